From an optimization exercise on the open Yosys and OpenROAD flow, aimed at small area, a short achievable clock period and few clock cycles; shortcuts taken in it are not production practice.
Where RTL was checked, it was by simulation tests only, not by an equivalence proof against the original.
The runs stand in the order in which they began. Some may have run side by side, so a run need not build on the results above it, and the first need not be the original design.
The series may have gaps, and a smaller design here may also do less where the tests do not look.
Function not checked in run 1: the RTL went through the layout flow alone.
Power and IR drop assume default switching activity.

## flow/config.mk

```make
export PLATFORM = sky130hd
export DESIGN_NAME = binary_max_heap_queue
export DESIGN_NICKNAME = binary_max_heap_queue
export VERILOG_FILES = /design/flow/design.v
export SDC_FILE = /design/flow/constraint.sdc
export NUM_CORES = 4
export LEC_CHECK = 0
export CAP_MARGIN = 20
export CORE_MARGIN = 2
export CORE_UTILIZATION = 30
export MIN_ROUTING_LAYER = met2
export PLACE_DENSITY = 0.5
export SLEW_MARGIN = 20
```

## flow/constraint.sdc

```tcl
create_clock -name core_clock -period 9.0 [get_ports {clk}]
set_input_delay 1.8000 -clock core_clock [delete_from_list [all_inputs] [get_ports {clk}]]
set_output_delay 1.8000 -clock core_clock [all_outputs]
set_load 0.01 [all_outputs]
```

## flow/design.v

```verilog
package hmq_pkg;
  localparam int CAPACITY_DEF = 64;
  localparam int KEY_W        = 32;
  localparam int FUNC_W       = 2;
  localparam int SLOT_W       = 6;
  localparam int STATUS_W     = 2;
  localparam int COUNT_W      = 7;
  localparam logic [FUNC_W-1:0] FUNC_INSERT  = 2'd0;
  localparam logic [FUNC_W-1:0] FUNC_EXTRACT = 2'd1;
  localparam logic [FUNC_W-1:0] FUNC_REMOVE  = 2'd2;
  localparam logic [STATUS_W-1:0] ST_OK    = 2'd0;
  localparam logic [STATUS_W-1:0] ST_FULL  = 2'd1;
  localparam logic [STATUS_W-1:0] ST_EMPTY = 2'd2;
  localparam logic [STATUS_W-1:0] ST_INDEX = 2'd3;
  typedef struct packed {
    logic [FUNC_W-1:0]       func;
    logic signed [KEY_W-1:0] key;
    logic [SLOT_W-1:0]       slot;
  } req_t;
  typedef struct packed {
    logic signed [KEY_W-1:0] removed_key;
    logic [STATUS_W-1:0]     status;
    logic [COUNT_W-1:0]      count_after;
    logic signed [KEY_W-1:0] top_key;
  } rsp_t;
endpackage
module hmq_ctrl (
  input  logic          clk,
  input  logic          rst_n,
  input  logic          start,
  input  logic [39:0]   req,
  output logic          busy,
  output logic          rsp_valid,
  output logic [72:0]   rsp
);
  localparam int NN = 64;      
  localparam int NQ = 31;      
  localparam int NL = 7;       
  localparam int KW = 32;
  function automatic logic kgt(input logic [KW-1:0] a, input logic [KW-1:0] b,
                               input logic ge);
    logic [63:0] g, e;
    logic [KW:0] ua, ub;
    ua = {a[KW-1] ^ 1'b1, a[KW-2:0], ge};
    ub = {b[KW-1] ^ 1'b1, b[KW-2:0], 1'b0};
    g = '0;
    e = '1;
    for (int i = 0; i <= KW; i++) begin
      g[i] = ua[i] & ~ub[i];
      e[i] = ~(ua[i] ^ ub[i]);
    end
    for (int s = 0; s < 6; s++) begin
      for (int i = 0; i < (32 >> s); i++) begin
        g[i] = g[2*i+1] | (e[2*i+1] & g[2*i]);
        e[i] = e[2*i+1] & e[2*i];
      end
    end
    kgt = g[0];
  endfunction
  logic [NN-1:0][KW-1:0] H;
  logic [NQ-1:0]         gt;
  logic [6:0]            cnt;
  logic [KW-1:0]         xl;           
  logic                  hv;           
  logic                  m_ins, m_rmv, m_shift;
  logic [1:0]            h_st;         
  logic                  ph;           
  logic [KW-1:0]         h_key;
  logic [6:0]            tgt1;         
  logic [KW-1:0]         rem_sv;
  logic                  sk_v;         
  logic [39:0]           sk_req;
  logic                  rsp_v;
  logic [72:0]           rsp_r;
  assign busy = sk_v;
  logic [NN:0]   ex;         
  logic [NN-1:0] anc;        
  logic [NN-1:0] cn;         
  logic [NN-1:0] on;
  logic [NL+1:0] al;         
  always_comb begin
    for (int l = 0; l <= NL + 1; l++) al[l] = (tgt1 >= (9'd1 << l));
  end
  always_comb begin
    on[0] = 1'b1;
    for (int n = 1; n < NN; n++) begin
      if (n % 2 == 0)
        on[n] = anc[n] | (on[(n-1)/2] & cn[(n-1)/2] & ex[n] & gt[(n-1)/2]);
      else if (n + 1 < NN)
        on[n] = anc[n] | (on[(n-1)/2] & cn[(n-1)/2] & ex[n] & ~(gt[(n-1)/2] & ex[n+1]));
      else
        on[n] = anc[n] | (on[(n-1)/2] & cn[(n-1)/2] & ex[n]);
    end
  end
  logic [NL-1:0][KW-1:0] P, S, CL, CR;
  logic [NL:0]           lv;
  logic [NL-1:0]         side;
  logic [NL-1:0]         gto;       
  always_comb begin
    CL   = '0;
    CR   = '0;
    side = '0;
    gto  = '0;
    lv   = '0;
    lv[0] = 1'b1;
    for (int l = 1; l < NL; l++) begin
      for (int q = (1 << (l-1)) - 1; q <= (1 << l) - 2 && 2*q+1 < NN; q++) begin
        if (on[q]) begin
          CL[l] = CL[l] | H[2*q+1];
          if (2*q+2 < NN) CR[l] = CR[l] | H[2*q+2];
        end
        if (2*q+2 < NN) begin
          side[l] = side[l] | (on[q] & (cn[q] ? (gt[q] & ex[2*q+2]) : anc[2*q+2]));
          lv[l]   = lv[l]   | (on[q] & (cn[q] ? ex[2*q+1] : (anc[2*q+1] | anc[2*q+2])));
          gto[l]  = gto[l]  | (on[q] & gt[q]);
        end else begin
          lv[l]   = lv[l]   | (on[q] & (cn[q] ? ex[2*q+1] : anc[2*q+1]));
        end
      end
    end
  end
  always_comb begin
    P[0] = H[0];
    S[0] = '0;
    for (int l = 1; l < NL; l++) begin
      P[l] = side[l] ? CR[l] : CL[l];
      S[l] = side[l] ? CL[l] : CR[l];
    end
  end
  logic [NL-1:0][KW-1:0] Pup, Pdn;
  assign Pup = {P[NL-2:0], P[0]};
  assign Pdn = {{KW{1'b0}}, P[NL-1:1]};
  logic [KW-1:0]         y;
  logic [NL-1:0]         c1;      
  logic [NL:0]           c1x;     
  logic [NL-1:0]         eqU;     
  logic [NL-1:0]         cy, cq;  
  logic [NL:0]           gk;      
  logic [NL:0]           mvb;     
  logic [NL-1:0]         hole;
  logic                  tex;     
  logic                  fb;      
  logic [NL-1:0]         up, xin, dn;
  logic [NL-1:0][KW-1:0] newP;
  logic [NL-1:0]         nb;
  assign y = m_rmv ? xl : h_key;
  always_comb begin
    c1x = '0;
    eqU = '0;
    cy  = '0;
    cq  = '0;
    for (int l = 0; l < NL; l++) begin
      c1[l]  = kgt(P[l], y, m_ins);
      c1x[l] = c1[l];
      if (l > 0) begin
        eqU[l] = (Pup[l] == S[l]);
        cy[l]  = side[l] ~^ kgt(y,      S[l], ~side[l]);
        cq[l]  = side[l] ~^ kgt(Pdn[l], S[l], ~side[l]);
      end
    end
  end
  always_comb begin
    gk  = '0;
    mvb = '0;
    tex = 1'b0;
    fb  = 1'b0;
    for (int l = 0; l < NL; l++) begin
      gk[l]  = lv[l] & (~lv[l+1] | ~c1[l]);
      mvb[l] = lv[l] & c1[l] & ~al[l];
      if (al[l+1] && !al[l+2]) tex = ~c1[l];
      if (l > 0) fb = fb | (al[l] & side[l] & eqU[l] & c1[l-1]);
    end
    fb = fb & m_rmv;
    for (int l = 0; l < NL; l++) mvb[l] = mvb[l] & ~tex;
    for (int l = 0; l < NL; l++) hole[l] = (al[l] & ~al[l+1] & ~tex) | mvb[l];
  end
  always_comb begin
    up  = '0;
    xin = '0;
    dn  = '0;
    for (int l = 0; l < NL; l++) begin
      if (m_ins) begin
        xin[l] = gk[l] & ~((l > 0) ? gk[(l > 0) ? l-1 : 0] : 1'b0);
        dn[l]  = gk[l] &  ((l > 0) ? gk[(l > 0) ? l-1 : 0] : 1'b0);
      end else if (m_shift || fb) begin
        dn[l]  = (l > 0) & al[l];
      end else if (m_rmv) begin
        if (al[l+1]) begin
          xin[l] = ~c1[l] & ((l > 0) ? c1[(l > 0) ? l-1 : 0] : 1'b1);
          dn[l]  = (l > 0) & ~c1x[(l > 0) ? l-1 : 0];
        end else begin
          up[l]  = hole[l] & mvb[l+1];
          xin[l] = hole[l] & ~mvb[l+1];
          dn[l]  = al[l] & (l > 0) & ~c1x[(l > 0) ? l-1 : 0];
        end
      end
    end
  end
  always_comb begin
    for (int l = 0; l < NL; l++) begin
      if (up[l])       newP[l] = Pdn[l];
      else if (xin[l]) newP[l] = y;
      else if (dn[l])  newP[l] = Pup[l];
      else             newP[l] = P[l];
      if (up[l])       nb[l] = cq[l];
      else if (xin[l]) nb[l] = cy[l];
      else if (dn[l])  nb[l] = side[l] & ~eqU[l];
      else             nb[l] = gto[l];
    end
  end
  logic [KW-1:0] rem_at;
  always_comb begin
    rem_at = '0;
    for (int l = 0; l < NL; l++)
      if (al[l] && !al[l+1]) rem_at = rem_at | P[l];
  end
  logic op_any, hd;
  assign op_any = m_ins | m_rmv | m_shift;
  assign hd     = ~(m_shift | fb);       
  always_ff @(posedge clk) begin
    for (int n = 0; n < NN; n++)
      if (op_any && on[n]) H[n] <= newP[$clog2(n + 2) - 1];
    for (int q = 0; q < NQ; q++)
      if (op_any && (on[2*q+1] || on[2*q+2])) gt[q] <= nb[$clog2(2*q + 3) - 1];
  end
  logic [6:0]    cnt_d;
  logic [KW-1:0] xl_old, xl_new;
  logic [NN-1:0] lsel;
  logic [NL-1:0] lhit;
  always_comb begin
    cnt_d = cnt;
    if (m_ins) cnt_d = cnt + 7'd1;
    if (m_rmv) cnt_d = cnt - 7'd1;
  end
  always_comb begin
    xl_old = '0;
    lhit   = '0;
    for (int n = 0; n < NN; n++) begin
      lsel[n] = (cnt_d == 7'(n + 1));
      if (lsel[n]) xl_old = xl_old | H[n];
      lhit[$clog2(n + 2) - 1] = lhit[$clog2(n + 2) - 1] | (lsel[n] & on[n] & op_any);
    end
    xl_new = xl_old;
    for (int l = 0; l < NL; l++)
      if (lhit[l]) xl_new = newP[l];
    if (fb) xl_new = xl;
  end
  logic [72:0]   rsp_nxt;
  logic [KW-1:0] top_old;
  logic          acc;
  logic [39:0]   src;
  logic [1:0]    d_func;
  logic [5:0]    d_slot;
  logic          d_full, d_empty, d_bad, d_last;
  assign top_old = (cnt == 7'd0) ? '0 : H[0];
  always_comb begin
    if (m_ins)
      rsp_nxt = {32'd0, hmq_pkg::ST_OK, cnt_d, newP[0]};
    else if (m_rmv)
      rsp_nxt = {(ph ? rem_sv : rem_at), hmq_pkg::ST_OK, cnt_d,
                 (cnt_d == 7'd0) ? 32'd0 : newP[0]};
    else
      rsp_nxt = {32'd0, h_st, cnt, top_old};
  end
  assign acc     = start & ~sk_v;
  assign src     = sk_v ? sk_req : req;
  assign d_func  = src[39:38];
  assign d_slot  = src[5:0];
  assign d_full  = cnt_d[6];
  assign d_empty = (cnt_d == 7'd0);
  assign d_bad   = ({1'b0, d_slot} >= cnt_d);
  assign d_last  = ({1'b0, d_slot} + 7'd1 == cnt_d) && (d_slot != 6'd0);
  always_ff @(posedge clk) begin
    if (!rst_n) begin
      cnt     <= '0;
      hv      <= 1'b0;
      m_ins   <= 1'b0;
      m_rmv   <= 1'b0;
      m_shift <= 1'b0;
      ph      <= 1'b0;
      sk_v    <= 1'b0;
      rsp_v   <= 1'b0;
    end else begin
      cnt   <= hd ? cnt_d : cnt;
      rsp_v <= hv & hd;
      if (!hd) begin
        m_ins   <= 1'b0;
        m_rmv   <= 1'b1;
        m_shift <= 1'b0;
        ph      <= 1'b1;
        if (acc) sk_v <= 1'b1;
      end else begin
        hv      <= sk_v | acc;
        ph      <= 1'b0;
        sk_v    <= 1'b0;
        m_ins   <= 1'b0;
        m_rmv   <= 1'b0;
        m_shift <= 1'b0;
        if (sk_v || acc) begin
          case (d_func)
            hmq_pkg::FUNC_INSERT:  m_ins <= ~d_full;
            hmq_pkg::FUNC_EXTRACT: m_rmv <= ~d_empty;
            hmq_pkg::FUNC_REMOVE: begin
              if (!d_empty && !d_bad) begin
                if (d_last) m_shift <= 1'b1;
                else        m_rmv   <= 1'b1;
              end
            end
            default: ;
          endcase
        end
      end
    end
  end
  logic [6:0]    tgt1_d, cnt_n;
  logic          rmv_d;
  logic [NN:0]   ex_n;
  logic [NN-1:0] anc_n, cn_n;
  assign tgt1_d = (d_func == hmq_pkg::FUNC_INSERT) ? (cnt_d + 7'd1) :
                  (d_func == hmq_pkg::FUNC_REMOVE) ? ({1'b0, d_slot} + 7'd1) : 7'd1;
  assign rmv_d  = (sk_v | acc) & ~d_empty &
                  ((d_func == hmq_pkg::FUNC_EXTRACT) ||
                   (d_func == hmq_pkg::FUNC_REMOVE && !d_bad && !d_last));
  assign cnt_n  = hd ? cnt_d : cnt;
  always_comb begin
    for (int n = 0; n <= NN; n++) ex_n[n] = ({25'd0, cnt_n} > n + 1);
    for (int n = 0; n < NN; n++) begin
      if (hd) begin
        anc_n[n] = 1'b0;
        for (int dt = 0; dt < NL; dt++)
          if ((tgt1_d >> dt) == 7'(n + 1)) anc_n[n] = 1'b1;
        cn_n[n] = rmv_d & (~anc_n[n] | (tgt1_d == 7'(n + 1)));
      end else begin
        anc_n[n] = (n == 0);
        cn_n[n]  = 1'b1;
      end
    end
  end
  always_ff @(posedge clk) begin
    ex  <= ex_n;
    anc <= anc_n;
    cn  <= cn_n;
  end
  always_ff @(posedge clk) begin
    if (!hd) begin
      tgt1   <= 7'd1;
      rem_sv <= rem_at;
      if (acc) sk_req <= req;
    end else begin
      h_key <= src[37:6];
      tgt1  <= tgt1_d;
      h_st  <= hmq_pkg::ST_OK;
      case (d_func)
        hmq_pkg::FUNC_INSERT:  if (d_full) h_st <= hmq_pkg::ST_FULL;
        hmq_pkg::FUNC_EXTRACT: if (d_empty) h_st <= hmq_pkg::ST_EMPTY;
        hmq_pkg::FUNC_REMOVE: begin
          if (d_empty)    h_st <= hmq_pkg::ST_EMPTY;
          else if (d_bad) h_st <= hmq_pkg::ST_INDEX;
        end
        default: ;
      endcase
    end
    xl    <= xl_new;
    rsp_r <= rsp_nxt;
  end
  assign rsp_valid = rsp_v;
  assign rsp       = rsp_r;
endmodule
module binary_max_heap_queue (
  input  logic          clk,
  input  logic          rst_n,
  input  logic          start,
  output logic          busy,
  input  logic [39:0]   in_data,    
  output logic          out_valid,
  output logic [72:0]   out_data    
);
  hmq_ctrl u_ctrl (
    .clk       (clk),
    .rst_n     (rst_n),
    .start     (start),
    .req       (in_data),
    .busy      (busy),
    .rsp_valid (out_valid),
    .rsp       (out_data)
  );
endmodule
```

## flow/run.sh

```bash
#!/bin/bash
# synth_recipe.tcl (not shown) runs the flow's synth.tcl, then flattens the netlist and writes it again
# the make line also repeats each setting of config.mk as NAME=value (left out here)
make -C /OpenROAD-flow-scripts/flow DESIGN_CONFIG=/design/flow/config.mk WORK_HOME=/design/flow/orfs CLKGATE_MAP_FILE= SYNTH_SCRIPT=/design/flow/synth_recipe.tcl finish
```

==> results.toml, run 1 <==
[logic_synthesis]
post_synth_and_or_nand_nor_area_fraction_pct = 10.6
synth_compound_area_share_pct = 22.9
synth-main-ff-cell = "sky130_fd_sc_hd__edfxtp_1"
synth.area.mux_share_pct = 4.51
post_synth_instance_area_sq_mm = 0.138
number_of_enable_flip_flop_cells_after_synthesis = 2217
synth_fp_nets = 12835
synth_comb_area_leader = "compound AO/OA/AOI/OAI gates"
syn_avg_cell_area_sq_um = 11.2
xor_xnor_share_of_the_synthesized_area_pct = 1.20
seq_area_frac_synth_pct = 52.1
async_flop_share_pct = 0
synth_fa_ha_area_share_pct = 5.12
yosys.cell_types.count = 113
synthesis.instances = 12229
yosysWarnings = 1
synth.ff_latch_count = 2469

[placed_design]
dpl-instance-area_sq_mm = 0.166
i_o_buffers = 117
dp_hpwl_um = 1020000
dp_slack_ns = -0.282
globalplace.congestion = 1.38

[floorplanning]
die_w_um = 681
die_h_um = 681
start_util_pct = 30.1
floorplan.rows = 248
design.portCount = 118

[cts]
htree_num_levels = 5
clock-root-buffer = "sky130_fd_sc_hd__clkbuf_16"
cts-buffers-inserted = 314
max-clock-path-buffers = 4
cts_num_sinks = 2469

[outcome]
error_line = "[ERROR GRT-0116] Global routing finished with congestion. Check the congestion regions in the DRC Viewer."
haltStage = "global routing (5_1_grt)"
run_status = "stopped before the end"

[global_routing]
grtUsageTotal_pct = 96.2
grt_first_pass_wirelength_um = 2030000
first_global_vias = 237511
maximum_number_of_pins_on_one_net_before_global_route_repair = 69
grt-ovfl-total = 10177
-- worst max-delay path by stage --
stage,start,end,slack [ns],cells past startpoint
after floorplan,u_ctrl.m_rmv,u_ctrl.H[1023],0.39,23
after global placement,u_ctrl.ex[23],u_ctrl.xl[29],-0.28,36
after detailed placement,u_ctrl.cn[0],u_ctrl.ex[17],-0.28,33
after CTS,u_ctrl.gt[1],u_ctrl.xl[29],0.01,37
-- metrics by stage --
stage | instances | power [mW] | util, % | hold WS (ns)
after CTS | 20457 | 32.6 | 38.6 | 0.463
after detailed placement | 19882 | 19.5 | 36.3 | 0.449
after global placement | 19872 | 19.5 | 36.3 | 0.438
after floorplan | 12229 | 15.3 | - | 0.420
-- Yosys cell counts, types with 35 or more instances --
library cell | number | area share [%]
sky130_fd_sc_hd__and4_1 | 35 | 0.22
sky130_fd_sc_hd__o211ai_1 | 106 | 0.58
sky130_fd_sc_hd__inv_1 | 310 | 0.85
sky130_fd_sc_hd__and2_1 | 82 | 0.37
sky130_fd_sc_hd__nand2_1 | 944 | 2.6
sky130_fd_sc_hd__nand4_1 | 374 | 1.7
sky130_fd_sc_hd__nand2b_1 | 76 | 0.35
sky130_fd_sc_hd__edfxtp_1 | 2217 | 48
sky130_fd_sc_hd__o31ai_1 | 58 | 0.32
sky130_fd_sc_hd__o21ai_0 | 485 | 1.8
sky130_fd_sc_hd__a32oi_1 | 37 | 0.24
sky130_fd_sc_hd__a21o_1 | 180 | 0.98
sky130_fd_sc_hd__ha_1 | 563 | 5.1
sky130_fd_sc_hd__nand3_1 | 362 | 1.3
sky130_fd_sc_hd__nor4_1 | 77 | 0.35
sky130_fd_sc_hd__and3_1 | 112 | 0.51
sky130_fd_sc_hd__buf_1 | 133 | 0.36
sky130_fd_sc_hd__nor2b_1 | 69 | 0.31
sky130_fd_sc_hd__o221ai_1 | 70 | 0.45
sky130_fd_sc_hd__buf_2 | 108 | 0.39
sky130_fd_sc_hd__a2111oi_0 | 49 | 0.31
sky130_fd_sc_hd__clkbuf_1 | 638 | 1.7
sky130_fd_sc_hd__a22oi_1 | 1122 | 6.1
sky130_fd_sc_hd__xnor2_1 | 147 | 0.94
sky130_fd_sc_hd__a221oi_1 | 307 | 2.0
sky130_fd_sc_hd__a221o_1 | 128 | 0.93
sky130_fd_sc_hd__a211oi_1 | 150 | 0.82
sky130_fd_sc_hd__mux2i_1 | 379 | 2.8
sky130_fd_sc_hd__dfxtp_1 | 252 | 3.7
sky130_fd_sc_hd__mux2_2 | 191 | 1.6
sky130_fd_sc_hd__xor2_1 | 41 | 0.26
sky130_fd_sc_hd__a22o_1 | 309 | 2.0
sky130_fd_sc_hd__a21oi_1 | 482 | 1.8
sky130_fd_sc_hd__nor2_1 | 591 | 1.6
sky130_fd_sc_hd__a222oi_1 | 281 | 2.0
sky130_fd_sc_hd__a31oi_1 | 73 | 0.33
sky130_fd_sc_hd__nor3_1 | 150 | 0.55
-- layer usage --
metal,overflow,global-route usage [%]
met5,960,95.0
met4,966,86.9
met3,6830,104
met2,1421,94.8
met1,-,-
-- what timing repair did --
| item | 4_1_cts |
|---|---|
| pin swaps | 1 |
| setup buffers | 3 |
| hold buffers | 0 |
| endpoints found under the setup margin | 46 |
| resized for setup | 4 |
| gates cloned | 0 |
-- cell families after synthesis --
logic type      count (synthesis)
compound gates               4198
xor+xnor                      188
buf+inv                      1227
mux                           585
flops                        2469
simple gates                 2999
fa+ha+maj                     563
-- power by group through the flow --
stage          Sequential, mW  Combinational [mW]  Clock, mW
4_1_cts                  12.9                6.40       13.3
3_5_place_dp             13.1                6.37          0
3_3_place_gp             13.1                6.39          0
2_1_floorplan            13.1                2.26          0
==> inputs of run 2 (changes only) <==
--- a/flow/design.v
+++ b/flow/design.v
@@ -145,3 +145,6 @@
   logic [NL-1:0]         nb;
-  assign y = m_rmv ? xl : h_key;
+  logic [KW-1:0] xp, xe;
+  logic          fb_r;
+  assign xe = fb_r ? xp : xl;
+  assign y  = m_rmv ? xe : h_key;
   always_comb begin
@@ -245,3 +248,2 @@
       if (lhit[l]) xl_new = newP[l];
-    if (fb) xl_new = xl;
   end
@@ -282,3 +284,5 @@
       rsp_v   <= 1'b0;
+      fb_r    <= 1'b0;
     end else begin
+      fb_r  <= fb;
       cnt   <= hd ? cnt_d : cnt;
@@ -363,2 +367,3 @@
     xl    <= xl_new;
+    xp    <= xe;
     rsp_r <= rsp_nxt;
--- a/flow/config.mk
+++ b/flow/config.mk
@@ -9,5 +9,5 @@
 export CORE_MARGIN = 2
-export CORE_UTILIZATION = 30
+export CORE_UTILIZATION = 20
 export MIN_ROUTING_LAYER = met2
-export PLACE_DENSITY = 0.5
+export PLACE_DENSITY = 0.35
 export SLEW_MARGIN = 20
==> run 2 against run 1 <==
Effect of this change: the flow again stops in global routing (5_1_grt); area after synthesis is 0.81% higher; synthesized cell count is 1.3% higher.
==> results.toml, run 2 <==
[placed_design]
i_o_buffers = 117
globalplace.congestion = 1.28
dp_slack_ns = -1.37
dpl-instance-area_sq_mm = 0.177
dp_hpwl_um = 1320000

[cts]
max-clock-path-buffers = 4
cts-buffers-inserted = 337
cts_num_sinks = 2502
clock-root-buffer = "sky130_fd_sc_hd__clkbuf_16"
htree_num_levels = 5
holdBufCountCts = 0

[global_routing]
grt-ovfl-total = 1370
first_global_vias = 238828
grt_first_pass_wirelength_um = 2390000
grtUsageTotal_pct = 78.8
maximum_number_of_pins_on_one_net_before_global_route_repair = 71

[floorplanning]
design.portCount = 118
die_h_um = 837
start_util_pct = 20.1
floorplan.rows = 305
die_w_um = 837

[logic_synthesis]
yosys.cell_types.count = 103
ys_top_cells_by_count = "2185 x sky130_fd_sc_hd__edfxtp_1, 991 x sky130_fd_sc_hd__nand2_1, 904 x sky130_fd_sc_hd__a22oi_1"
synth_fp_nets = 12988
yosysWarnings = 1
synthDominantCellAreaShare_pct = 47.3
seq_area_frac_synth_pct = 51.9
post_synth_main_area_contributors = "sky130_fd_sc_hd__edfxtp_1 47%, sky130_fd_sc_hd__ha_1 5.1%, sky130_fd_sc_hd__a22oi_1 4.9%, sky130_fd_sc_hd__dfxtp_1 4.6%, sky130_fd_sc_hd__mux2i_1 2.8%"
synthesis.instances = 12383
syn_avg_cell_area_sq_um = 11.2
synthMostInstantiatedCell = "sky130_fd_sc_hd__edfxtp_1"
synth-main-ff-cell = "sky130_fd_sc_hd__edfxtp_1"
post_synth_instance_area_sq_mm = 0.139
synth.ff_latch_count = 2502
async_flop_share_pct = 0
number_of_enable_flip_flop_cells_after_synthesis = 2185
netlist.top_cell.by_area = "sky130_fd_sc_hd__edfxtp_1"

[outcome]
run_status = "stopped before the end"
error_line = "[ERROR GRT-0116] Global routing finished with congestion. Check the congestion regions in the DRC Viewer."
haltStage = "global routing (5_1_grt)"
==> run 2: worst max path at each step <==
stage / cells after the start / end / from
2_1_floorplan: 24 / u_ctrl.sk_req[0] / u_ctrl.gt[8]
3_3_place_gp: 32 / u_ctrl.H[373] / u_ctrl.gt[9]
3_5_place_dp: 29 / u_ctrl.xl[0] / u_ctrl.gt[5]
4_1_cts: 30 / u_ctrl.H[917] / u_ctrl.gt[5]
==> run 2: power groups by stage <==
stage,clock (mW),sequential [mW],combinational [mW]
detailed placement,0,13.4,8.53
floorplan,0,13.2,2.52
CTS,14.7,13.1,8.58
global placement,0,13.4,8.61
==> run 2: stage by stage <==
step | hold WS [ns] | utilization (%) | setup TNS, ns | std cells
detailed placement | 0.445 | 25.6 | -1172.35 | 23574
floorplan | 0.420 | - | 0 | 12383
CTS | 0.454 | 27.3 | -0.0120 | 24195
global placement | 0.440 | 25.6 | -2491.18 | 23564
==> run 2: logic make-up after synthesis <==
family,share of synthesized area (%)
flip-flops,51.9
AND/OR/NAND/NOR,10.9
adder cells (fa/ha/maj),5.07
XOR/XNOR,1.09
AO/OA/AOI/OAI,23.3
buffers and inverters,3.64
multiplexers,4.09
==> run 2: metal layers <==
metal / GRT usage [%] / GRT overflow
met5: 66.8 / 199
met4: 61.4 / 39
met3: 85.7 / 1091
met2: 83.0 / 41
met1: - / -
==> run 2: repair_timing <==
| item | in CTS |
|---|---|
| resized for setup | 65 |
| pin swaps | 4 |
| endpoints found under the setup margin | 2075 |
| setup buffers | 9 |
Testbench counts for the RTL of run 2, summed over its fixed seeds: cycles 8,067.
==> inputs of run 3 (changes only) <==
--- a/flow/config.mk
+++ b/flow/config.mk
@@ -9,5 +9,5 @@
 export CORE_MARGIN = 2
-export CORE_UTILIZATION = 20
+export CORE_UTILIZATION = 16
 export MIN_ROUTING_LAYER = met2
-export PLACE_DENSITY = 0.35
+export PLACE_DENSITY = 0.3
 export SLEW_MARGIN = 20
==> run 3 against run 2 <==
Effect of this change: the run again fails in global routing (5_1_grt); area after synthesis unchanged; synthesized cell count is the same.
==> results.toml, run 3 <==
[logic_synthesis]
syn_avg_cell_area_sq_um = 11.2
yosys.cell_types.count = 103
synth.ff_latch_count = 2502
yosysWarnings = 1
netlist.top_cell.by_area = "sky130_fd_sc_hd__edfxtp_1"
synth_fp_nets = 12988
synth-main-ff-cell = "sky130_fd_sc_hd__edfxtp_1"
async_flop_share_pct = 0
post_synth_instance_area_sq_mm = 0.139
ys_top_cells_by_count = "2185 x sky130_fd_sc_hd__edfxtp_1, 991 x sky130_fd_sc_hd__nand2_1, 904 x sky130_fd_sc_hd__a22oi_1"
synthDominantCellAreaShare_pct = 47.3
synthesis.instances = 12383
synthMostInstantiatedCell = "sky130_fd_sc_hd__edfxtp_1"
number_of_enable_flip_flop_cells_after_synthesis = 2185
seq_area_frac_synth_pct = 51.9
post_synth_main_area_contributors = "sky130_fd_sc_hd__edfxtp_1 47%, sky130_fd_sc_hd__ha_1 5.1%, sky130_fd_sc_hd__a22oi_1 4.9%, sky130_fd_sc_hd__dfxtp_1 4.6%, sky130_fd_sc_hd__mux2i_1 2.8%"

[placed_design]
dpl-instance-area_sq_mm = 0.183
globalplace.congestion = 1.19
dp_hpwl_um = 1490000
post-place-cells = 26243
i_o_buffers = 117

[global_routing]
maximum_number_of_pins_on_one_net_before_global_route_repair = 79
grt-ovfl-total = 14
first_global_vias = 229597
grtUsageTotal_pct = 67.3
grt_first_pass_wirelength_um = 2430000

[cts]
htree_num_levels = 5
clock-root-buffer = "sky130_fd_sc_hd__clkbuf_16"
holdBufCountCts = 0
cts-buffers-inserted = 355
max-clock-path-buffers = 4
cts_num_sinks = 2502

[floorplanning]
die_h_um = 935
die_w_um = 935
design.portCount = 118
floorplan.rows = 341
start_util_pct = 16.1

[outcome]
error_line = "[ERROR GRT-0116] Global routing finished with congestion. Check the congestion regions in the DRC Viewer."
haltStage = "global routing (5_1_grt)"
run_status = "stopped before the end"
==> run 3: per-layer routing <==
metal / global-route usage, % / overflow
met1: - / -
met2: 71.3 / 0
met3: 79.3 / 8
met4: 41.9 / 5
met5: 56.5 / 1
==> run 3: stage by stage <==
stage          setup slack (ns)  util [%]   TNS, ns  total power [mW]
2_1_floorplan             0.148         -         0              15.8
3_3_place_gp              -1.28      21.2  -1120.19              22.8
3_5_place_dp              -1.25      21.3  -1027.24              22.7
4_1_cts                0.000669      22.7         0              38.1
==> run 3: how the worst max path moves through the flow <==
stage,start,endpoint
detailed placement,u_ctrl.gt[0],u_ctrl.H[1150]
global placement,u_ctrl.gt[0],u_ctrl.H[1534]
floorplan,u_ctrl.gt[8],u_ctrl.sk_req[0]
CTS,u_ctrl.gt[8],u_ctrl.xl[31]
==> run 3: cells by family after synthesis <==
kind of cell    share of synthesized area (%)
xor+xnor                                 1.09
flops                                    51.9
mux                                      4.09
compound gates                           23.3
fa+ha+maj                                5.07
simple gates                             10.9
buf+inv                                  3.64
==> run 3: power groups by stage <==
stage          sequential (mW)  clock, mW  combinational [mW]
3_3_place_gp              13.4          0                9.42
2_1_floorplan             13.2          0                2.52
4_1_cts                   13.1       15.6                9.37
3_5_place_dp              13.4          0                9.32
==> run 3: timing repair <==
| action | in CTS |
|---|---|
| setup buffers | 11 |
| endpoints found under the setup margin | 2144 |
| gates resized for setup | 40 |
| pin swaps | 5 |
==> inputs of run 4 (changes only) <==
--- a/flow/config.mk
+++ b/flow/config.mk
@@ -9,5 +9,5 @@
 export CORE_MARGIN = 2
-export CORE_UTILIZATION = 16
-export MIN_ROUTING_LAYER = met2
-export PLACE_DENSITY = 0.3
+export CORE_UTILIZATION = 35
+export GPL_TIMING_DRIVEN = 0
+export PLACE_DENSITY = 0.5
 export SLEW_MARGIN = 20
==> run 4 against run 3 <==
Effect of this change: the run again fails in global routing (5_1_grt); synthesized cell count unchanged; area after synthesis did not move.
==> results.toml, run 4 <==
[placed_design]
dp_hpwl_um = 1120000
globalplace.congestion = 1.35
i_o_buffers = 117
dp_slack_ns = -5.97
post-place-cells = 18375

[floorplanning]
start_util_pct = 35.1
floorplan.rows = 231
die_h_um = 633
die_w_um = 633
design.portCount = 118

[logic_synthesis]
synth_fp_nets = 12988
synthMostInstantiatedCell = "sky130_fd_sc_hd__edfxtp_1"
netlist.top_cell.by_area = "sky130_fd_sc_hd__edfxtp_1"
synth.ff_latch_count = 2502
async_flop_share_pct = 0
number_of_enable_flip_flop_cells_after_synthesis = 2185
synth-main-ff-cell = "sky130_fd_sc_hd__edfxtp_1"
yosysWarnings = 1
synthDominantCellAreaShare_pct = 47.3
syn_avg_cell_area_sq_um = 11.2
ys_top_cells_by_count = "2185 x sky130_fd_sc_hd__edfxtp_1, 991 x sky130_fd_sc_hd__nand2_1, 904 x sky130_fd_sc_hd__a22oi_1"
seq_area_frac_synth_pct = 51.9
post_synth_main_area_contributors = "sky130_fd_sc_hd__edfxtp_1 47%, sky130_fd_sc_hd__ha_1 5.1%, sky130_fd_sc_hd__a22oi_1 4.9%, sky130_fd_sc_hd__dfxtp_1 4.6%, sky130_fd_sc_hd__mux2i_1 2.8%"
yosys.cell_types.count = 103
post_synth_instance_area_sq_mm = 0.139
synthesis.instances = 12383

[global_routing]
maximum_number_of_pins_on_one_net_before_global_route_repair = 42
first_global_vias = 162443
grt_first_pass_wirelength_um = 1980000
grtUsageTotal_pct = 75.9
grt-ovfl-total = 112

[cts]
max-clock-path-buffers = 4
cts-buffers-inserted = 299
clock-root-buffer = "sky130_fd_sc_hd__clkbuf_16"
htree_num_levels = 5
cts_num_sinks = 2502

[outcome]
error_line = "[ERROR GRT-0116] Global routing finished with congestion. Check the congestion regions in the DRC Viewer."
haltStage = "global routing (5_1_grt)"
run_status = "stopped before the end"
==> run 4: cells by family after synthesis <==
| family | count (synthesis) | synth area share, % |
|---|---|---|
| AO/OA/AOI/OAI | 4267 | 23.3 |
| AND/OR/NAND/NOR | 3054 | 10.9 |
| flip-flops | 2502 | 51.9 |
| buffers and inverters | 1280 | 3.64 |
| adder cells (fa/ha/maj) | 562 | 5.07 |
| multiplexers | 546 | 4.09 |
| XOR/XNOR | 172 | 1.09 |
==> run 4: timing repair <==
item / CTS
gates cloned: 2
resized for setup: 1205
setup endpoints to repair: 2430
hold buffers: 0
setup buffers: 247
endpoints found under the hold margin: 0
pin swaps: 125
==> run 4: through the flow <==
step           total power [mW]  instance area, sq um  setup TNS [ns]  utilization (%)
4_1_cts                    33.1                178000         -0.0778             44.9
2_1_floorplan              15.8                139000               0                -
3_5_place_dp               20.2                161000        -9988.77             40.8
3_3_place_gp               19.5                146000               -             37.0
==> run 4: power by group through the flow <==
stage	Clock, mW	Combinational (mW)	Sequential [mW]
floorplan	0	2.52	13.2
detailed placement	0	6.90	13.3
global placement	0	6.13	13.4
CTS	12.6	7.43	13.1
==> run 4: worst min path at each step <==
stage,start,to,slack (ns)
floorplan,u_ctrl.h_st[0],u_ctrl.rsp_r[39],0.42
global placement,u_ctrl.h_st[1],u_ctrl.rsp_r[40],0.44
detailed placement,u_ctrl.h_st[1],u_ctrl.rsp_r[40],0.43
CTS,u_ctrl.xl[29],u_ctrl.xp[29],0.45
==> run 4: routing by layer <==
layer	global-route usage (%)	overflow
met1	76.2	1
met2	88.1	59
met3	65.3	0
met4	72.9	52
met5	45.4	0
==> inputs of run 5 (changes only) <==
--- a/flow/design.v
+++ b/flow/design.v
@@ -65,2 +65,5 @@
   logic                  m_ins, m_rmv, m_shift;
+  logic                  m_fetch;      
+  logic [6:0]            tgt_sv;       
+  logic                  xv;           
   logic [1:0]            h_st;         
@@ -146,4 +149,6 @@
   logic [KW-1:0] xp, xe;
+  logic          xpv, xve;
   logic          fb_r;
-  assign xe = fb_r ? xp : xl;
+  assign xe  = fb_r ? xp  : xl;
+  assign xve = fb_r ? xpv : xv;
   assign y  = m_rmv ? xe : h_key;
@@ -221,3 +226,3 @@
   assign op_any = m_ins | m_rmv | m_shift;
-  assign hd     = ~(m_shift | fb);       
+  assign hd     = ~(m_shift | fb | m_fetch);   
   always_ff @(posedge clk) begin
@@ -238,3 +243,3 @@
   always_comb begin
-    xl_old = '0;
+    xl_old = xl;
     lhit   = '0;
@@ -242,3 +247,2 @@
       lsel[n] = (cnt_d == 7'(n + 1));
-      if (lsel[n]) xl_old = xl_old | H[n];
       lhit[$clog2(n + 2) - 1] = lhit[$clog2(n + 2) - 1] | (lsel[n] & on[n] & op_any);
@@ -248,2 +252,7 @@
       if (lhit[l]) xl_new = newP[l];
+    if (m_fetch) xl_new = rem_at;
+  end
+  logic xv_new;
+  always_comb begin
+    xv_new = (|lhit) | m_fetch | (xve & (cnt_d == cnt));
   end
@@ -281,2 +290,3 @@
       m_shift <= 1'b0;
+      m_fetch <= 1'b0;
       ph      <= 1'b0;
@@ -285,7 +295,15 @@
       fb_r    <= 1'b0;
+      xv      <= 1'b0;
+      xpv     <= 1'b0;
     end else begin
       fb_r  <= fb;
+      xv    <= xv_new;
+      xpv   <= xve;
       cnt   <= hd ? cnt_d : cnt;
       rsp_v <= hv & hd;
-      if (!hd) begin
+      if (m_fetch) begin
+        m_fetch <= 1'b0;
+        m_rmv   <= 1'b1;
+        if (acc) sk_v <= 1'b1;
+      end else if (!hd) begin
         m_ins   <= 1'b0;
@@ -302,2 +320,3 @@
         m_shift <= 1'b0;
+        m_fetch <= 1'b0;
         if (sk_v || acc) begin
@@ -305,8 +324,4 @@
             hmq_pkg::FUNC_INSERT:  m_ins <= ~d_full;
-            hmq_pkg::FUNC_EXTRACT: m_rmv <= ~d_empty;
             hmq_pkg::FUNC_REMOVE: begin
-              if (!d_empty && !d_bad) begin
-                if (d_last) m_shift <= 1'b1;
-                else        m_rmv   <= 1'b1;
-              end
+              if (!d_empty && !d_bad && d_last) m_shift <= 1'b1;
             end
@@ -314,2 +329,6 @@
           endcase
+          if (rmv_d) begin
+            if (xv_new) m_rmv   <= 1'b1;
+            else        m_fetch <= 1'b1;
+          end
         end
@@ -328,2 +347,4 @@
   assign cnt_n  = hd ? cnt_d : cnt;
+  logic [6:0] tgt1_f;
+  assign tgt1_f = (rmv_d && !xv_new) ? cnt_d : tgt1_d;
   always_comb begin
@@ -331,7 +352,12 @@
     for (int n = 0; n < NN; n++) begin
-      if (hd) begin
+      if (m_fetch) begin
         anc_n[n] = 1'b0;
         for (int dt = 0; dt < NL; dt++)
-          if ((tgt1_d >> dt) == 7'(n + 1)) anc_n[n] = 1'b1;
-        cn_n[n] = rmv_d & (~anc_n[n] | (tgt1_d == 7'(n + 1)));
+          if ((tgt_sv >> dt) == 7'(n + 1)) anc_n[n] = 1'b1;
+        cn_n[n] = ~anc_n[n] | (tgt_sv == 7'(n + 1));
+      end else if (hd) begin
+        anc_n[n] = 1'b0;
+        for (int dt = 0; dt < NL; dt++)
+          if ((tgt1_f >> dt) == 7'(n + 1)) anc_n[n] = 1'b1;
+        cn_n[n] = rmv_d & xv_new & (~anc_n[n] | (tgt1_f == 7'(n + 1)));
       end else begin
@@ -348,3 +374,6 @@
   always_ff @(posedge clk) begin
-    if (!hd) begin
+    if (m_fetch) begin
+      tgt1   <= tgt_sv;
+      if (acc) sk_req <= req;
+    end else if (!hd) begin
       tgt1   <= 7'd1;
@@ -353,4 +382,5 @@
     end else begin
-      h_key <= src[37:6];
-      tgt1  <= tgt1_d;
+      h_key  <= src[37:6];
+      tgt1   <= tgt1_f;
+      tgt_sv <= tgt1_d;
       h_st  <= hmq_pkg::ST_OK;
==> run 5 against run 4 <==
Effect of this change: synthesized cell count is 11% lower; now fails the layout checks on setup timing; area after synthesis down 6.8%.
==> results.toml, run 5 <==
[global_routing]
maximum_number_of_pins_on_one_net_before_global_route_repair = 36
first_global_vias = 112654
grt_first_pass_wirelength_um = 1200000
grt-ovfl-total = 0
initial_antenna_violation_count = 141
grtUsageTotal_pct = 49.3

[setup_path]
critPathArrivalTime_ns = 10.13
worst-endpoint-required_ns = 9.63
largest_stage_delay_on_the_critical_path_ns = 0.68
worst_r2r_startpoint = "u_ctrl.cn[7]"
worst-setup-path-type = "reg -> reg"
crit-reg2reg-capture = "u_ctrl.xl[15]"
slowest_stage = "sky130_fd_sc_hd__dfxtp_2"
startpoint_type = "flop"
setup.worst_path.end_class = "flop"
regToRegSetupSlack_ns = -0.50
worst_path_most_repeated_cell = "sky130_fd_sc_hd__and3_1"
worstRegToRegCells = 29
peak_fanout_along_the_critical_path = 12

[drt]
drt_iter0_drc = 23671
routed_wl_um = 950000
post_dr_wirelength_cell_um = 55.5
avgViaCountPerCell = 7.27
first_pass_iteration_count_of_the_detailed_router = 12
antenna_violating_nets_post_route = 0
post-route-drc-count = 0
routed-via-count = 124484

[floorplanning]
floorplan.rows = 223
design.portCount = 118
design.die.area_sq_mm = 0.374
die_w_um = 612
core_area_sq_mm = 0.368
die_h_um = 612
start_util_pct = 35.1

[logic_synthesis]
post_synth_and_or_nand_nor_area_fraction_pct = 10.5
yosys.cell_types.count = 118
synthMostInstantiatedCell = "sky130_fd_sc_hd__edfxtp_1"
post_synth_main_area_contributors = "sky130_fd_sc_hd__edfxtp_1 52%, sky130_fd_sc_hd__ha_1 5.4%, sky130_fd_sc_hd__dfxtp_1 4.5%, sky130_fd_sc_hd__mux2i_1 3.0%, sky130_fd_sc_hd__a22oi_1 2.8%"
synth_fa_ha_area_share_pct = 5.40
synth.ff_latch_count = 2512
netlist.top_cell.by_area = "sky130_fd_sc_hd__edfxtp_1"
seq_area_frac_synth_pct = 56.1
synthesis.instances = 11020
synth.area.mux_share_pct = 4.29
yosysWarnings = 1
synth_fp_nets = 11621
number_of_enable_flip_flop_cells_after_synthesis = 2224
synth_comb_area_leader = "compound AO/OA/AOI/OAI gates"
xor_xnor_share_of_the_synthesized_area_pct = 1.27
post_synth_instance_area_sq_mm = 0.129
async_flop_share_pct = 0
ys_top_cells_by_count = "2224 x sky130_fd_sc_hd__edfxtp_1, 881 x sky130_fd_sc_hd__nand2_1, 656 x sky130_fd_sc_hd__nor2_1"
synthDominantCellAreaShare_pct = 51.7
synth_compound_area_share_pct = 19.1
synth-main-ff-cell = "sky130_fd_sc_hd__edfxtp_1"
syn_avg_cell_area_sq_um = 11.7

[cts]
worst_setup_hold_path_clk_slew_ns = 0.06
max-clock-path-buffers = 4
tritoncts = "built"
cts_num_sinks = 2512
insertion_delay_ns = 1.01
htree_num_levels = 5
holdBufCountCts = 0
clock-root-buffer = "sky130_fd_sc_hd__clkbuf_16"
cts-buffers-inserted = 292

[sta]
fin_ws_ns = -0.496
clock.fmax_mhz = 105
worst_case_clock_skew_ns = 0.127
max-slew-margin-rel_pct = 10.4
report.final.hold_viol_count = 0
worst-slew-pin-transition_ns = 1.34
final_max_slew_viol_count = 0
final.hold.worst_slack_ns = 0.456
unrepaired_setup_endpoints_after_global_routing = "true"
period_share_pct = 106
setup_viol = 879
shortest_period_the_worst_path_allows_ns = 9.50

[placed_design]
dp_hpwl_um = 721000
globalplace.congestion = 1.07
i_o_buffers = 117
dp_slack_ns = -5.52

[final_layout]
regMostFlops = "u_ctrl.H"
largest_reg_flops = 2048
layout.filler_cells = 34134
drive_above_1_share_pct = 18.8
final_common_cell = "sky130_fd_sc_hd__edfxtp_1"
top_regs = "u_ctrl.H: 2048 flops, u_ctrl.rsp_r: 73 flops"
most-common-layout-cells = "2224 x sky130_fd_sc_hd__edfxtp_1, 861 x sky130_fd_sc_hd__nand2_1, 557 x sky130_fd_sc_hd__ha_1"
final_nets = 12547
synthToLayoutAreaGrowth_pct = 24.8

[power]
powerDensity_mw_per_mm2 = 257
power.ir.vdd_worst_mv = 0.184
p_leak_nw = 57.9

[hold_path]
worstHoldStart = "u_ctrl.h_st[0]"
worstHoldPathType = "reg -> reg"
worst_hold_path.endpoint = "u_ctrl.rsp_r[39]"
whs_path_depth = 1

[outcome]
run_status = "finished with violations"
so_faults = "setup timing"

[flow_run]
timing.max_cap.violations = 0
[run 5: cell count changes after synthesis, sizes merged, moves of 40 or more]
cell	delta
a22oi	-418
a22o	-222
a221oi	-193
clkbuf	-127
nand2	-108
nand4	-97
nor2	+84
buf	-62
nor3	-51
a221o	-45
and4	-45
o22ai	+40
[run 5: kinds of logic after synthesis]
kind of cell,after synthesis
AOI/OAI and AO/OA,3339
xor gates and xnor gates,184
adders and majority gates,558
muxes,530
DFF,2512
and+or+nand+nor,2815
buffers and inverters,1082
[run 5: critical path, delay by kind of cell, from the launching register on]
kind                       cells  cell delay [ns]
AOI/OAI and AO/OA             14             3.36
adders and majority gates      1             0.36
buffers and inverters          6             2.14
DFF                            1             0.68
muxes                          1             0.57
and+or+nand+nor                7             1.98
[run 5: worst max path at each step]
stage                  endpoint  slack, ns          from
6_report          u_ctrl.xl[15]      -0.50  u_ctrl.cn[7]
5_1_grt           u_ctrl.cn[17]      -0.08  u_ctrl.m_ins
4_1_cts           u_ctrl.xl[10]  -0.000007  u_ctrl.gt[3]
3_5_place_dp      u_ctrl.xl[26]      -5.52  u_ctrl.gt[0]
3_3_place_gp      u_ctrl.xl[17]     -12.31  u_ctrl.m_rmv
2_1_floorplan  u_ctrl.sk_req[0]       0.14  u_ctrl.gt[2]
[run 5: metal layers]
layer	wire, um	GRT usage [%]
met1	335000	58.0
met2	389000	69.7
met3	121000	17.8
met4	105000	45.3
met5	305	0.155
[run 5: layout make-up]
class	count	area, sq um	area share (%)
timing repair inverter	1	7.51	0.00465
sequential	2512	72600	45.0
tap	4837	6050	3.75
clock inverter	168	1750	1.08
antenna	118	295	0.183
buffer	702	3770	2.34
inverter	346	1390	0.859
multi-input combinational	7427	56800	35.2
timing repair buffer	664	10900	6.78
clock buffer	357	7750	4.80
[run 5: power by group]
part | internal [mW] | total (mW) | switching, mW | leakage [nW]
sequential | 13.7 | 13.9 | 0.258 | 22.8
clock | 6.85 | 12.2 | 5.34 | 4.63
combinational | 4.18 | 15.4 | 11.2 | 30.5
total | 24.7 | 41.5 | 16.8 | 57.9
[run 5: what timing repair did]
action,CTS,global route
resized for setup,682,155
setup buffers,105,21
cloned,2,0
endpoints found under the setup margin,2439,1006
pin swaps,67,27
[run 5: per-stage QoR]
step | total power, mW | util [%] | TNS [ns] | area [sq um] | instances
5_1_grt | 41.7 | 43.7 | -0.508 | 161000 | 17036
3_5_place_dp | 27.9 | 40.1 | -9395.26 | 148000 | 16391
2_1_floorplan | 19.5 | - | 0 | 129000 | 11020
3_3_place_gp | 26.5 | 37.1 | - | 136000 | 15974
6_report | 41.5 | 43.8 | -155.85 | 161000 | 17132
4_1_cts | 40.4 | 43.6 | -0.00000711 | 160000 | 16995
Testbench counts for the RTL of run 5, summed over its fixed seeds: cycles 9,287.
==> inputs of run 6 (changes only) <==
--- a/flow/config.mk
+++ b/flow/config.mk
@@ -10,4 +10,5 @@
 export CORE_UTILIZATION = 35
-export GPL_TIMING_DRIVEN = 0
 export PLACE_DENSITY = 0.5
+export SETUP_SLACK_MARGIN = 1.0
 export SLEW_MARGIN = 20
+export TNS_END_PERCENT = 20
==> run 6 against run 5 <==
Effect of this change: the run now finishes clean; largest power group unchanged; non-clock buffer count is 351 higher; wire length down 8.2%; clock-buffer cell count increased by 16.
==> results.toml, run 6 <==
[drt]
antenna_violating_nets_post_route = 0
routed_wl_um = 873000
drt_iter0_drc = 21410
post_dr_wirelength_cell_um = 49.9
avgViaCountPerCell = 6.88
first_pass_iteration_count_of_the_detailed_router = 13
routed-via-count = 120180
post-route-drc-count = 0

[power]
powerDensity_mw_per_mm2 = 256
p_leak_nw = 59.2
power_consumption_mw = 40.7
power.ir.vdd_worst_mv = 0.167

[cts]
max-clock-path-buffers = 4
holdBufCountCts = 0
cts-buffers-inserted = 293
cts_num_sinks = 2512
insertion_delay_ns = 0.99
clock-root-buffer = "sky130_fd_sc_hd__clkbuf_16"
worst_setup_hold_path_clk_slew_ns = 0.06
tritoncts = "built"
htree_num_levels = 5

[sta]
period_share_pct = 90.3
fin_ws_ns = 0.875
worst_case_clock_skew_ns = 0.0721
clock.fmax_mhz = 123
max-slew-margin-rel_pct = 10.3
setup_viol = 0
unrepaired_setup_endpoints_after_global_routing = "true"
report.final.hold_viol_count = 0
final_max_slew_viol_count = 0
shortest_period_the_worst_path_allows_ns = 8.13
worst-slew-pin-transition_ns = 1.35
finalSetupTns_ns = 0

[logic_synthesis]
synth_fa_ha_area_share_pct = 5.40
number_of_enable_flip_flop_cells_after_synthesis = 2224
post_synth_instance_area_sq_mm = 0.129
yosysWarnings = 1
syn_avg_cell_area_sq_um = 11.7
ys_top_cells_by_count = "2224 x sky130_fd_sc_hd__edfxtp_1, 881 x sky130_fd_sc_hd__nand2_1, 656 x sky130_fd_sc_hd__nor2_1"
synth_fp_nets = 11621
synth_comb_area_leader = "compound AO/OA/AOI/OAI gates"
xor_xnor_share_of_the_synthesized_area_pct = 1.27
post_synth_and_or_nand_nor_area_fraction_pct = 10.5
post_synth_main_area_contributors = "sky130_fd_sc_hd__edfxtp_1 52%, sky130_fd_sc_hd__ha_1 5.4%, sky130_fd_sc_hd__dfxtp_1 4.5%, sky130_fd_sc_hd__mux2i_1 3.0%, sky130_fd_sc_hd__a22oi_1 2.8%"
synthDominantCellAreaShare_pct = 51.7
synth.ff_latch_count = 2512
seq_area_frac_synth_pct = 56.1
netlist.top_cell.by_area = "sky130_fd_sc_hd__edfxtp_1"
synthesis.instances = 11020
synth-main-ff-cell = "sky130_fd_sc_hd__edfxtp_1"
synth.area.mux_share_pct = 4.29
synth_compound_area_share_pct = 19.1
synthMostInstantiatedCell = "sky130_fd_sc_hd__edfxtp_1"
yosys.cell_types.count = 118
async_flop_share_pct = 0

[setup_path]
setup.worst_path.end_class = "flop"
peak_fanout_along_the_critical_path = 19
worst-endpoint-required_ns = 9.77
critPathArrivalTime_ns = 8.90
startpoint_type = "flop"
worst-setup-path-type = "reg -> reg"

[global_routing]
maximum_number_of_pins_on_one_net_before_global_route_repair = 75
grt_first_pass_wirelength_um = 1120000
initial_antenna_violation_count = 111
first_global_vias = 111119
grtUsageTotal_pct = 45.3
grt-ovfl-total = 0

[final_layout]
synthToLayoutAreaGrowth_pct = 22.9
final_cell_area_sq_mm = 0.159
final_nets = 12900
final-instance-count-excl-fill = 17472
largest_reg_flops = 2048
final_common_cell = "sky130_fd_sc_hd__edfxtp_1"
regMostFlops = "u_ctrl.H"
most-common-layout-cells = "2224 x sky130_fd_sc_hd__edfxtp_1, 1445 x sky130_fd_sc_hd__buf_4, 876 x sky130_fd_sc_hd__nand2_1"
top_regs = "u_ctrl.H: 2048 flops, u_ctrl.rsp_r: 73 flops"
drive_above_1_share_pct = 20.9

[placed_design]
dp_hpwl_um = 628000
post-place-cells = 16778
dpl-instance-area_sq_mm = 0.148
globalplace.congestion = 1.07
dp_slack_ns = 0.0243
i_o_buffers = 117

[floorplanning]
core_area_sq_mm = 0.368
design.portCount = 118
design.die.area_sq_mm = 0.374
floorplan.rows = 223
die_h_um = 612
start_util_pct = 35.1
die_w_um = 612

[outcome]
run_status = "timing/DRC/antenna clean"

[hold_path]
worstHoldPathType = "reg -> reg"

[flow_run]
timing.max_cap.violations = 0
## run 6: cell families after synthesis
family,count (synthesis)
AOI/OAI and AO/OA,3339
muxes,530
xor gates and xnor gates,184
buffers and inverters,1082
and+or+nand+nor,2815
adders and majority gates,558
DFF,2512
## run 6: metal layers
layer | track usage [%] | part of all wire, % | vias up
met4 | 38.0 | 10 | 28
met1 | 55.4 | 37 | 60912
li1 | - | - | 46612
met5 | 0.0258 | 0.020 | -
met3 | 11.8 | 11 | 2717
met2 | 66.7 | 42 | 9911
## run 6: cell type report
cell class                 count  area, sq um
antenna                       99          248
clock buffer                 373         7860
clock inverter               159         1610
fill                       34618       209000
inverter                     346         1310
multi-input combinational   7429        54200
sequential                  2512        72600
tap                         4837         6050
timing repair buffer        1717        15000
## run 6: what timing repair did
action / CTS / global route
endpoints found under the setup margin: 2249 / 1521
cloned: 1 / 3
gates resized for setup: 49 / 114
setup buffers: 16 / 39
pin swaps: 7 / 21
## run 6: power by group
part / internal, mW / switching (mW)
clock network: 6.77 / 5.25
registers: 13.7 / 0.231
logic: 4.24 / 10.5
total: 24.7 / 16.0
## run 6: final timing paths
path | cells past startpoint | slack [ns] | from | to
worst min register to register | 2 | 0.46 | u_ctrl.xp[1] | u_ctrl.xp[1]
worst max-delay path | 21 | 0.87 | u_ctrl.cnt[0] | u_ctrl.anc[7]
worst max register to register | 21 | 0.87 | u_ctrl.cnt[0] | u_ctrl.anc[7]
worst min-delay path | 2 | 0.46 | u_ctrl.xp[1] | u_ctrl.xp[1]
## run 6: worst max-delay path: stages, from the launching register on
cell	delay, ns
sky130_fd_sc_hd__dfxtp_1	0.59
sky130_fd_sc_hd__inv_1	0.21
sky130_fd_sc_hd__ha_1	0.35
sky130_fd_sc_hd__nand2_1	0.07
sky130_fd_sc_hd__o21ai_0	0.11
sky130_fd_sc_hd__o21a_1	0.38
sky130_fd_sc_hd__inv_1	0.25
sky130_fd_sc_hd__ha_1	0.67
sky130_fd_sc_hd__inv_1	0.38
sky130_fd_sc_hd__nor4_1	0.70
sky130_fd_sc_hd__nand3_1	0.14
sky130_fd_sc_hd__buf_4	0.25
sky130_fd_sc_hd__nand2_1	0.10
sky130_fd_sc_hd__buf_4	0.34
sky130_fd_sc_hd__a31o_2	0.44
sky130_fd_sc_hd__nor3_2	0.15
sky130_fd_sc_hd__buf_4	0.25
sky130_fd_sc_hd__mux2_2	0.58
sky130_fd_sc_hd__nand2_1	0.36
sky130_fd_sc_hd__nor3_1	0.74
sky130_fd_sc_hd__a211oi_1	0.20
sky130_fd_sc_hd__o21ai_0	0.61
## run 6: per-stage QoR
step | hold slack [ns] | utilization (%)
4_1_cts | 0.457 | 42.8
3_5_place_dp | 0.443 | 40.1
5_1_grt | 0.480 | 43.1
3_3_place_gp | 0.439 | 40.1
2_1_floorplan | 0.420 | -
6_report | 0.459 | 43.1
==> inputs of run 7 (changes only) <==
--- a/flow/config.mk
+++ b/flow/config.mk
@@ -11,3 +11,3 @@
 export PLACE_DENSITY = 0.5
-export SETUP_SLACK_MARGIN = 1.0
+export SETUP_SLACK_MARGIN = 2.0
 export SLEW_MARGIN = 20
==> run 7 against run 6 <==
Effect of this change: maximum frequency increased by 4.4%; area after synthesis unchanged; critical path depth increased by 6; clock-buffer cell count decreased by 4; wire length increased by 2.2%; utilization increased by 1.3 points; synthesized cell count unchanged; largest power group unchanged.
==> results.toml, run 7 <==
[drt]
routed-via-count = 122413
first_pass_iteration_count_of_the_detailed_router = 15
routed_wl_um = 892000
avgViaCountPerCell = 6.94
antenna_violating_nets_post_route = 0
post-route-drc-count = 0
drt_iter0_drc = 22139
post_dr_wirelength_cell_um = 50.6

[logic_synthesis]
seq_area_frac_synth_pct = 56.1
number_of_enable_flip_flop_cells_after_synthesis = 2224
post_synth_instance_area_sq_mm = 0.129
synth-main-ff-cell = "sky130_fd_sc_hd__edfxtp_1"
syn_avg_cell_area_sq_um = 11.7
async_flop_share_pct = 0
synth.area.mux_share_pct = 4.29
synthesis.instances = 11020
synth.ff_latch_count = 2512
synth_compound_area_share_pct = 19.1
synthMostInstantiatedCell = "sky130_fd_sc_hd__edfxtp_1"
ys_top_cells_by_count = "2224 x sky130_fd_sc_hd__edfxtp_1, 881 x sky130_fd_sc_hd__nand2_1, 656 x sky130_fd_sc_hd__nor2_1"
synth_fa_ha_area_share_pct = 5.40
synth_fp_nets = 11621
post_synth_and_or_nand_nor_area_fraction_pct = 10.5
post_synth_main_area_contributors = "sky130_fd_sc_hd__edfxtp_1 52%, sky130_fd_sc_hd__ha_1 5.4%, sky130_fd_sc_hd__dfxtp_1 4.5%, sky130_fd_sc_hd__mux2i_1 3.0%, sky130_fd_sc_hd__a22oi_1 2.8%"
yosysWarnings = 1
synth_comb_area_leader = "compound AO/OA/AOI/OAI gates"
xor_xnor_share_of_the_synthesized_area_pct = 1.27
yosys.cell_types.count = 118
synthDominantCellAreaShare_pct = 51.7
netlist.top_cell.by_area = "sky130_fd_sc_hd__edfxtp_1"

[setup_path]
critPathArrivalTime_ns = 8.51
startpoint_type = "flop"
worst-setup-path-type = "reg -> reg"
worst-endpoint-required_ns = 9.72
largest_stage_delay_on_the_critical_path_ns = 1.00
peak_fanout_along_the_critical_path = 32
crit-reg2reg-capture = "u_ctrl.H[1811]"
worstRegToRegCells = 27
worst_r2r_startpoint = "u_ctrl.cn[4]"
setup.worst_path.end_class = "flop"
path_buf_inv = 8
regToRegSetupSlack_ns = 1.21
critPathTopFamily = "simple AND/OR/NAND/NOR gates"
slowest_stage = "sky130_fd_sc_hd__o31ai_2"

[sta]
worst_case_clock_skew_ns = 0.0975
fin_ws_ns = 1.21
clock.fmax_mhz = 128
finalSetupTns_ns = 0
worst-slew-pin-transition_ns = 1.36
final_max_slew_viol_count = 0
setup_viol = 0
unrepaired_setup_endpoints_after_global_routing = "true"
period_share_pct = 86.5
final.hold.worst_slack_ns = 0.462
report.final.hold_viol_count = 0
max-slew-margin-rel_pct = 8.62
shortest_period_the_worst_path_allows_ns = 7.79

[final_layout]
synthToLayoutAreaGrowth_pct = 26.5
final_nets = 13058
drive_above_1_share_pct = 24.0
regMostFlops = "u_ctrl.H"
final_common_cell = "sky130_fd_sc_hd__edfxtp_1"
most-common-layout-cells = "2224 x sky130_fd_sc_hd__edfxtp_1, 1485 x sky130_fd_sc_hd__buf_4, 848 x sky130_fd_sc_hd__nand2_1"
final_cell_area_sq_mm = 0.163
top_regs = "u_ctrl.H: 2048 flops, u_ctrl.rsp_r: 73 flops"
largest_reg_flops = 2048

[power]
power.share.sequential_pct = 33.6
p_sw_mw = 16.4
pwr-share-comb_pct = 37.1
power.internal_mw = 25.2
netSwitchingFraction_pct = 39.4
power.ir.vdd_worst_mv = 0.195
powerDensity_mw_per_mm2 = 254
p_leak_nw = 60.7
power_consumption_mw = 41.6
clock_power_share_pct = 29.3

[placed_design]
i_o_buffers = 117
dp_hpwl_um = 628000
dpl-instance-area_sq_mm = 0.147
globalplace.congestion = 1.08
dp_slack_ns = -0.489

[cts]
cts_num_sinks = 2512
tritoncts = "built"
cts-buffers-inserted = 292
holdBufCountCts = 0
clock-root-buffer = "sky130_fd_sc_hd__clkbuf_16"
insertion_delay_ns = 0.98
max-clock-path-buffers = 4
worst_setup_hold_path_clk_slew_ns = 0.07
htree_num_levels = 5

[global_routing]
initial_antenna_violation_count = 113
first_global_vias = 111578
grt_first_pass_wirelength_um = 1130000
maximum_number_of_pins_on_one_net_before_global_route_repair = 75
grtUsageTotal_pct = 45.9
grt-ovfl-total = 0

[floorplanning]
core_area_sq_mm = 0.368
floorplan.rows = 223
die_w_um = 612
start_util_pct = 35.1
design.die.area_sq_mm = 0.374
design.portCount = 118
die_h_um = 612

[hold_path]
worstHoldPathType = "reg -> reg"
whs_path_depth = 2
worstHoldStart = "u_ctrl.xp[25]"
worst_hold_path.endpoint = "u_ctrl.xp[25]"

[outcome]
run_status = "timing/DRC/antenna clean"

[flow_run]
timing.max_cap.violations = 0
[run 7: changes by cell type in the layout (fill, tap and decap cells not counted), sizes merged]
cell / before / now
buf: 1599 / 1731
diode: 99 / 113
clkbuf: 374 / 385
inv: 358 / 349
clkinvlp: 8 / 14
bufinv: 18 / 23
bufbuf: 0 / 4
a41o: 10 / 13
a21o: 196 / 198
a31o: 21 / 23
nand2: 884 / 885
[run 7: cell type report]
class	instances	area, sq um
Antenna cell	113	283
Clock buffer	369	7890
Clock inverter	161	1720
Fill cell	34389	205000
Inverter	346	1330
Multi-Input combinational cell	7437	56500
Sequential cell	2512	72600
Tap cell	4837	6050
Timing Repair Buffer	1868	17100
[run 7: repair_timing]
| action | CTS | global route |
|---|---|---|
| pin swaps | 99 | 101 |
| setup endpoints to repair | 2435 | 2301 |
| setup buffers | 173 | 72 |
| gates cloned | 15 | 23 |
| resized for setup | 473 | 270 |
[run 7: power by group through the flow]
stage	registers [mW]	logic (mW)	clock network, mW
finish	14.0	15.4	12.2
CTS	13.9	14.2	12.3
global route	14.0	15.3	12.7
global placement	14.2	13.6	0
detailed placement	14.2	13.6	0
floorplan	14.0	5.50	0
[run 7: worst max-delay path by stage]
stage,startpoint,to,slack (ns),cells past startpoint
global route,u_ctrl.gt[0],u_ctrl.xl[2],1.35,33
finish,u_ctrl.cn[4],u_ctrl.H[1811],1.21,27
global placement,u_ctrl.gt[1],u_ctrl.xl[18],-1.09,30
detailed placement,u_ctrl.gt[5],u_ctrl.xl[18],-0.49,31
CTS,u_ctrl.m_rmv,u_ctrl.cn[10],1.56,22
floorplan,u_ctrl.m_rmv,u_ctrl.xl[21],1.81,24
[run 7: cell families (layout without fill, tap and decap cells)]
group / Yosys count / after routing
compound gates: 3339 / 3348
simple gates: 2815 / 2817
flops: 2512 / 2512
buf+inv: 1082 / 2744
fa+ha+maj: 558 / 558
mux: 530 / 530
xor+xnor: 184 / 184
other cells: 0 / 113
[run 7: layer usage]
metal | track usage, % | vias up | wire length [um]
li1 | - | 46989 | -
met3 | 12.8 | 2931 | 101000
met1 | 56.1 | 62182 | 324000
met5 | 0.220 | - | 509
met2 | 67.1 | 10257 | 375000
met4 | 37.9 | 54 | 91300
[run 7: worst min-delay path: cells and delay by family (launching register included)]
family | cells | cell delay [ns]
flops | 1 | 0.31
mux | 1 | 0.08
buf+inv | 1 | 0.05
[run 7: per-stage QoR]
step,utilization (%),instances
finish,44.4,17643
global route,44.3,17580
CTS,43.7,17433
detailed placement,40.0,16715
global placement,39.9,16707
floorplan,-,11020
==> inputs of run 8 (changes only) <==
--- a/flow/config.mk
+++ b/flow/config.mk
@@ -10,4 +10,5 @@
 export CORE_UTILIZATION = 35
+export CTS_BUF_LIST = sky130_fd_sc_hd__clkbuf_8
 export PLACE_DENSITY = 0.5
-export SETUP_SLACK_MARGIN = 2.0
+export SETUP_SLACK_MARGIN = 1.5
 export SLEW_MARGIN = 20
==> run 8 against run 7 <==
Effect of this change: still clean; first-iteration DRC count fell by 1.1%; maximum frequency shrank 0.26%; cell count increased by 3.8%; worst hold slack got worse by 0.013 ns; clock skew grew 0.036 ns; non-clock buffer count up 341; sequential share of layout area decreased by 0.77 points; utilization up 0.77 points; combinational power rose by 5%; sequential power about the same; critical path type unchanged; critical endpoint is now u_ctrl.xl[9]; largest power group unchanged.
==> results.toml, run 8 <==
[outcome]
run_status = "timing/DRC/antenna clean"

[cts]
tritoncts = "built"
worst_setup_hold_path_clk_slew_ns = 0.08
cts-buffers-inserted = 438
clock-root-buffer = "sky130_fd_sc_hd__clkbuf_8"
insertion_delay_ns = 1.26
cts_num_sinks = 2512
htree_num_levels = 5
max-clock-path-buffers = 4

[placed_design]
i_o_buffers = 117
post-place-cells = 17002
dp_hpwl_um = 641000
globalplace.congestion = 1.07

[final_layout]
top_regs = "u_ctrl.H: 2048 flops, u_ctrl.rsp_r: 73 flops"
regMostFlops = "u_ctrl.H"
most-common-layout-cells = "2224 x sky130_fd_sc_hd__edfxtp_1, 1747 x sky130_fd_sc_hd__buf_4, 855 x sky130_fd_sc_hd__nand2_1"
final_common_cell = "sky130_fd_sc_hd__edfxtp_1"
synthToLayoutAreaGrowth_pct = 28.7
final-instance-count-excl-fill = 18307
final_util_pct = 45.2
ff_latch_area_sq_mm = 0.0726
drive_above_1_share_pct = 26.9
largest_reg_flops = 2048
multi_input_area_sq_mm = 0.0570
layout.filler_cells = 34335
final_nets = 13542

[sta]
worst-slew-pin-transition_ns = 1.37
period_share_pct = 86.7
unrepaired_setup_endpoints_after_global_routing = "true"
max-slew-margin-rel_pct = 7.99
shortest_period_the_worst_path_allows_ns = 7.81
worst_case_clock_skew_ns = 0.133
setup_viol = 0
clock.fmax_mhz = 128
finalSetupTns_ns = 0
final_max_slew_viol_count = 0
report.final.hold_viol_count = 0
final.hold.worst_slack_ns = 0.449

[logic_synthesis]
synth-main-ff-cell = "sky130_fd_sc_hd__edfxtp_1"
yosysWarnings = 1
syn_avg_cell_area_sq_um = 11.7
synth.ff_latch_count = 2512
async_flop_share_pct = 0
number_of_enable_flip_flop_cells_after_synthesis = 2224
yosys.cell_types.count = 118
synthesis.instances = 11020
ys_top_cells_by_count = "2224 x sky130_fd_sc_hd__edfxtp_1, 881 x sky130_fd_sc_hd__nand2_1, 656 x sky130_fd_sc_hd__nor2_1"
synth_fp_nets = 11621
seq_area_frac_synth_pct = 56.1
post_synth_instance_area_sq_mm = 0.129
netlist.top_cell.by_area = "sky130_fd_sc_hd__edfxtp_1"
synthDominantCellAreaShare_pct = 51.7
synthMostInstantiatedCell = "sky130_fd_sc_hd__edfxtp_1"
post_synth_main_area_contributors = "sky130_fd_sc_hd__edfxtp_1 52%, sky130_fd_sc_hd__ha_1 5.4%, sky130_fd_sc_hd__dfxtp_1 4.5%, sky130_fd_sc_hd__mux2i_1 3.0%, sky130_fd_sc_hd__a22oi_1 2.8%"

[setup_path]
critPathArrivalTime_ns = 8.71
slowest_stage = "sky130_fd_sc_hd__nor4_1"
worstRegToRegCells = 30
largest_stage_delay_on_the_critical_path_ns = 0.53
worst-setup-path-type = "reg -> reg"
setup.worst_path.end_class = "flop"
path_buf_inv = 8
worst_path_most_repeated_cell = "sky130_fd_sc_hd__buf_4"
critPathTopFamily = "compound AO/OA/AOI/OAI gates"
startpoint_type = "flop"
worst-endpoint-required_ns = 9.91
peak_fanout_along_the_critical_path = 14
path_depth = 30

[global_routing]
initial_antenna_violation_count = 137
grtUsageTotal_pct = 46.2
maximum_number_of_pins_on_one_net_before_global_route_repair = 66
grt_first_pass_wirelength_um = 1140000
first_global_vias = 114084
grt-ovfl-total = 0

[power]
p_leak_nw = 62.8
power_consumption_mw = 40.5
power.ir.vdd_worst_mv = 0.144
powerDensity_mw_per_mm2 = 243

[drt]
antenna_violating_nets_post_route = 0
post_dr_wirelength_cell_um = 49.2
post-route-drc-count = 0
drt_iter0_drc = 21897
routed_wl_um = 900000
avgViaCountPerCell = 6.81
first_pass_iteration_count_of_the_detailed_router = 12
routed-via-count = 124597

[hold_path]
worstHoldPathType = "reg -> reg"
whs_path_depth = 1

[floorplanning]
floorplan.rows = 223
die_h_um = 612
core_area_sq_mm = 0.368
start_util_pct = 35.1
die_w_um = 612
design.portCount = 118
design.die.area_sq_mm = 0.374

[flow_run]
timing.max_cap.violations = 0
-- run 8: logic make-up (layout without fill, tap and decap cells) --
family / after synthesis / after routing / synth area share [%]
flip-flops: 2512 / 2512 / 56.1
AND/OR/NAND/NOR: 2815 / 2817 / 10.5
XOR/XNOR: 184 / 184 / 1.27
AO/OA/AOI/OAI: 3339 / 3345 / 19.1
multiplexers: 530 / 530 / 4.29
other: 0 / 161 / 0
adder cells (fa/ha/maj): 558 / 558 / 5.40
buffers and inverters: 1082 / 3363 / 3.34
-- run 8: per-layer routing --
metal / vias up / routed length (um) / GRT usage, %
li1: 48096 / - / -
met1: 62707 / 324000 / 55.7
met2: 10500 / 378000 / 68.0
met3: 3226 / 102000 / 13.2
met4: 68 / 95700 / 39.5
met5: - / 451 / 0
-- run 8: cell type report --
cell class,instances,area share [%]
clock inverter,345,1.23
inverter,346,0.796
timing repair buffer,2209,12.4
antenna,161,0.242
clock buffer,463,3.83
multi-input combinational,7434,34.2
sequential,2512,43.6
tap,4837,3.64
-- run 8: final timing paths --
kind	startpoint	to	slack (ns)
setup / recovery	u_ctrl.gt[0]	u_ctrl.xl[9]	1.19
hold reg to reg	u_ctrl.h_st[1]	u_ctrl.rsp_r[40]	0.45
setup reg to reg	u_ctrl.gt[0]	u_ctrl.xl[9]	1.19
hold / removal	u_ctrl.h_st[1]	u_ctrl.rsp_r[40]	0.45
-- run 8: worst register-to-register path: cells and delay by family (launching register included) --
kind                     cells  cell delay (ns)
AO/OA/AOI/OAI               13             3.05
AND/OR/NAND/NOR              8             2.38
buffers and inverters        8             1.27
adder cells (fa/ha/maj)      1             0.30
flip-flops                   1             0.42
-- run 8: timing repair --
item | in CTS | in global routing
endpoints found under the setup margin | 2416 | 1971
setup buffers | 142 | 156
resized for setup | 392 | 464
pin swaps | 105 | 154
gates cloned | 13 | 23
hold buffers | 0 | 0
-- run 8: power by group --
group          leakage [nW]  switching, mW  internal (mW)
logic                  35.2           11.1           4.99
clock network          4.84           5.31           5.16
registers              22.8          0.241           13.7
total                  62.8           16.7           23.8
-- run 8: metrics by stage --
stage | instance area, sq um | setup WS, ns
floorplan | 129000 | 1.02
global placement | 150000 | -1.28
detailed placement | 150000 | -0.896
CTS | 162000 | 1.38
global route | 166000 | 1.24
finish | 166000 | 1.19

what the ideal ports hide:
The flow's constraints put no driver on any port. The routed layouts listed below were extracted and timed again, unchanged, in two steps. Step 1 sets driving cells, clkbuf_16 on the clock port and buf_2 on the other inputs (assumed; they add their load-dependent delay and slew). Step 2 also shifts input and output timing later by t, the mid clock arrival at the registers, as if the neighbouring blocks saw the same clock. Three values: no drivers, after step 1, after step 2; two values: the first two.
| run | t, ns | slack for setup (ns) | latest minus earliest clock arrival (ns) |
|---|---|---|---|
| run 5 | 1.067 | -0.496 / -0.496 / -0.496 | 0.127 / 0.127 |
| run 6 | 1.084 | 0.875 / 0.875 / 0.875 | 0.072 / 0.072 |
| run 7 | 1.048 | 1.215 / 1.215 / 1.215 | 0.097 / 0.097 |
| run 8 | 1.312 | 1.194 / 1.194 / 1.194 | 0.134 / 0.133 |
